This is an optimization exercise on Yosys and OpenROAD, whose aim is small area and few clock cycles per item, not a production implementation.
Only simulation tests tie the RTL to the original design; equivalence was not proved.
Order is by start time. A run may have started before the one above it ended, and the first run may already hold edits.
Not every run is shown, and edits may drop behaviour that the tests do not exercise.
Power and IR drop assume default switching activity.

<file path="flow/run.sh">
#!/bin/bash
# synth_recipe.tcl (not shown) runs the flow's synth.tcl, then flattens the netlist and writes it again
# the make line also repeats each setting of config.mk as NAME=value (left out here)
make -C /OpenROAD-flow-scripts/flow DESIGN_CONFIG=/design/flow/config.mk WORK_HOME=/design/flow/orfs CLKGATE_MAP_FILE= SYNTH_SCRIPT=/design/flow/synth_recipe.tcl finish
</file>
<file path="flow/config.mk">
export PLATFORM = sky130hd
export DESIGN_NAME = point_loader
export DESIGN_NICKNAME = point_loader
export VERILOG_FILES = /design/flow/design.v
export SDC_FILE = /design/flow/constraint.sdc
export NUM_CORES = 4
export LEC_CHECK = 0
export CAP_MARGIN = 20
export CORE_AREA = 10 10 460 460
export DIE_AREA = 0 0 470 470
export SLEW_MARGIN = 20
</file>
<file path="flow/constraint.sdc">
create_clock -name core_clock -period 5.0 [get_ports {clk}]
set_input_delay 1.0000 -clock core_clock [delete_from_list [all_inputs] [get_ports {clk}]]
set_output_delay 1.0000 -clock core_clock [all_outputs]
set_load 0.01 [all_outputs]
</file>
<file path="flow/design.v">
module point_loader #(
  parameter int LEN    = 256,
  parameter int WORD   = 32,
  parameter int SETTLE = 2
) (
  input  logic            clk,
  input  logic            rst,
  input  logic [LEN-1:0]  p,
  input  logic            in_valid,
  output logic            in_ready,
  input  logic [WORD-1:0] in_data,
  output logic [LEN-1:0]  chk_x,
  output logic [LEN-1:0]  chk_y,
  input  logic            chk_valid,
  output logic            out_valid,
  input  logic            out_ready,
  output logic [LEN-1:0]  out_x,
  output logic [LEN-1:0]  out_y,
  output logic            out_on_curve,
  output logic            out_range_err
);
  localparam int NW   = LEN / WORD;         
  localparam int IDXW = $clog2(2 * NW);     
  logic [2*LEN-1:0] buf_q;      
  logic [WORD-1:0]  hold;       
  logic             hold_v;
  logic [IDXW-1:0]  widx;       
  logic             full;       
  logic             shown;      
  logic             ge;         
  logic             x_err;
  logic             r_err;      
  logic             hand;       
  logic             free;       
  logic             xfer;
  logic [WORD-1:0]  pw;
  logic             ge_new;
  assign hand     = shown && out_ready;
  assign free     = !full || hand;
  assign in_ready = !rst && (free || (widx == '0 && !hold_v));
  assign xfer     = in_valid && in_ready;
  assign pw     = p[widx[IDXW-2:0]*WORD +: WORD];
  assign ge_new = (in_data > pw) || ((in_data == pw) && (widx[IDXW-2:0] == '0 || ge));
  assign chk_x         = buf_q[LEN-1:0];
  assign chk_y         = buf_q[2*LEN-1:LEN];
  assign out_x         = buf_q[LEN-1:0];
  assign out_y         = buf_q[2*LEN-1:LEN];
  assign out_valid     = shown;
  assign out_range_err = r_err;
  assign out_on_curve  = chk_valid && !r_err;
  always_ff @(posedge clk) begin
    if (rst) begin
      widx   <= '0;
      full   <= 1'b0;
      shown  <= 1'b0;
      hold_v <= 1'b0;
    end else begin
      if (hand) begin
        full   <= 1'b0;
        shown  <= 1'b0;
        hold_v <= 1'b0;
      end else if (full) begin
        shown <= 1'b1;
      end
      if (xfer) begin
        widx <= widx + 1'b1;
        if (!free) hold_v <= 1'b1;
        if (widx == IDXW'(2 * NW - 1)) full <= 1'b1;
      end
    end
  end
  always_ff @(posedge clk) begin
    if (xfer) begin
      ge <= ge_new;
      if (widx == IDXW'(NW - 1)) x_err <= ge_new;
      if (widx == IDXW'(2 * NW - 1)) r_err <= x_err || ge_new;
    end
  end
  always_ff @(posedge clk) begin
    if (xfer && !free) hold <= in_data;
  end
  for (genvar k = 0; k < 2 * NW; k++) begin : g_word
    always_ff @(posedge clk) begin
      if (k == 0) begin
        if (free && hold_v) buf_q[k*WORD +: WORD] <= hold;
        else if (xfer && free && widx == IDXW'(k)) buf_q[k*WORD +: WORD] <= in_data;
      end else begin
        if (xfer && free && widx == IDXW'(k)) buf_q[k*WORD +: WORD] <= in_data;
      end
    end
  end
endmodule
</file>
==> out/qor.csv, run 1 <==
metric;value;unit
cts.repair.resized;0;
ys_warn_count;1;
grt_max_degree;51;
min_period;4.10;ns
ys_ff_latch;554;
finalHoldViolations;0;
cp_slowest_cell;clkdlybuf4s50_1;
clock.fmax;0.244;GHz
drc;0;
ys_seq_area_share;69.8;%
maxCapViolCount;0;
syn-instance-count;1367;
clk_pin_slew;0.05;ns
dr.pass1.iters;5;
dpl_worst_slack;0.670;ns
fin_crit_sh;82.0;%
status;complete, no violations;
synth_area;23700;um^2
slew_headroom;36.2;%
fin_ws;0.900;ns
clk_path_buf_depth;3;
synth-edff-count;547;
arrival;3.10;ns
clock_latency;0.70;ns
die_h;470;um
place.gp.congestion;0.870;
setup_violations;0;
vias_per_cell;3.24;
stdcell_area;39400;um^2
wl_per_cell;37.1;um
cts_root_buf;clkbuf_16;
grt-ovfl-total;0;
num_vias;16400;
hold_class;flop to flop;
critPathMaxFanout;50;
layout-drive-gt1-share;13.2;%
postLayoutCoreUtil;19.5;%
p_per_area;285;nW/um^2
rsz0062_at_grt;false;
min_to;shown$_SDFFE_PP0P_;
antenna_found_initial;89;
rows;165;
coreArea;202000;um^2
holdPathStages;2;
antenna_left;0;
routed_wl;188000;um
grt_use_total;16.2;%
crit_chain;inv_1, ha_1, or4b_4, a21oi_1, clkdlybuf4s50_1;
crit_type;flop to primary output;
io_pins;1321;
die_w;470;um
maxSlewViolCount;0;
reg2reg_to;r_err$_DFFE_PP_;
area_growth;66.1;%
rrSetupSlack;0.90;ns
cp-startpoint;widx[1]$_SDFFE_PP0P_;
ir_worst_vdd;0.000218;V
p_leak;12.9;nW
h-tree-depth;3;
grt_pass1_vias;17300;
r2r_start;widx[0]$_SDFFE_PP0P_;
clock_skew;0.0276;ns
cts.sinks;554;
holdCritStartpoint;full$_SDFF_PP0_;
cp-start-kind;flop;
ys_types;42;
synth-async-reset-ratio;0;%
worstMarginPinSlew;0.958;ns
tns;0;ns
worstRegToRegCells;9;
cts_tree;done;
required;4.00;ns
power.total;11.2;mW
cts_hold_buffers;0;
dp.final_hpwl;155000;um
post_cts_buffers;0;
drt_iter0_markers;1268;
critical_path.max_stage_delay;0.65;ns
avgSynthCellArea;17.4;um^2
syn_nets;1696;
synth_ff_type;edfxtp_1;
numCtsBuffers;70;
start_util;11.8;%
grt_pass1_wl;227000;um
dieArea;221000;um^2
fin_nets;2633;
io_buffers;1320;
end_kind;primary output;
dpl_cell_area;37100;um^2
cell families (layout without fill, tap and decap cells):
kind of cell    after synthesis  in the layout  share of synthesized area (%)
flops                       554            554                           69.8
buf+inv                     541           1530                           16.8
mux                         127            127                           8.90
simple gates                 68             68                           1.46
compound gates               38             38                           1.04
fa+ha+maj                    36             36                           1.90
xor+xnor                      3              3                          0.111
other cells                   0             28                              0
registers in the layout, summed over array words and instances (netlist names):
signal and flops:
hold_v 1, ge 1, r_err 1, shown 1
widx 4, buf_q 512, full 1, hold 32
x_err 1
cells in the final DEF, fill, tap and decap left out, types with 5 or more instances in the layout:
master,netlist,routed
inv_6,0,10
nand2_1,18,17
nor2_4,1,13
buf_2,5,7
buf_4,514,73
diode_2,0,28
clkbuf_16,0,71
ha_1,36,36
clkdlybuf4s50_1,0,1313
nand4_1,8,8
clkinv_1,0,10
edfxtp_1,547,547
a21oi_1,18,18
mux4_2,64,64
mux2i_1,31,31
clkinv_4,0,5
dfxtp_1,7,5
clkbuf_1,8,16
buf_12,0,8
mux2_2,32,32
nor2_1,20,8
critical path: cells and delay by family (launching register included):
| kind | cells | cell delay (ns) |
|---|---|---|
| and+or+nand+nor | 1 | 0.52 |
| adders and majority gates | 1 | 0.25 |
| AOI/OAI and AO/OA | 1 | 0.17 |
| buffers and inverters | 2 | 0.88 |
| DFF | 1 | 0.60 |
worst max path at each step:
stage / slack, ns / cells after the start / endpoint
2_1_floorplan: 0.40 / 5 / buf_q[0]$_DFFE_PP_
3_3_place_gp: 0.61 / 9 / r_err$_DFFE_PP_
3_5_place_dp: 0.67 / 9 / r_err$_DFFE_PP_
4_1_cts: 0.79 / 5 / in_ready
5_1_grt: 0.69 / 9 / r_err$_DFFE_PP_
6_report: 0.90 / 5 / in_ready
report_power, final:
part / switching, mW / internal (mW) / total (mW) / leakage, nW
combinational: 0.484 / 0.497 / 0.981 / 6.90
sequential: 0.0577 / 5.14 / 5.19 / 4.99
clock: 2.25 / 2.81 / 5.06 / 1.06
routing by layer:
metal | vias to the layer above | track usage (%) | part of all wire, %
met5 | - | 0 | 0.21
met4 | 64 | 3.85 | 2.6
met3 | 249 | 11.0 | 15
met2 | 1232 | 28.0 | 49
met1 | 8374 | 15.9 | 33
li1 | 6486 | - | -
final cells by class:
type | instances | area (um^2)
diodes | 28 | 70.1
clock buffers | 87 | 1840
clock inverters | 37 | 372
fillers | 21600 | 162000
inverters | 5 | 18.8
multi-input cells | 272 | 3330
flip-flops and latches | 554 | 16600
well taps | 2672 | 3340
repair buffers | 1401 | 13900
Yosys cell counts, types with 2 or more instances:
cell | instances | share of area [%]
nor2b_1 | 2 | 0.053
edfxtp_1 | 547 | 69
o211ai_1 | 2 | 0.063
buf_4 | 514 | 16
mux2_2 | 32 | 1.5
a21o_1 | 4 | 0.13
xnor2_1 | 2 | 0.074
buf_2 | 5 | 0.11
inv_1 | 4 | 0.063
nor3_1 | 5 | 0.11
o21ai_0 | 3 | 0.063
nand2b_1 | 2 | 0.053
nor2_1 | 20 | 0.32
o31ai_1 | 3 | 0.095
nand4_1 | 8 | 0.21
a21oi_1 | 18 | 0.38
nand2_1 | 18 | 0.28
nor4_1 | 2 | 0.053
ha_1 | 36 | 1.9
nand3_1 | 4 | 0.084
a211oi_1 | 2 | 0.063
mux4_2 | 64 | 6.1
buf_1 | 7 | 0.11
buf_6 | 2 | 0.095
clkbuf_1 | 8 | 0.13
dfxtp_1 | 7 | 0.59
mux2i_1 | 31 | 1.3
through the flow:
stage | instances | hold slack [ns]
after floorplan | 1367 | 0.477
after global placement | 4904 | 0.492
after detailed placement | 4904 | 0.509
after CTS | 5028 | 0.515
after global routing | 5034 | 0.550
final | 5056 | 0.517
Testbench counts, summed over its fixed seeds: cycles 12,816, items 800.
==> inputs of run 2 (changes only) <==
--- a/flow/design.v
+++ b/flow/design.v
@@ -24,4 +24,2 @@
   logic [2*LEN-1:0] buf_q;      
-  logic [WORD-1:0]  hold;       
-  logic             hold_v;
   logic [IDXW-1:0]  widx;       
@@ -39,3 +37,3 @@
   assign free     = !full || hand;
-  assign in_ready = !rst && (free || (widx == '0 && !hold_v));
+  assign in_ready = !rst && free;
   assign xfer     = in_valid && in_ready;
@@ -55,3 +53,2 @@
       shown  <= 1'b0;
-      hold_v <= 1'b0;
     end else begin
@@ -60,3 +57,2 @@
         shown  <= 1'b0;
-        hold_v <= 1'b0;
       end else if (full) begin
@@ -66,3 +62,2 @@
         widx <= widx + 1'b1;
-        if (!free) hold_v <= 1'b1;
         if (widx == IDXW'(2 * NW - 1)) full <= 1'b1;
@@ -78,13 +73,5 @@
   end
-  always_ff @(posedge clk) begin
-    if (xfer && !free) hold <= in_data;
-  end
   for (genvar k = 0; k < 2 * NW; k++) begin : g_word
     always_ff @(posedge clk) begin
-      if (k == 0) begin
-        if (free && hold_v) buf_q[k*WORD +: WORD] <= hold;
-        else if (xfer && free && widx == IDXW'(k)) buf_q[k*WORD +: WORD] <= in_data;
-      end else begin
-        if (xfer && free && widx == IDXW'(k)) buf_q[k*WORD +: WORD] <= in_data;
-      end
+      if (xfer && widx == IDXW'(k)) buf_q[k*WORD +: WORD] <= in_data;
     end
==> out/qor.csv, run 2 <==
metric;value;unit;change
reg2reg_to;r_err$_DFFE_PP_;;unchanged
slew_headroom;25.3;%;was 36.2%
fin_crit_sh;88.9;%;was 82.0%
clock_latency;0.69;ns;was 0.70 ns
synth_simple_gate_area_share;1.34;%;was 1.46%
grt_pass1_vias;16600;;was 17300
cts.repair.resized;0;;unchanged
area_growth;70.4;%;was 66.1%
synth_compound_area_share;1.02;%;was 1.04%
routed_wl;200000;um;was 188000 um
synth-edff-count;515;;was 547
hold_class;flop to flop;;unchanged
yosys.cell_count.top_type;edfxtp_1;;unchanged
power_frac_comb;9.0;%;was 8.7%
crit_chain;buf_12, mux4_2, mux2i_1, ha_1, nand4_1, or3_2, buf_12, a21oi_1, buf_4, o311a_1, a211o_1;;was inv_1, ha_1, or4b_4, a21oi_1, clkdlybuf4s50_1
worstMarginPinSlew;1.11;ns;was 0.958 ns
crit_family;simple AND/OR/NAND/NOR gates;;was buffers and inverters
rows;165;;unchanged
crit_type;flop to flop;;was flop to primary output
cpMostUsedCell;buf_12;;
drc;0;;unchanged
critical_path.max_stage_delay;0.79;ns;was 0.65 ns
cts_tree;done;;unchanged
synthAdderAreaFrac;2.02;%;was 1.90%
ys_ff_latch;521;;was 554
synth_top_cell_by_area;edfxtp_1;;unchanged
die_w;470;um;unchanged
ys_top_cells_by_area;edfxtp_1, buf_4, mux4_2;;unchanged
die_h;470;um;unchanged
stdcell_area;38000;um^2;was 39400 um^2
synth_top_area_share;69.3;%;was 69.2%
clk_path_buf_depth;3;;unchanged
p_per_area;291;nW/um^2;was 285 nW/um^2
cts.sinks;521;;was 554
grt_pass1_wl;238000;um;was 227000 um
netlist_top_cells_count;edfxtp_1, buf_4, mux4_2;;unchanged
r2r_start;widx[0]$_SDFFE_PP0P_;;unchanged
dpl_cell_area;35700;um^2;was 37100 um^2
status;complete, no violations;;unchanged
clk_pin_slew;0.06;ns;was 0.05 ns
fin_nets;2550;;was 2633
coreArea;202000;um^2;unchanged
regMostFlops;buf_q;;unchanged
fin_ws;0.557;ns;was 0.900 ns
avgSynthCellArea;17.3;um^2;was 17.4 um^2
grt_use_total;17.3;%;was 16.2%
rsz0062_at_grt;false;;unchanged
synth_area;22300;um^2;was 23700 um^2
swShare;25.0;%;was 24.9%
syn_nets;1617;;was 1696
layout-drive-gt1-share;12.4;%;was 13.2%
start_util;11.0;%;was 11.8%
p_clk_share;46.8;%;was 45.1%
power.total;11.1;mW;was 11.2 mW
vias_per_cell;3.23;;was 3.24
antenna_found_initial;105;;was 89
largest_reg_flops;512;;unchanged
dpl_worst_slack;0.250;ns;was 0.670 ns
dp.final_hpwl;169000;um;was 155000 um
setup_violations;0;;unchanged
synth_ff_type;edfxtp_1;;unchanged
arrival;4.99;ns;was 3.10 ns
dr.pass1.iters;5;;unchanged
maxSlewViolCount;0;;unchanged
cp-start-kind;flop;;unchanged
tns;0;ns;unchanged
wl_per_cell;40.2;um;was 37.1 um
syn-instance-count;1288;;was 1367
ys_seq_area_share;69.9;%;was 69.8%
post_cts_buffers;0;;unchanged
min_to;full$_SDFF_PP0_;;was shown$_SDFFE_PP0P_
io_pins;1321;;unchanged
grt-ovfl-total;0;;unchanged
dieArea;221000;um^2;unchanged
cp_slowest_cell;dfxtp_4;;was clkdlybuf4s50_1
clock.fmax;0.225;GHz;was 0.244 GHz
p_leak;12.5;nW;was 12.9 nW
required;5.54;ns;was 4.00 ns
holdCritStartpoint;full$_SDFF_PP0_;;unchanged
synthMuxAreaShare;7.85;%;was 8.90%
end_kind;flop;;was primary output
hold_ws;0.531;ns;was 0.517 ns
synth_xor_area_share;0.118;%;was 0.111%
io_buffers;1320;;unchanged
p_seq_share;44.2;%;was 46.2%
synth_comb_area_leader;buffers and inverters;;unchanged
h-tree-depth;3;;unchanged
intPower;8.29;mW;was 8.44 mW
grt_max_degree;42;;was 51
critPathMaxFanout;26;;was 50
antenna_left;0;;unchanged
cts_root_buf;clkbuf_16;;unchanged
clock_skew;0.0294;ns;was 0.0276 ns
final_cells;4973;;was 5056
ys_warn_count;1;;unchanged
reg_top3;buf_q: 512 flops, widx: 4 flops;;was buf_q: 512 flops, hold: 32 flops, widx: 4 flops
numCtsBuffers;70;;unchanged
holdPathStages;2;;unchanged
finalHoldViolations;0;;unchanged
worstRegToRegCells;11;;was 9
drt_iter0_markers;1749;;was 1268
synth-async-reset-ratio;0;%;unchanged
final_cell_mix;clkdlybuf4s50_1, edfxtp_1, clkbuf_16;;was clkdlybuf4s50_1, edfxtp_1, buf_4
rrSetupSlack;0.56;ns;was 0.90 ns
ir_worst_vdd;0.000208;V;was 0.000218 V
p_sw;2.76;mW;was 2.80 mW
path_buf_inv;3;;was 2
num_vias;16100;;was 16400
place.gp.congestion;0.940;;was 0.870
postLayoutCoreUtil;18.8;%;was 19.5%
maxCapViolCount;0;;unchanged
ys_types;39;;was 42
final_common_cell;clkdlybuf4s50_1;;unchanged
cts_hold_buffers;0;;unchanged
min_period;4.44;ns;was 4.10 ns
placed_cells;4821;;was 4904
## run 2: cell types whose count changed after synthesis, moves of 2 or more
cell      previous run  this run
o21a_1               0         2
mux2_2              32         0
a211oi_1             2         0
nor2_1              20        17
edfxtp_1           547       515
buf_1                7         5
o31ai_1              3         1
## run 2: worst max path at each step
| stage | startpoint | endpoint | depth (start not counted) |
|---|---|---|---|
| floorplan | rst | buf_q[100]$_DFFE_PP_ | 4 |
| detailed placement | p[111] | r_err$_DFFE_PP_ | 11 |
| global route | widx[0]$_SDFFE_PP0P_ | r_err$_DFFE_PP_ | 11 |
| finish | widx[0]$_SDFFE_PP0P_ | r_err$_DFFE_PP_ | 11 |
| global placement | p[111] | r_err$_DFFE_PP_ | 11 |
| CTS | widx[0]$_SDFFE_PP0P_ | ge$_DFFE_PP_ | 11 |
## run 2: layer usage
metal	global-route usage (%)	vias up	routed length, um
li1	-	6174	-
met1	16.5	8218	65000
met2	29.9	1313	98200
met3	12.0	267	31000
met4	4.61	80	5270
met5	0	-	543
## run 2: area by class of cell
type | count | area, um^2
inverters | 6 | 23.8
diodes | 28 | 70.1
flip-flops and latches | 521 | 15600
clock inverters | 46 | 462
repair buffers | 1394 | 13800
fillers | 21800 | 164000
multi-input cells | 228 | 2860
well taps | 2672 | 3340
clock buffers | 78 | 1820
## run 2: cells by family after synthesis
family,Yosys count
buffers and inverters,539
DFF,521
muxes,95
and+or+nand+nor,59
adders and majority gates,36
AOI/OAI and AO/OA,35
xor gates and xnor gates,3
## run 2: worst min-delay path, delay by kind of cell, from the launching register on
kind | cells | cell delay, ns
AO/OA/AOI/OAI | 1 | 0.06
flip-flops | 1 | 0.35
AND/OR/NAND/NOR | 1 | 0.08
## run 2: power by group through the flow
stage	clock (mW)	combinational [mW]	sequential [mW]
finish	5.17	0.995	4.88
global route	5.49	1.05	4.89
CTS	5.36	1.02	4.89
detailed placement	0	1.02	4.98
global placement	0	1.02	4.98
floorplan	0	0.330	4.95
Testbench counts for the RTL of run 2, summed over its fixed seeds: cycles 13,608, items 800.
==> inputs of run 3 (changes only) <==
--- a/flow/design.v
+++ b/flow/design.v
@@ -24,2 +24,3 @@
   logic [2*LEN-1:0] buf_q;      
+  logic [WORD-1:0]  hold;       
   logic [IDXW-1:0]  widx;       
@@ -37,3 +38,3 @@
   assign free     = !full || hand;
-  assign in_ready = !rst && free;
+  assign in_ready = !rst && (free || widx == '0);
   assign xfer     = in_valid && in_ready;
@@ -73,5 +74,12 @@
   end
+  always_ff @(posedge clk) begin
+    if (xfer && widx == '0) hold <= in_data;
+  end
   for (genvar k = 0; k < 2 * NW; k++) begin : g_word
     always_ff @(posedge clk) begin
-      if (xfer && widx == IDXW'(k)) buf_q[k*WORD +: WORD] <= in_data;
+      if (k == 0) begin
+        if (free) buf_q[k*WORD +: WORD] <= hold;
+      end else begin
+        if (xfer && free && widx == IDXW'(k)) buf_q[k*WORD +: WORD] <= in_data;
+      end
     end
==> flow/flow/run.sh (new file) <==
#!/bin/bash
# Standard ORFS layout, with plain minimum-size buffers on the ports instead of the
# buffer cell buffer_ports picks by default.
set -euo pipefail
export BUFFER_PORTS_ARGS="-buffer_cell sky130_fd_sc_hd__buf_1"
if [[ -n "${FLOW_PLACE_PINS_ARGS:-}" ]]; then export PLACE_PINS_ARGS="$FLOW_PLACE_PINS_ARGS"; fi
bash standard.sh > standard.log 2>&1
==> flow/standard.sh (new file) <==
#!/bin/bash
# synth_recipe.tcl (not shown) runs the flow's synth.tcl, then flattens the netlist and writes it again
# the make line also repeats each setting of config.mk as NAME=value (left out here)
make -C /OpenROAD-flow-scripts/flow DESIGN_CONFIG=/design/flow/config.mk WORK_HOME=/design/flow/orfs CLKGATE_MAP_FILE= SYNTH_SCRIPT=/design/flow/synth_recipe.tcl "${@:-finish}"
--- a/flow/config.mk
+++ b/flow/config.mk
@@ -7,4 +7,6 @@
 export LEC_CHECK = 0
+export ABC_AREA = 1
 export CAP_MARGIN = 20
 export CORE_AREA = 10 10 460 460
+export CTS_BUF_LIST = sky130_fd_sc_hd__clkbuf_2 sky130_fd_sc_hd__clkbuf_4 sky130_fd_sc_hd__clkbuf_8
 export DIE_AREA = 0 0 470 470
removed: flow/run.sh
==> out/qor.csv, run 3 <==
metric;value;unit;change
cts_root_buf;clkbuf_8;;was clkbuf_16
layout-drive-gt1-share;10.9;%;was 12.4%
ys_warn_count;1;;unchanged
fillers;22500;;was 21800
hold_class;input port to flop;;was flop to flop
numCtsBuffers;108;;was 70
min_period;4.46;ns;was 4.44 ns
synthMuxAreaShare;0;%;was 7.85%
cpMostUsedCell;nand2_1;;was buf_12
vias_per_cell;3.50;;was 3.23
h-tree-depth;3;;unchanged
dpl_cell_area;28400;um^2;was 35700 um^2
synth_comb_area_leader;buffers and inverters;;unchanged
synth-edff-count;547;;was 515
drc;0;;unchanged
setup_violations;0;;unchanged
grt_pass1_wl;249000;um;was 238000 um
end_kind;primary output;;was flop
avgSynthCellArea;14.2;um^2;was 17.3 um^2
postLayoutCoreUtil;15.3;%;was 18.8%
io_pins;1321;;unchanged
antenna_found_initial;147;;was 105
critical_path.max_stage_delay;0.62;ns;was 0.79 ns
grt_pass1_vias;18800;;was 16600
power.total;11.2;mW;was 11.1 mW
clk_pin_slew;0.06;ns;about the same
synthAdderAreaFrac;1.91;%;was 2.02%
grt-ovfl-total;0;;unchanged
coreArea;202000;um^2;unchanged
synth_ff_type;edfxtp_1;;unchanged
stdcell_area;31000;um^2;was 38000 um^2
die_h;470;um;unchanged
syn-instance-count;1662;;was 1288
cp_slowest_cell;dfxtp_4;;unchanged
status;complete, no violations;;unchanged
synth_top_cell_by_area;edfxtp_1;;unchanged
place.gp.congestion;0.994;;was 0.940
clock_skew;0.0667;ns;was 0.0294 ns
synth_compound_area_share;6.05;%;was 1.02%
maxCapViolCount;0;;unchanged
clock_latency;0.90;ns;was 0.69 ns
final_cell_mix;buf_1, edfxtp_1, nor2_1;;was clkdlybuf4s50_1, edfxtp_1, clkbuf_16
ir_worst_vdd;0.000189;V;was 0.000208 V
yosys.cell_count.top_type;edfxtp_1;;unchanged
cts.repair.resized;0;;unchanged
rsz0062_at_grt;false;;unchanged
wl_per_cell;38.3;um;was 40.2 um
multi_input_area;2920;um^2;was 2860 um^2
p_per_area;361;nW/um^2;was 291 nW/um^2
antenna_left;0;;unchanged
maxSlewViolCount;0;;unchanged
die_w;470;um;unchanged
ys_types;28;;was 39
reg_top3;buf_q: 512 flops, hold: 32 flops, widx: 4 flops;;was buf_q: 512 flops, widx: 4 flops
fin_crit_sh;89.1;%;was 88.9%
rows;165;;unchanged
dieArea;221000;um^2;unchanged
final_common_cell;buf_1;;was clkdlybuf4s50_1
slew_headroom;30.5;%;was 25.3%
syn_nets;1991;;was 1617
drt_iter0_markers;2282;;was 1749
finalHoldViolations;0;;unchanged
synth_simple_gate_area_share;3.94;%;was 1.34%
p_leak;9.34;nW;was 12.5 nW
synth_area;23600;um^2;was 22300 um^2
ys_seq_area_share;70.2;%;was 69.9%
clk_path_buf_depth;3;;unchanged
ys_top_cells_by_area;edfxtp_1, buf_4, nor2_1;;was edfxtp_1, buf_4, mux4_2
crit_type;flop to primary output;;was flop to flop
clock.fmax;0.224;GHz;was 0.225 GHz
num_vias;18900;;was 16100
regMostFlops;buf_q;;unchanged
largest_reg_flops;512;;unchanged
cp-start-kind;flop;;unchanged
post_cts_buffers;0;;unchanged
cts_hold_buffers;0;;unchanged
grt_use_total;17.9;%;was 17.3%
synth-async-reset-ratio;0;%;unchanged
arrival;3.46;ns;was 4.99 ns
required;4.00;ns;was 5.54 ns
start_util;11.7;%;was 11.0%
tns;0;ns;unchanged
cts_tree;done;;unchanged
fin_nets;2918;;was 2550
synth_top_area_share;69.7;%;was 69.3%
cts.sinks;553;;was 521
crit_chain;clkinv_2, buf_4, ha_1, nand2_1, nand2_2, nand2_1, inv_1, buf_1;;was buf_12, mux4_2, mux2i_1, ha_1, nand4_1, or3_2, buf_12, a21oi_1, buf_4, o311a_1, a211o_1
register_area;16600;um^2;was 15600 um^2
grt_max_degree;79;;was 42
routed_wl;207000;um;was 200000 um
hold_ws;0.337;ns;was 0.531 ns
worstMarginPinSlew;1.04;ns;was 1.11 ns
dr.pass1.iters;8;;was 5
synth_xor_area_share;0;%;was 0.118%
critPathMaxFanout;41;;was 26
dp.final_hpwl;174000;um;was 169000 um
io_buffers;1320;;unchanged
area_growth;31.4;%;was 70.4%
ys_ff_latch;553;;was 521
netlist_top_cells_count;edfxtp_1, buf_4, nor2_1;;was edfxtp_1, buf_4, mux4_2
[run 3: cell count changes after synthesis, moves of 8 or more]
cell and change:
buf_4 +8, clkbuf_1 +21, edfxtp_1 +32, inv_1 +20, mux2i_1 -31, mux4_2 -64, nand2_1 +36, nand4_1 -8
nor2_1 +147, o21ai_0 +117, o21ai_1 +45, o221ai_1 +31, o22ai_1 +32
[run 3: final timing paths]
check / cells past startpoint / from / slack [ns] / end
setup / recovery: 8 / widx[1]$_SDFFE_PP0P_ / 0.54 / in_ready
hold / removal: 1 / in_data[5] / 0.34 / buf_q[293]$_DFFE_PP_
setup reg to reg: 15 / widx[0]$_SDFFE_PP0P_ / 1.02 / ge$_DFFE_PP_
hold reg to reg: 0 / hold[11]$_DFFE_PP_ / 0.40 / buf_q[11]$_DFFE_PN_
[run 3: layout make-up]
cell class / instances / area share (%)
flip-flops and latches: 553 / 53.5
repair buffers: 1378 / 17.7
well taps: 2672 / 10.8
multi-input cells: 519 / 9.42
clock buffers: 130 / 5.33
clock inverters: 66 / 2.40
diodes: 58 / 0.469
inverters: 29 / 0.380
[run 3: power breakdown]
part           switching [mW]  internal, mW
registers              0.0351          5.13
logic                   0.531         0.195
clock network            2.41          2.86
total                    2.97          8.19
[run 3: per-stage QoR]
stage	setup slack, ns	instances
2_1_floorplan	0.426	1662
3_3_place_gp	0.854	5151
3_5_place_dp	0.863	5151
4_1_cts	0.360	5347
5_1_grt	0.294	5361
6_report	0.544	5405
[run 3: kinds of logic after synthesis]
group	Yosys count
fa+ha+maj	36
flops	553
buf+inv	590
simple gates	232
compound gates	251
[run 3: worst max-delay path, delay by kind of cell, from the launching register on]
family                     cells  cell delay [ns]
and+or+nand+nor                3             0.32
adders and majority gates      1             0.27
buffers and inverters          4             1.29
DFF                            1             0.62
[run 3: layer usage]
layer | GRT usage (%) | part of all wire, %
met1 | 17.6 | 33
met3 | 14.0 | 18
met4 | 6.58 | 3.9
met2 | 28.2 | 45
met5 | 0 | 0.34
Testbench counts for the RTL of run 3, summed over its fixed seeds: cycles 12,816, items 800.
==> inputs of run 4 (changes only) <==
==> flow/flow/run.sh (replaced) <==
#!/bin/bash
# Standard ORFS layout, with plain minimum-size buffers on the ports instead of the
# buffer cell buffer_ports picks by default.
set -euo pipefail
export BUFFER_PORTS_ARGS="-buffer_cell sky130_fd_sc_hd__buf_1"
export PLACE_PINS_ARGS="-min_distance 1 -min_distance_in_tracks"
bash standard.sh > standard.log 2>&1
--- a/flow/config.mk
+++ b/flow/config.mk
@@ -9,5 +9,5 @@
 export CAP_MARGIN = 20
-export CORE_AREA = 10 10 460 460
+export CORE_AREA = 10 10 320 320
 export CTS_BUF_LIST = sky130_fd_sc_hd__clkbuf_2 sky130_fd_sc_hd__clkbuf_4 sky130_fd_sc_hd__clkbuf_8
-export DIE_AREA = 0 0 470 470
+export DIE_AREA = 0 0 330 330
 export SLEW_MARGIN = 20
==> out/qor.csv, run 4 <==
metric;value;unit;change
grt_pass1_vias;18500;;was 18800
clock_latency;0.73;ns;was 0.90 ns
clock.fmax;0.273;GHz;was 0.224 GHz
ir_worst_vdd;0.000162;V;was 0.000189 V
syn_nets;1991;;unchanged
io_buffers;1320;;unchanged
cts_tree;done;;unchanged
dieArea;109000;um^2;was 221000 um^2
vias_per_cell;4.58;;was 3.50
wl_per_cell;31.0;um;was 38.3 um
crit_type;flop to primary output;;unchanged
status;complete, no violations;;unchanged
ys_warn_count;1;;unchanged
grt_max_degree;97;;was 79
hold_class;flop to flop;;was input port to flop
final_cell_mix;buf_1, edfxtp_1, nor2_1;;unchanged
tns;0;ns;unchanged
maxSlewViolCount;0;;unchanged
grt_use_total;21.1;%;was 17.9%
clk_path_buf_depth;3;;unchanged
slew_headroom;40.2;%;was 30.5%
synth_top_area_share;69.7;%;unchanged
ys_types;28;;unchanged
layout-drive-gt1-share;9.36;%;was 10.9%
synth_top_cell_by_area;edfxtp_1;;unchanged
finalHoldViolations;0;;unchanged
num_vias;18200;;was 18900
h-tree-depth;3;;unchanged
netlist_top_cells_count;edfxtp_1, buf_4, nor2_1;;unchanged
regMostFlops;buf_q;;unchanged
critical_path.max_stage_delay;0.56;ns;was 0.62 ns
grt_pass1_wl;157000;um;was 249000 um
yosys.cell_count.top_type;edfxtp_1;;unchanged
grt-ovfl-total;0;;unchanged
ys_ff_latch;553;;unchanged
fin_crit_sh;73.2;%;was 89.1%
syn-instance-count;1662;;unchanged
start_util;24.8;%;was 11.7%
critPathMaxFanout;67;;was 41
area_growth;22.0;%;was 31.4%
ys_top_cells_by_area;edfxtp_1, buf_4, nor2_1;;unchanged
fin_ws;1.34;ns;was 0.544 ns
placed_cells;3747;;was 5151
drc;0;;unchanged
holdCritStartpoint;hold[16]$_DFFE_PP_;;was in_data[5]
largest_reg_flops;512;;unchanged
synth_ff_type;edfxtp_1;;unchanged
power.total;10.0;mW;was 11.2 mW
cts_hold_buffers;0;;unchanged
crit_family;buffers and inverters;;unchanged
io_pins;1321;;unchanged
arrival;2.66;ns;was 3.46 ns
synth_area;23600;um^2;unchanged
required;4.00;ns;about the same
ys_seq_area_share;70.2;%;unchanged
rows;113;;was 165
final_common_cell;buf_1;;unchanged
final_cells;3981;;was 5405
dp.final_hpwl;96600;um;was 174000 um
cp_slowest_cell;inv_4;;was dfxtp_4
die_h;330;um;was 470 um
cts_root_buf;clkbuf_8;;unchanged
numCtsBuffers;94;;was 108
die_w;330;um;was 470 um
crit_chain;inv_4, ha_1, nand2_1, nand2_2, nand2_1, inv_1, buf_1;;was clkinv_2, buf_4, ha_1, nand2_1, nand2_2, nand2_1, inv_1, buf_1
clk_pin_slew;0.06;ns;about the same
drt_iter0_markers;1683;;was 2282
r2r_start;widx[0]$_SDFFE_PP0P_;;unchanged
p_per_area;349;nW/um^2;was 361 nW/um^2
cts.repair.resized;0;;unchanged
synth-edff-count;547;;unchanged
clock_skew;0.0416;ns;was 0.0667 ns
fin_nets;2907;;was 2918
post_cts_buffers;0;;unchanged
cpMostUsedCell;nand2_1;;unchanged
avgSynthCellArea;14.2;um^2;unchanged
place.gp.congestion;0.896;;was 0.994
routed_wl;123000;um;was 207000 um
rsz0062_at_grt;false;;unchanged
cts.sinks;553;;unchanged
min_period;3.66;ns;was 4.46 ns
coreArea;95200;um^2;was 202000 um^2
path_buf_inv;3;;was 4
postLayoutCoreUtil;30.2;%;was 15.3%
reg_top3;buf_q: 512 flops, hold: 32 flops, widx: 4 flops;;unchanged
antenna_found_initial;83;;was 147
end_kind;primary output;;unchanged
maxCapViolCount;0;;unchanged
synth-async-reset-ratio;0;%;unchanged
setup_violations;0;;unchanged
dr.pass1.iters;8;;unchanged
dpl_worst_slack;1.43;ns;was 0.863 ns
worstMarginPinSlew;0.893;ns;was 1.04 ns
antenna_left;0;;unchanged
cp-startpoint;widx[0]$_SDFFE_PP0P_;;was widx[1]$_SDFFE_PP0P_
p_leak;9.10;nW;was 9.34 nW
cp-start-kind;flop;;unchanged
==> run 4: cell count changes in the layout (fill, tap and decap cells not counted), moves of 4 or more <==
| cell | change |
|---|---|
| buf_1 | +15 |
| bufinv_16 | -5 |
| clkbuf_2 | -15 |
| clkbuf_4 | +4 |
| clkbuf_8 | -14 |
| clkinv_2 | +4 |
| clkinv_4 | -12 |
| clkinvlp_4 | -6 |
| diode_2 | +9 |
==> run 4: kinds of logic after synthesis <==
kind of cell	Yosys count	share of synthesized area (%)
AND/OR/NAND/NOR	232	3.94
AO/OA/AOI/OAI	251	6.05
flip-flops	553	70.2
buffers and inverters	590	17.9
adder cells (fa/ha/maj)	36	1.91
==> run 4: routing by layer <==
layer  global-route usage, %  part of all wire, %  vias to the layer above
met5                   0.887                0.096                        -
met4                    17.1                  7.2                       18
met3                    7.36                   10                      487
met2                    32.0                   46                     1655
met1                    24.0                   36                     8728
li1                        -                    -                     7337
==> run 4: final timing paths <==
check	to	slack, ns	cells past startpoint
worst max-delay path	in_ready	1.34	7
worst min-delay path	buf_q[16]$_DFFE_PN_	0.42	0
worst max register to register	buf_q[32]$_DFFE_PP_	1.49	11
worst min register to register	buf_q[16]$_DFFE_PN_	0.42	0
==> run 4: layout make-up <==
type | count | area [um^2]
timing repair buffer | 1381 | 5500
inverter | 29 | 114
antenna | 67 | 168
sequential | 553 | 16600
tap | 1265 | 1580
clock buffer | 120 | 1490
fill | 9728 | 66400
clock inverter | 47 | 429
multi-input combinational | 519 | 2920
==> run 4: stage by stage <==
step           hold WS [ns]  instance area [um^2]
2_1_floorplan         0.400                 23600
3_3_place_gp          0.401                 26700
3_5_place_dp          0.405                 26700
4_1_cts               0.378                 28600
5_1_grt               0.421                 28700
6_report              0.418                 28800
==> run 4: where the power goes <==
group | internal, mW | switching, mW
registers | 5.14 | 0.0295
clock network | 2.33 | 1.90
logic | 0.195 | 0.448
total | 7.66 | 2.37
==> inputs of run 5 (changes only) <==
--- a/flow/design.v
+++ b/flow/design.v
@@ -22,6 +22,6 @@
   localparam int NW   = LEN / WORD;         
-  localparam int IDXW = $clog2(2 * NW);     
   logic [2*LEN-1:0] buf_q;      
   logic [WORD-1:0]  hold;       
-  logic [IDXW-1:0]  widx;       
+  logic [NW-1:0]    wsel;       
+  logic             wy;         
   logic             full;       
@@ -36,8 +36,15 @@
   logic             ge_new;
+  logic             first;      
+  logic             last;       
   assign hand     = shown && out_ready;
   assign free     = !full || hand;
-  assign in_ready = !rst && (free || widx == '0);
+  assign first    = wsel[0] && !wy;
+  assign last     = wsel[NW-1] && wy;
+  assign in_ready = !rst && (free || first);
   assign xfer     = in_valid && in_ready;
-  assign pw     = p[widx[IDXW-2:0]*WORD +: WORD];
-  assign ge_new = (in_data > pw) || ((in_data == pw) && (widx[IDXW-2:0] == '0 || ge));
+  always_comb begin
+    pw = '0;
+    for (int i = 0; i < NW; i++) pw = pw | (p[i*WORD +: WORD] & {WORD{wsel[i]}});
+  end
+  assign ge_new = (in_data > pw) || ((in_data == pw) && (wsel[0] || ge));
   assign chk_x         = buf_q[LEN-1:0];
@@ -51,3 +58,4 @@
     if (rst) begin
-      widx   <= '0;
+      wsel   <= NW'(1);
+      wy     <= 1'b0;
       full   <= 1'b0;
@@ -62,4 +70,5 @@
       if (xfer) begin
-        widx <= widx + 1'b1;
-        if (widx == IDXW'(2 * NW - 1)) full <= 1'b1;
+        wsel <= {wsel[NW-2:0], wsel[NW-1]};
+        if (wsel[NW-1]) wy <= !wy;
+        if (last) full <= 1'b1;
       end
@@ -70,4 +79,4 @@
       ge <= ge_new;
-      if (widx == IDXW'(NW - 1)) x_err <= ge_new;
-      if (widx == IDXW'(2 * NW - 1)) r_err <= x_err || ge_new;
+      if (wsel[NW-1] && !wy) x_err <= ge_new;
+      if (last) r_err <= x_err || ge_new;
     end
@@ -75,12 +84,7 @@
   always_ff @(posedge clk) begin
-    if (xfer && widx == '0) hold <= in_data;
+    if (xfer && first) hold <= in_data;
   end
-  for (genvar k = 0; k < 2 * NW; k++) begin : g_word
-    always_ff @(posedge clk) begin
-      if (k == 0) begin
-        if (free) buf_q[k*WORD +: WORD] <= hold;
-      end else begin
-        if (xfer && free && widx == IDXW'(k)) buf_q[k*WORD +: WORD] <= in_data;
-      end
-    end
+  always_ff @(posedge clk) begin
+    if (free) buf_q[WORD-1:0] <= hold;
+    if (xfer && free) buf_q[2*LEN-1:WORD] <= {in_data, buf_q[2*LEN-1:2*WORD]};
   end
--- a/flow/flow/run.sh
+++ b/flow/flow/run.sh
@@ -5,3 +5,2 @@
 export BUFFER_PORTS_ARGS="-buffer_cell sky130_fd_sc_hd__buf_1"
-export PLACE_PINS_ARGS="-min_distance 1 -min_distance_in_tracks"
 bash standard.sh > standard.log 2>&1
--- a/flow/config.mk
+++ b/flow/config.mk
@@ -7,7 +7,6 @@
 export LEC_CHECK = 0
-export ABC_AREA = 1
 export CAP_MARGIN = 20
-export CORE_AREA = 10 10 320 320
+export CORE_AREA = 10 10 420 420
 export CTS_BUF_LIST = sky130_fd_sc_hd__clkbuf_2 sky130_fd_sc_hd__clkbuf_4 sky130_fd_sc_hd__clkbuf_8
-export DIE_AREA = 0 0 330 330
+export DIE_AREA = 0 0 430 430
 export SLEW_MARGIN = 20
==> out/qor.csv, run 5 <==
metric;value;unit;change
rows;150;;was 113
dpl_worst_slack;1.29;ns;was 1.43 ns
reg_top3;buf_q: 512 flops, hold: 32 flops, wsel: 8 flops;;was buf_q: 512 flops, hold: 32 flops, widx: 4 flops
worstRegToRegCells;9;;was 11
cts_hold_buffers;0;;unchanged
grt_pass1_wl;205000;um;was 157000 um
stdcell_area;28900;um^2;was 28800 um^2
coreArea;167000;um^2;was 95200 um^2
status;complete, no violations;;unchanged
cp-start-kind;flop;;unchanged
synth_area;22800;um^2;was 23600 um^2
io_buffers;1320;;unchanged
maxSlewViolCount;0;;unchanged
dr.pass1.iters;5;;was 8
p_leak;8.68;nW;was 9.10 nW
maxCapViolCount;0;;unchanged
hold_ws;0.319;ns;was 0.418 ns
start_util;13.6;%;was 24.8%
crit_cells;4;;was 7
finalHoldViolations;0;;unchanged
syn-instance-count;1392;;was 1662
fin_nets;2623;;was 2907
antenna_found_initial;63;;was 83
grt_max_degree;137;;was 97
cp_slowest_cell;dfxtp_1;;was inv_4
clk_path_buf_depth;3;;unchanged
synth_top_cell_by_area;edfxtp_1;;unchanged
required;4.00;ns;about the same
dp.final_hpwl;145000;um;was 96600 um
place.gp.congestion;1.02;;was 0.896
clk_pin_slew;0.07;ns;was 0.06 ns
ys_warn_count;1;;unchanged
synth-edff-count;547;;unchanged
cts_root_buf;clkbuf_8;;unchanged
clock_latency;0.88;ns;was 0.73 ns
yosys.cell_count.top_type;edfxtp_1;;unchanged
drt_iter0_markers;2042;;was 1683
reg2reg_to;x_err$_DFFE_PP_;;was buf_q[32]$_DFFE_PP_
r2r_start;wsel[0]$_SDFFE_PP1P_;;was widx[0]$_SDFFE_PP0P_
drc;0;;unchanged
io_pins;1321;;unchanged
synth-async-reset-ratio;0;%;unchanged
end_kind;primary output;;unchanged
tns;0;ns;unchanged
fin_ws;1.25;ns;was 1.34 ns
cts.sinks;558;;was 553
register_area;16600;um^2;about the same
power.total;11.0;mW;was 10.0 mW
critical_path.max_stage_delay;0.85;ns;was 0.56 ns
clock_skew;0.120;ns;was 0.0416 ns
crit_type;flop to primary output;;unchanged
rsz0062_at_grt;false;;unchanged
slew_headroom;30.0;%;was 40.2%
area_growth;26.8;%;was 22.0%
arrival;2.75;ns;was 2.66 ns
h-tree-depth;3;;unchanged
cts_tree;done;;unchanged
holdCritStartpoint;hold[26]$_DFFE_PP_;;was hold[16]$_DFFE_PP_
dpl_cell_area;26900;um^2;was 26700 um^2
netlist_top_cells_count;edfxtp_1, buf_4, a22oi_1;;was edfxtp_1, buf_4, nor2_1
path_buf_inv;2;;was 3
clock.fmax;0.267;GHz;was 0.273 GHz
num_vias;16700;;was 18200
final_common_cell;buf_1;;unchanged
ys_seq_area_share;73.0;%;was 70.2%
ys_ff_latch;558;;was 553
final_cell_mix;buf_1, edfxtp_1, a22oi_1;;was buf_1, edfxtp_1, nor2_1
crit_chain;buf_4, nand2b_1, a21oi_4, buf_1;;was inv_4, ha_1, nand2_1, nand2_2, nand2_1, inv_1, buf_1
ir_worst_vdd;0.000166;V;was 0.000162 V
hold_class;flop to flop;;unchanged
cp-startpoint;wsel[0]$_SDFFE_PP1P_;;was widx[0]$_SDFFE_PP0P_
numCtsBuffers;98;;was 94
syn_nets;1717;;was 1991
min_period;3.75;ns;was 3.66 ns
antenna_left;0;;unchanged
regMostFlops;buf_q;;unchanged
ys_types;37;;was 28
routed_wl;167000;um;was 123000 um
die_h;430;um;was 330 um
crit_family;flip-flops;;was buffers and inverters
die_w;430;um;was 330 um
cts.repair.resized;0;;unchanged
multi_input_area;2220;um^2;was 2920 um^2
ys_top_cells_by_area;edfxtp_1, buf_4, a22oi_1;;was edfxtp_1, buf_4, nor2_1
post_cts_buffers;0;;unchanged
dieArea;185000;um^2;was 109000 um^2
fin_crit_sh;74.9;%;was 73.2%
synth_top_area_share;72.0;%;was 69.7%
fillers;18600;;was 9728
setup.worst_path.end;in_ready;;unchanged
critPathMaxFanout;17;;was 67
setup_violations;0;;unchanged
grt_pass1_vias;16700;;was 18500
synth_ff_type;edfxtp_1;;unchanged
layout-drive-gt1-share;8.45;%;was 9.36%
worstMarginPinSlew;1.05;ns;was 0.893 ns
grt_use_total;17.2;%;was 21.1%
rrSetupSlack;1.55;ns;was 1.49 ns
largest_reg_flops;512;;unchanged
avgSynthCellArea;16.4;um^2;was 14.2 um^2
p_per_area;381;nW/um^2;was 349 nW/um^2
grt-ovfl-total;0;;unchanged
vias_per_cell;3.63;;was 4.58
wl_per_cell;36.3;um;was 31.0 um
[run 5: cell families (layout without fill, tap and decap cells)]
group / Yosys count / in the layout / synth area share (%)
DFF: 558 / 558 / 73.0
buffers and inverters: 549 / 1535 / 17.5
AOI/OAI and AO/OA: 168 / 168 / 5.27
and+or+nand+nor: 84 / 84 / 2.51
adders and majority gates: 32 / 32 / 1.75
xor gates and xnor gates: 1 / 1 / 0.0384
other: 0 / 23 / 0
[run 5: how the worst min path moves through the flow]
| stage | to | depth (start not counted) |
|---|---|---|
| 6_report | buf_q[26]$_DFFE_PN_ | 0 |
| 5_1_grt | buf_q[26]$_DFFE_PN_ | 0 |
| 4_1_cts | shown$_SDFFE_PP0P_ | 2 |
| 3_5_place_dp | buf_q[14]$_DFFE_PN_ | 0 |
| 3_3_place_gp | buf_q[7]$_DFFE_PN_ | 0 |
| 2_1_floorplan | buf_q[0]$_DFFE_PN_ | 0 |
[run 5: stage by stage]
stage                     instances  util [%]
after floorplan                1392         -
after global placement         4402      16.1
after detailed placement       4402      16.1
after CTS                      4582      17.3
after global routing           4596      17.3
final                          4605      17.3
[run 5: final cells by class]
cell class | instances | share of cell area, %
clock inverter | 50 | 1.37
tap | 2204 | 9.53
multi-input combinational | 285 | 7.68
sequential | 558 | 57.5
timing repair buffer | 1352 | 18.1
antenna | 23 | 0.199
clock buffer | 130 | 5.53
inverter | 3 | 0.0389
[run 5: worst register-to-register path: stages, from the launching register on]
cell	delay, ns
dfxtp_1	0.85
buf_4	0.40
a22oi_1	0.16
and4_1	0.24
ha_1	0.31
nand4_1	0.18
or4_4	0.54
or2_1	0.26
nor3_1	0.15
a21oi_1	0.09
[run 5: report_power, final]
group          internal [mW]  switching, mW
registers               5.34          0.237
logic                  0.259          0.721
clock network           2.36           2.12
[run 5: layer usage]
| metal | global-route usage [%] | routed length, um |
|---|---|---|
| met5 | 0 | 263 |
| met3 | 7.31 | 18700 |
| met1 | 17.9 | 56500 |
| met2 | 30.5 | 84900 |
| met4 | 6.30 | 6690 |
Testbench counts for the RTL of run 5, summed over its fixed seeds: cycles 12,816, items 800.
==> inputs of run 6 (changes only) <==
--- a/flow/config.mk
+++ b/flow/config.mk
@@ -9,3 +9,3 @@
 export CORE_AREA = 10 10 420 420
-export CTS_BUF_LIST = sky130_fd_sc_hd__clkbuf_2 sky130_fd_sc_hd__clkbuf_4 sky130_fd_sc_hd__clkbuf_8
+export CTS_BUF_LIST = sky130_fd_sc_hd__clkbuf_4
 export DIE_AREA = 0 0 430 430
==> out/qor.csv, run 6 <==
metric;value;unit;change
status;complete, no violations;;unchanged
slew_headroom;30.4;%;was 30.0%
io_pins;1321;;unchanged
antenna_found_initial;63;;unchanged
required;4.00;ns;about the same
die_h;430;um;unchanged
arrival;2.96;ns;was 2.75 ns
cts_tree;done;;unchanged
reg_top3;buf_q: 512 flops, hold: 32 flops, wsel: 8 flops;;unchanged
wl_per_cell;35.4;um;was 36.3 um
fin_crit_sh;79.2;%;was 74.9%
crit_chain;buf_4, nand2b_1, a21oi_4, buf_1;;unchanged
fillers;18700;;was 18600
multi_input_area;2220;um^2;unchanged
power_frac_comb;9.0;%;was 8.9%
cts_root_buf;clkbuf_4;;was clkbuf_8
hold_class;input port to flop;;was flop to flop
finalHoldViolations;0;;unchanged
critical_path.max_stage_delay;0.85;ns;about the same
maxSlewViolCount;0;;unchanged
critPathMaxFanout;17;;unchanged
crit_family;flip-flops;;unchanged
clk_pin_slew;0.07;ns;about the same
die_w;430;um;unchanged
grt_max_degree;137;;unchanged
intPower;7.79;mW;was 7.96 mW
final_cells;4722;;was 4605
synth-edff-count;547;;unchanged
ys_top_cells_by_area;edfxtp_1, buf_4, a22oi_1;;unchanged
h-tree-depth;4;;was 3
crit_type;flop to primary output;;unchanged
cp-start-kind;flop;;unchanged
drc;0;;unchanged
rows;150;;unchanged
worstRegToRegCells;9;;unchanged
cp_slowest_cell;dfxtp_1;;unchanged
swShare;28.6;%;was 27.9%
register_area;16600;um^2;unchanged
numCtsBuffers;158;;was 98
p_sw;3.12;mW;was 3.07 mW
worstMarginPinSlew;1.04;ns;was 1.05 ns
ys_types;37;;unchanged
syn_nets;1717;;unchanged
synth_top_cell_by_area;edfxtp_1;;unchanged
cts.sinks;558;;unchanged
placed_cells;4402;;unchanged
synth-async-reset-ratio;0;%;unchanged
clock_skew;0.124;ns;was 0.120 ns
setup_violations;0;;unchanged
end_kind;primary output;;unchanged
routed_wl;167000;um;about the same
netlist_top_cells_count;edfxtp_1, buf_4, a22oi_1;;unchanged
min_to;hold[1]$_DFFE_PP_;;was buf_q[26]$_DFFE_PN_
dieArea;185000;um^2;unchanged
ys_warn_count;1;;unchanged
cts.repair.resized;0;;unchanged
fin_nets;2686;;was 2623
grt_pass1_vias;17300;;was 16700
yosys.cell_count.top_type;edfxtp_1;;unchanged
largest_reg_flops;512;;unchanged
ys_seq_area_share;73.0;%;unchanged
rsz0062_at_grt;false;;unchanged
holdCritStartpoint;in_data[1];;was hold[26]$_DFFE_PP_
num_vias;17200;;was 16700
min_period;3.96;ns;was 3.75 ns
clock.fmax;0.253;GHz;was 0.267 GHz
rrSetupSlack;1.55;ns;about the same
final_common_cell;buf_1;;unchanged
layout-drive-gt1-share;11.7;%;was 8.45%
area_growth;27.2;%;was 26.8%
clock_latency;1.16;ns;was 0.88 ns
syn-instance-count;1392;;unchanged
dp.final_hpwl;145000;um;unchanged
vias_per_cell;3.64;;was 3.63
grt_pass1_wl;206000;um;was 205000 um
grt-ovfl-total;0;;unchanged
p_leak;8.85;nW;was 8.68 nW
place.gp.congestion;1.02;;unchanged
grt_use_total;17.2;%;about the same
p_seq_share;51.1;%;was 50.6%
regMostFlops;buf_q;;unchanged
ys_ff_latch;558;;unchanged
reg2reg_to;ge$_DFFE_PP_;;was x_err$_DFFE_PP_
synth_top_area_share;72.0;%;unchanged
holdPathStages;1;;was 0
path_buf_inv;2;;unchanged
synth_ff_type;edfxtp_1;;unchanged
dr.pass1.iters;7;;was 5
p_clk_share;39.9;%;was 40.6%
drt_iter0_markers;2022;;was 2042
start_util;13.6;%;unchanged
hold_ws;0.246;ns;was 0.319 ns
avgSynthCellArea;16.4;um^2;unchanged
synth_area;22800;um^2;unchanged
final_cell_mix;buf_1, edfxtp_1, clkbuf_4;;was buf_1, edfxtp_1, a22oi_1
ir_worst_vdd;0.000174;V;was 0.000166 V
clk_path_buf_depth;3;;unchanged
antenna_left;0;;unchanged
r2r_start;wsel[0]$_SDFFE_PP1P_;;unchanged
maxCapViolCount;0;;unchanged
coreArea;167000;um^2;unchanged
io_buffers;1320;;unchanged
p_per_area;376;nW/um^2;was 381 nW/um^2
==> run 6: cell counts after synthesis <==
No cell type changed its count.
==> run 6: layout make-up <==
cell class	instances	share of cell area, %
multi-input cells	285	7.66
flip-flops and latches	558	57.3
clock buffers	223	5.77
clock inverters	57	1.19
well taps	2204	9.50
diodes	37	0.319
repair buffers	1355	18.2
inverters	3	0.0388
==> run 6: repair_timing <==
action | 4_1_cts | 5_1_grt
setup buffers | 0 | 0
setup endpoints to repair | 0 | 0
hold endpoints to repair | 3 | 0
hold buffers | 3 | 0
==> run 6: kinds of logic (layout without fill, tap and decap cells) <==
logic type | after synthesis | count (layout) | synth area share [%]
DFF | 558 | 558 | 73.0
buffers and inverters | 549 | 1638 | 17.5
AOI/OAI and AO/OA | 168 | 168 | 5.27
and+or+nand+nor | 84 | 84 | 2.51
adders and majority gates | 32 | 32 | 1.75
xor gates and xnor gates | 1 | 1 | 0.0384
other | 0 | 37 | 0
==> run 6: power groups by stage <==
stage	logic (mW)	registers, mW	clock network (mW)
after floorplan	0.468	5.64	0
after global placement	1.01	5.66	0
after detailed placement	1.01	5.67	0
after CTS	1.01	5.57	4.56
after global routing	1.05	5.58	4.80
final	0.983	5.57	4.36
==> run 6: layer usage <==
metal / up-vias / global-route usage, % / wire, um
li1: 6795 / - / -
met1: 8810 / 17.6 / 56900
met2: 1320 / 30.6 / 84500
met3: 242 / 7.76 / 18200
met4: 20 / 6.62 / 7410
met5: - / 0 / 119
==> run 6: stage by stage <==
stage               setup WS [ns]  total power, mW  setup TNS, ns  utilization, %  instance area, um^2
CTS                         0.831             11.1              0            17.3                28900
global route                0.839             11.4              0            17.3                29000
global placement             1.28             6.67              0            16.1                26900
finish                       1.04             10.9              0            17.4                29000
detailed placement           1.29             6.68              0            16.1                26900
floorplan                   -3.93             6.11       -1885.02               -                22800
==> run 6: worst register-to-register path: cells and delay by family, from the launching register on <==
| family | cells | cell delay (ns) |
|---|---|---|
| adders and majority gates | 1 | 0.31 |
| DFF | 1 | 0.85 |
| AOI/OAI and AO/OA | 2 | 0.25 |
| buffers and inverters | 1 | 0.40 |
| and+or+nand+nor | 5 | 1.38 |
==> run 6: how the worst max path moves through the flow <==
stage / start / to / slack, ns / depth (start not counted)
floorplan: out_ready / buf_q[100]$_DFFE_PP_ / -3.93 / 4
global placement: p[249] / ge$_DFFE_PP_ / 1.28 / 9
detailed placement: p[55] / ge$_DFFE_PP_ / 1.29 / 9
CTS: wsel[0]$_SDFFE_PP1P_ / in_ready / 0.83 / 4
global route: wsel[0]$_SDFFE_PP1P_ / in_ready / 0.84 / 4
finish: wsel[0]$_SDFFE_PP1P_ / in_ready / 1.04 / 4
==> inputs of run 7 (changes only) <==
--- a/flow/config.mk
+++ b/flow/config.mk
@@ -9,3 +9,5 @@
 export CORE_AREA = 10 10 420 420
-export CTS_BUF_LIST = sky130_fd_sc_hd__clkbuf_4
+export CTS_BUF_LIST = sky130_fd_sc_hd__clkbuf_8
+export CTS_CLUSTER_DIAMETER = 40
+export CTS_CLUSTER_SIZE = 14
 export DIE_AREA = 0 0 430 430
==> out/qor.csv, run 7 <==
metric;value;unit;change
end_kind;primary output;;unchanged
area_growth;26.9;%;was 27.2%
wl_per_cell;36.2;um;was 35.4 um
ys_ff_latch;558;;unchanged
syn-instance-count;1392;;unchanged
rsz0062_at_grt;false;;unchanged
cts_tree;done;;unchanged
maxSlewViolCount;0;;unchanged
clock_skew;0.0387;ns;was 0.124 ns
top_layer;met5;;unchanged
p_leak;8.67;nW;was 8.85 nW
ys_top_cells_by_area;edfxtp_1, buf_4, a22oi_1;;unchanged
coreArea;167000;um^2;unchanged
worstMarginPinSlew;1.06;ns;was 1.04 ns
placed_cells;4402;;unchanged
synth-edff-count;547;;unchanged
clock_latency;0.80;ns;was 1.16 ns
place.gp.congestion;1.02;;unchanged
final_cell_mix;buf_1, edfxtp_1, a22oi_1;;was buf_1, edfxtp_1, clkbuf_4
final_cells;4594;;was 4722
crit_family;flip-flops;;unchanged
ys_types;37;;unchanged
synth_ff_type;edfxtp_1;;unchanged
clk_pin_slew;0.06;ns;was 0.07 ns
clk_path_buf_depth;3;;unchanged
hold_ws;0.419;ns;was 0.246 ns
finalHoldViolations;0;;unchanged
grt_use_total;17.1;%;was 17.2%
grt_max_degree;137;;unchanged
start_util;13.6;%;unchanged
post_cts_buffers;0;;unchanged
drt_iter0_markers;1813;;was 2022
largest_reg_flops;512;;unchanged
ys_seq_area_share;73.0;%;unchanged
io_buffers;1320;;unchanged
regMostFlops;buf_q;;unchanged
cp-start-kind;flop;;unchanged
die_w;430;um;unchanged
synth_area;22800;um^2;unchanged
dr.pass1.iters;5;;was 7
fin_crit_sh;72.9;%;was 79.2%
critical_path.max_stage_delay;0.84;ns;was 0.85 ns
synth_top_cell_by_area;edfxtp_1;;unchanged
vias_per_cell;3.63;;was 3.64
tns;0;ns;unchanged
die_h;430;um;unchanged
p_per_area;381;nW/um^2;was 376 nW/um^2
yosys.cell_count.top_type;edfxtp_1;;unchanged
cts.sinks;558;;unchanged
dp.final_hpwl;145000;um;unchanged
io_pins;1321;;unchanged
cts.repair.resized;0;;unchanged
routed_wl;166000;um;was 167000 um
synth_top_area_share;72.0;%;unchanged
ir_worst_vdd;0.000172;V;was 0.000174 V
fillers;18600;;was 18700
numCtsBuffers;91;;was 158
dpl_cell_area;26900;um^2;unchanged
setup_violations;0;;unchanged
r2r_start;wsel[0]$_SDFFE_PP1P_;;unchanged
min_period;3.65;ns;was 3.96 ns
cts_hold_buffers;0;;was 3
crit_chain;buf_4, nand2b_1, a21oi_4, buf_1;;unchanged
status;complete, no violations;;unchanged
syn_nets;1717;;unchanged
ys_warn_count;1;;unchanged
drc;0;;unchanged
stdcell_area;29000;um^2;about the same
drt-met1-wl;56500;um;was 56900 um
path_buf_inv;2;;unchanged
layout-drive-gt1-share;8.45;%;was 11.7%
met2WireLength;84700;um;was 84500 um
cp_slowest_cell;dfxtp_1;;unchanged
reg_top3;buf_q: 512 flops, hold: 32 flops, wsel: 8 flops;;unchanged
antenna_found_initial;68;;was 63
rows;150;;unchanged
crit_type;flop to primary output;;unchanged
fin_nets;2616;;was 2686
h-tree-depth;3;;was 4
holdCritStartpoint;hold[17]$_DFFE_PP_;;was in_data[1]
critPathMaxFanout;17;;unchanged
antenna_left;0;;unchanged
maxCapViolCount;0;;unchanged
avgSynthCellArea;16.4;um^2;unchanged
netlist_top_cells_count;edfxtp_1, buf_4, a22oi_1;;unchanged
slew_headroom;29.0;%;was 30.4%
grt_pass1_wl;204000;um;was 206000 um
grt_pass1_vias;16700;;was 17300
clock.fmax;0.274;GHz;was 0.253 GHz
synth-async-reset-ratio;0;%;unchanged
cts_root_buf;clkbuf_8;;was clkbuf_4
final_common_cell;buf_1;;unchanged
dr_wl_met3;18100;um;was 18200 um
arrival;2.65;ns;was 2.96 ns
num_vias;16700;;was 17200
dieArea;185000;um^2;unchanged
hold_class;flop to flop;;was input port to flop
grt-ovfl-total;0;;unchanged
required;4.00;ns;about the same
cp-startpoint;wsel[0]$_SDFFE_PP1P_;;unchanged
==> run 7: layout make-up <==
type | instances | area, um^2 | area share (%)
clock inverters | 77 | 746 | 2.58
inverters | 3 | 11.3 | 0.0389
well taps | 2204 | 2760 | 9.52
flip-flops and latches | 558 | 16600 | 57.5
diodes | 23 | 57.6 | 0.199
clock buffers | 92 | 1270 | 4.37
multi-input cells | 285 | 2220 | 7.68
repair buffers | 1352 | 5250 | 18.1
==> run 7: cell families after synthesis <==
group | count (synthesis) | share of synthesized area, %
buffers and inverters | 549 | 17.5
AO/OA/AOI/OAI | 168 | 5.27
XOR/XNOR | 1 | 0.0384
AND/OR/NAND/NOR | 84 | 2.51
adder cells (fa/ha/maj) | 32 | 1.75
flip-flops | 558 | 73.0
==> run 7: final timing paths <==
path	slack [ns]	depth (start not counted)	end
max	1.35	4	in_ready
min	0.42	0	buf_q[17]$_DFFE_PN_
max reg2reg	1.55	9	ge$_DFFE_PP_
min reg2reg	0.42	0	buf_q[17]$_DFFE_PN_
==> run 7: power by group <==
part           leakage (nW)  switching (mW)  internal (mW)
clock                  1.04            2.35           2.11
combinational          2.38           0.725          0.259
sequential             5.26           0.236           5.33
==> run 7: per-layer routing <==
metal	vias up	GRT usage (%)
met5	-	0
met4	34	6.24
met3	259	7.57
met2	1255	30.4
met1	8595	17.6
li1	6556	-
==> run 7: per-stage QoR <==
| stage | worst slack [ns] | util [%] | power [mW] |
|---|---|---|---|
| after global placement | 1.28 | 16.1 | 6.67 |
| after floorplan | -3.93 | - | 6.11 |
| after global routing | 1.22 | 17.3 | 11.4 |
| final | 1.35 | 17.3 | 11.0 |
| after CTS | 1.21 | 17.3 | 11.2 |
| after detailed placement | 1.29 | 16.1 | 6.68 |
==> inputs of run 8 (changes only) <==
--- a/flow/config.mk
+++ b/flow/config.mk
@@ -10,4 +10,4 @@
 export CTS_BUF_LIST = sky130_fd_sc_hd__clkbuf_8
-export CTS_CLUSTER_DIAMETER = 40
-export CTS_CLUSTER_SIZE = 14
+export CTS_CLUSTER_DIAMETER = 35
+export CTS_CLUSTER_SIZE = 20
 export DIE_AREA = 0 0 430 430
==> out/qor.csv, run 8 <==
metric;value;unit;change
dp.final_hpwl;145000;um;unchanged
routed_wl;167000;um;was 166000 um
synth-async-reset-ratio;0;%;unchanged
grt_use_total;17.1;%;about the same
end_kind;primary output;;unchanged
coreArea;167000;um^2;unchanged
worstMarginPinSlew;1.03;ns;was 1.06 ns
clk_path_buf_depth;3;;unchanged
arrival;2.68;ns;was 2.65 ns
dpl_worst_slack;1.29;ns;unchanged
ys_seq_area_share;73.0;%;unchanged
ys_ff_latch;558;;unchanged
maxCapViolCount;0;;unchanged
cts_root_buf;clkbuf_8;;unchanged
area_growth;29.2;%;was 26.9%
final_cell_mix;buf_1, edfxtp_1, a22oi_1;;unchanged
clk_pin_slew;0.07;ns;was 0.06 ns
synth_ff_type;edfxtp_1;;unchanged
critPathMaxFanout;17;;unchanged
dieArea;185000;um^2;unchanged
synth_top_area_share;72.0;%;unchanged
io_buffers;1320;;unchanged
synth-edff-count;547;;unchanged
postLayoutCoreUtil;17.6;%;was 17.3%
setup_violations;0;;unchanged
ir_worst_vdd;0.000215;V;was 0.000172 V
cp-start-kind;flop;;unchanged
required;4.00;ns;about the same
fillers;18600;;about the same
dr.pass1.iters;5;;unchanged
syn_nets;1717;;unchanged
cts_tree;done;;unchanged
maxSlewViolCount;0;;unchanged
regMostFlops;buf_q;;unchanged
grt_pass1_wl;205000;um;was 204000 um
vias_per_cell;3.64;;was 3.63
grt_max_degree;137;;unchanged
cts.sinks;558;;unchanged
power.total;11.9;mW;was 11.0 mW
rsz0062_at_grt;false;;unchanged
largest_reg_flops;512;;unchanged
avgSynthCellArea;16.4;um^2;unchanged
synth_area;22800;um^2;unchanged
dpl_cell_area;26900;um^2;unchanged
met2WireLength;84900;um;was 84700 um
wl_per_cell;36.0;um;was 36.2 um
die_w;430;um;unchanged
cts.repair.resized;0;;unchanged
clock_latency;0.86;ns;was 0.80 ns
numCtsBuffers;108;;was 91
grt-ovfl-total;0;;unchanged
ys_types;37;;unchanged
drc;0;;unchanged
start_util;13.6;%;unchanged
crit_type;flop to primary output;;unchanged
syn-instance-count;1392;;unchanged
finalHoldViolations;0;;unchanged
io_pins;1321;;unchanged
layout-drive-gt1-share;9.91;%;was 8.45%
final_common_cell;buf_1;;unchanged
place.gp.congestion;1.02;;unchanged
synth_top_cell_by_area;edfxtp_1;;unchanged
cts_hold_buffers;0;;unchanged
drt_iter0_markers;1957;;was 1813
antenna_found_initial;65;;was 68
yosys.cell_count.top_type;edfxtp_1;;unchanged
ys_warn_count;1;;unchanged
clock_skew;0.0397;ns;was 0.0387 ns
grt_pass1_vias;16900;;was 16700
hold_class;flop to flop;;unchanged
num_vias;16800;;was 16700
stdcell_area;29500;um^2;was 29000 um^2
post_cts_buffers;0;;unchanged
h-tree-depth;3;;unchanged
drt-met1-wl;56400;um;was 56500 um
tns;0;ns;unchanged
clock.fmax;0.272;GHz;was 0.274 GHz
status;complete, no violations;;unchanged
antenna_left;0;;unchanged
fin_ws;1.32;ns;was 1.35 ns
die_h;430;um;unchanged
netlist_top_cells_count;edfxtp_1, buf_4, a22oi_1;;unchanged
p_per_area;404;nW/um^2;was 381 nW/um^2
top_layer;met5;;unchanged
min_period;3.68;ns;was 3.65 ns
fin_nets;2633;;was 2616
p_leak;8.92;nW;was 8.67 nW
reg_top3;buf_q: 512 flops, hold: 32 flops, wsel: 8 flops;;unchanged
rows;150;;unchanged
ys_top_cells_by_area;edfxtp_1, buf_4, a22oi_1;;unchanged
dr_wl_met3;18500;um;was 18100 um
slew_headroom;31.4;%;was 29.0%
fin_crit_sh;73.6;%;was 72.9%
==> run 8: worst paths after layout <==
check | start | endpoint | slack [ns] | cells after the start
worst min-delay path | hold[10]$_DFFE_PP_ | buf_q[10]$_DFFE_PN_ | 0.41 | 0
worst max-delay path | wsel[0]$_SDFFE_PP1P_ | in_ready | 1.32 | 4
worst min register to register | hold[10]$_DFFE_PP_ | buf_q[10]$_DFFE_PN_ | 0.41 | 0
worst max register to register | wsel[0]$_SDFFE_PP1P_ | ge$_DFFE_PP_ | 1.56 | 9
==> run 8: cell type report <==
type	instances	area (um^2)	area share, %
Clock buffer	108	1490	5.04
Multi-Input combinational cell	285	2220	7.54
Antenna cell	19	47.5	0.161
Tap cell	2204	2760	9.35
Inverter	3	11.3	0.0382
Clock inverter	96	1070	3.62
Sequential cell	558	16600	56.5
Timing Repair Buffer	1352	5250	17.8
==> run 8: cells by family (layout without fill, tap and decap cells) <==
logic type	Yosys count	count (layout)	share of synthesized area, %
flip-flops	558	558	73.0
adder cells (fa/ha/maj)	32	32	1.75
other	0	19	0
AO/OA/AOI/OAI	168	168	5.27
XOR/XNOR	1	1	0.0384
buffers and inverters	549	1559	17.5
AND/OR/NAND/NOR	84	84	2.51
==> run 8: per-stage QoR <==
stage               instances  hold WS [ns]
floorplan                1392         0.400
global placement         4402         0.403
detailed placement       4402         0.405
CTS                      4606         0.331
global route             4621         0.404
finish                   4625         0.407
==> run 8: per-layer routing <==
layer | GRT usage [%] | vias to the layer above
li1 | - | 6610
met1 | 17.6 | 8661
met2 | 30.5 | 1286
met3 | 7.70 | 256
met4 | 6.29 | 34
met5 | 0 | -
==> run 8: critical path, cell delays in order (launching register included) <==
cell,delay (ns)
dfxtp_1,0.84
buf_4,0.40
nand2b_1,0.19
a21oi_4,0.19
buf_1,0.23
==> run 8: where the power goes <==
part | total, mW | leakage (nW) | internal, mW | switching (mW)
registers | 5.57 | 5.26 | 5.34 | 0.236
clock network | 5.35 | 1.28 | 2.80 | 2.55
logic | 0.983 | 2.38 | 0.259 | 0.724
==> inputs of run 9 (changes only) <==
--- a/flow/config.mk
+++ b/flow/config.mk
@@ -9,6 +9,5 @@
 export CORE_AREA = 10 10 420 420
-export CTS_BUF_LIST = sky130_fd_sc_hd__clkbuf_8
-export CTS_CLUSTER_DIAMETER = 35
-export CTS_CLUSTER_SIZE = 20
+export CTS_BUF_LIST = sky130_fd_sc_hd__clkbuf_2 sky130_fd_sc_hd__clkbuf_4 sky130_fd_sc_hd__clkbuf_8
 export DIE_AREA = 0 0 430 430
+export PLACE_DENSITY = 0.85
 export SLEW_MARGIN = 20
==> out/qor.csv, run 9 <==
metric;value;unit;change
status;complete, no violations;;unchanged
regMostFlops;buf_q;;unchanged
finalHoldViolations;0;;unchanged
final_common_cell;buf_1;;unchanged
setup_violations;0;;unchanged
io_pins;1321;;unchanged
drt_iter0_markers;2115;;was 1957
numCtsBuffers;105;;was 108
cts.sinks;558;;unchanged
worstRegToRegCells;9;;unchanged
yosys.cell_count.top_type;edfxtp_1;;unchanged
clk_pin_slew;0.06;ns;was 0.07 ns
p_per_area;394;nW/um^2;was 404 nW/um^2
drc;0;;unchanged
ir_worst_vdd;0.000169;V;was 0.000215 V
fillers;18500;;was 18600
ys_ff_latch;558;;unchanged
die_w;430;um;unchanged
dp.final_hpwl;166000;um;was 145000 um
ys_warn_count;1;;unchanged
post_cts_buffers;0;;unchanged
ys_seq_area_share;73.0;%;unchanged
coreArea;167000;um^2;unchanged
final_cell_mix;buf_1, edfxtp_1, a22oi_1;;unchanged
vias_per_cell;3.80;;was 3.64
ys_top_cells_by_area;edfxtp_1, buf_4, a22oi_1;;unchanged
rsz0062_at_grt;false;;unchanged
critPathMaxFanout;19;;was 17
p_leak;8.82;nW;was 8.92 nW
h-tree-depth;3;;unchanged
dieArea;185000;um^2;unchanged
required;5.54;ns;was 4.00 ns
rows;150;;unchanged
synth_ff_type;edfxtp_1;;unchanged
start_util;13.6;%;unchanged
holdPathStages;0;;unchanged
end_kind;flop;;was primary output
synth-async-reset-ratio;0;%;unchanged
cp-start-kind;flop;;unchanged
area_growth;28.2;%;was 29.2%
clock.fmax;0.272;GHz;about the same
cts_root_buf;clkbuf_8;;unchanged
grt_max_degree;80;;was 137
antenna_left;0;;unchanged
maxCapViolCount;0;;unchanged
grt-ovfl-total;0;;unchanged
syn-instance-count;1392;;unchanged
io_buffers;1320;;unchanged
cts_hold_buffers;0;;unchanged
hold_ws;0.418;ns;was 0.407 ns
antenna_found_initial;82;;was 65
final_cells;4635;;was 4625
arrival;4.22;ns;was 2.68 ns
grt_use_total;19.5;%;was 17.1%
synth-edff-count;547;;unchanged
routed_wl;190000;um;was 167000 um
multi_input_area;2220;um^2;unchanged
grt_pass1_vias;17600;;was 16900
crit_type;flop to flop;;was flop to primary output
place.gp.congestion;1.19;;was 1.02
min_period;3.68;ns;about the same
netlist_top_cells_count;edfxtp_1, buf_4, a22oi_1;;unchanged
register_area;16600;um^2;about the same
synth_top_cell_by_area;edfxtp_1;;unchanged
cts.repair.resized;0;;unchanged
avgSynthCellArea;16.4;um^2;unchanged
clk_path_buf_depth;3;;unchanged
postLayoutCoreUtil;17.5;%;was 17.6%
hold_class;flop to flop;;unchanged
worstMarginPinSlew;1.09;ns;was 1.03 ns
num_vias;17600;;was 16800
ys_types;37;;unchanged
layout-drive-gt1-share;9.04;%;was 9.91%
reg_top3;buf_q: 512 flops, hold: 32 flops, wsel: 8 flops;;unchanged
wl_per_cell;41.0;um;was 36.0 um
syn_nets;1717;;unchanged
largest_reg_flops;512;;unchanged
placed_cells;4411;;was 4402
fin_crit_sh;73.6;%;about the same
synth_top_area_share;72.0;%;unchanged
clock_skew;0.0628;ns;was 0.0397 ns
grt_pass1_wl;230000;um;was 205000 um
cts_tree;done;;unchanged
dr.pass1.iters;5;;unchanged
clock_latency;0.81;ns;was 0.86 ns
synth_area;22800;um^2;unchanged
fin_nets;2639;;was 2633
maxSlewViolCount;0;;unchanged
power.total;11.5;mW;was 11.9 mW
die_h;430;um;unchanged
slew_headroom;27.0;%;was 31.4%
## run 9: changes by cell type in the layout (fill, tap and decap cells not counted), sizes merged
cell,delta
clkinvlp,-7
bufinv,-3
diode,+12
buf,+9
inv,-35
clkinv,+10
clkbuf,+24
## run 9: kinds of logic (layout without fill, tap and decap cells)
group / after synthesis / in the layout / synth area share, %
AOI/OAI and AO/OA: 168 / 168 / 5.27
xor gates and xnor gates: 1 / 1 / 0.0384
adders and majority gates: 32 / 32 / 1.75
buffers and inverters: 549 / 1557 / 17.5
DFF: 558 / 558 / 73.0
other: 0 / 31 / 0
and+or+nand+nor: 84 / 84 / 2.51
## run 9: area by class of cell
cell class,count,area share [%]
multi-input combinational,285,7.60
clock buffer,132,5.65
antenna,31,0.265
tap,2204,9.43
clock inverter,61,1.86
sequential,558,56.9
inverter,3,0.0385
timing repair buffer,1361,18.3
## run 9: power by group
group / total [mW] / internal [mW] / switching, mW
combinational: 1.05 / 0.263 / 0.791
sequential: 5.61 / 5.34 / 0.267
clock: 4.87 / 2.61 / 2.25
## run 9: stage by stage
step / worst slack (ns) / instance area (um^2) / TNS, ns
6_report: 1.32 / 29300 / 0
5_1_grt: 1.25 / 29200 / 0
4_1_cts: 1.26 / 29200 / 0
3_5_place_dp: 1.31 / 27000 / 0
3_3_place_gp: 1.23 / 27000 / 0
2_1_floorplan: -3.93 / 22800 / -1885.02
## run 9: routing by layer
layer	vias up	part of all wire, %	global-route usage, %
met1	8979	32	19.1
met5	-	0.14	0
met2	1638	49	33.5
met4	38	6.6	11.9
li1	6609	-	-
met3	364	12	9.06
## run 9: final timing paths
kind                              to  slack, ns                  from
setup / recovery        ge$_DFFE_PP_       1.32  wsel[2]$_SDFFE_PP0P_
hold / removal    buf_q[8]$_DFFE_PN_       0.42     hold[8]$_DFFE_PP_
setup reg to reg        ge$_DFFE_PP_       1.32  wsel[2]$_SDFFE_PP0P_
hold reg to reg   buf_q[8]$_DFFE_PN_       0.42     hold[8]$_DFFE_PP_
## run 9: critical path, stage by stage (launching register included)
cell     delay, ns
dfxtp_1       0.97
buf_4         0.38
a22oi_1       0.20
and4_1        0.25
ha_1          0.31
nand4_1       0.18
or4_4         0.57
or2_1         0.27
nor3_1        0.19
a21oi_1       0.08
==> inputs of run 10 (changes only) <==
--- a/flow/config.mk
+++ b/flow/config.mk
@@ -7,3 +7,3 @@
 export LEC_CHECK = 0
-export CAP_MARGIN = 20
+export CAP_MARGIN = 10
 export CORE_AREA = 10 10 420 420
@@ -11,3 +11,3 @@
 export DIE_AREA = 0 0 430 430
-export PLACE_DENSITY = 0.85
-export SLEW_MARGIN = 20
+export GPL_TIMING_DRIVEN = 0
+export SLEW_MARGIN = 10
==> out/qor.csv, run 10 <==
metric;value;unit;change
synth_comb_area_leader;buffers and inverters;;unchanged
register_area;16600;um^2;about the same
p_per_area;343;nW/um^2;was 394 nW/um^2
grt_max_degree;32;;was 80
p_clk_share;40.6;%;was 42.2%
post_cts_buffers;0;;unchanged
dpl_cell_area;31000;um^2;was 27000 um^2
syn-instance-count;1392;;unchanged
power_frac_comb;10.6;%;was 9.1%
cp-startpoint;wsel[7]$_SDFFE_PP0P_;;was wsel[2]$_SDFFE_PP0P_
dieArea;185000;um^2;unchanged
top_layer;met5;;unchanged
rows;150;;unchanged
cts.sinks;558;;unchanged
grt_pass1_vias;19000;;was 17600
drc;0;;unchanged
dr.pass1.iters;5;;unchanged
ir_worst_vdd;0.000160;V;was 0.000169 V
fillers;18400;;was 18500
dpl_worst_slack;0.658;ns;was 1.31 ns
place.gp.congestion;1.10;;was 1.19
synthMuxAreaShare;0;%;unchanged
setup_violations;0;;unchanged
min_period;4.37;ns;was 3.68 ns
clock.fmax;0.229;GHz;was 0.272 GHz
placed_cells;4937;;was 4411
die_h;430;um;unchanged
dp.final_hpwl;152000;um;was 166000 um
cp-start-kind;flop;;unchanged
vias_per_cell;3.59;;was 3.80
maxSlewViolCount;0;;unchanged
start_util;13.6;%;unchanged
drt-met1-wl;61000;um;was 60300 um
synth_ff_type;edfxtp_1;;unchanged
p_sw;3.15;mW;was 3.31 mW
swShare;27.6;%;was 28.7%
worstMarginPinSlew;1.07;ns;was 1.09 ns
worstRegToRegCells;10;;was 9
cts_root_buf;clkbuf_8;;unchanged
netlist_top_cells_count;edfxtp_1, buf_4, a22oi_1;;unchanged
ys_top_cells_by_area;edfxtp_1, buf_4, a22oi_1;;unchanged
critPathMaxFanout;10;;was 19
synth-async-reset-ratio;0;%;unchanged
clk_pin_slew;0.06;ns;about the same
ys_ff_latch;558;;unchanged
synthAdderAreaFrac;1.75;%;unchanged
synth_top_area_share;72.0;%;unchanged
finalHoldViolations;0;;unchanged
cts.repair.resized;0;;unchanged
routed_wl;173000;um;was 190000 um
multi_input_area;2220;um^2;unchanged
ys_types;37;;unchanged
final_cell_mix;buf_1, edfxtp_1, buf_4;;was buf_1, edfxtp_1, a22oi_1
tns;0;ns;unchanged
io_pins;1321;;unchanged
avgSynthCellArea;16.4;um^2;unchanged
slew_headroom;29.0;%;was 27.0%
fin_crit_sh;87.4;%;was 73.6%
syn_nets;1717;;unchanged
met2WireLength;86800;um;was 93800 um
wl_per_cell;33.5;um;was 41.0 um
dr_wl_met3;14900;um;was 23200 um
intPower;8.26;mW;was 8.22 mW
largest_reg_flops;512;;unchanged
hold_ws;0.407;ns;was 0.418 ns
rsz0062_at_grt;false;;unchanged
coreArea;167000;um^2;unchanged
ys_seq_area_share;73.0;%;unchanged
num_vias;18600;;was 17600
h-tree-depth;3;;unchanged
yosys.cell_count.top_type;edfxtp_1;;unchanged
clk_path_buf_depth;3;;unchanged
final_cells;5166;;was 4635
ys_warn_count;1;;unchanged
regMostFlops;buf_q;;unchanged
fin_ws;0.628;ns;was 1.32 ns
grt_use_total;17.8;%;was 19.5%
die_w;430;um;unchanged
grt-ovfl-total;0;;unchanged
antenna_found_initial;73;;was 82
setup.worst_path.end;r_err$_DFFE_PP_;;was ge$_DFFE_PP_
power.total;11.4;mW;was 11.5 mW
antenna_left;0;;unchanged
rrSetupSlack;0.63;ns;was 1.32 ns
postLayoutCoreUtil;19.9;%;was 17.5%
p_leak;11.3;nW;was 8.82 nW
stdcell_area;33300;um^2;was 29300 um^2
synth-edff-count;547;;unchanged
reg2reg_to;r_err$_DFFE_PP_;;was ge$_DFFE_PP_
cts_hold_buffers;0;;unchanged
io_buffers;1320;;unchanged
final_common_cell;buf_1;;unchanged
synth_xor_area_share;0.0384;%;unchanged
p_seq_share;48.8;%;was 48.6%
synth_simple_gate_area_share;2.51;%;unchanged
drt_iter0_markers;1555;;was 2115
synth_compound_area_share;5.27;%;unchanged
maxCapViolCount;0;;unchanged
status;complete, no violations;;unchanged
clock_skew;0.0585;ns;was 0.0628 ns
arrival;4.92;ns;was 4.22 ns
numCtsBuffers;106;;was 105
grt_pass1_wl;215000;um;was 230000 um
r2r_start;wsel[7]$_SDFFE_PP0P_;;was wsel[2]$_SDFFE_PP0P_
fin_nets;3166;;was 2639
cts_tree;done;;unchanged
reg_top3;buf_q: 512 flops, hold: 32 flops, wsel: 8 flops;;unchanged
clock_latency;0.83;ns;was 0.81 ns
end_kind;flop;;unchanged
synth_area;22800;um^2;unchanged
layout-drive-gt1-share;24.7;%;was 9.04%
synth_top_cell_by_area;edfxtp_1;;unchanged
area_growth;45.8;%;was 28.2%
crit_type;flop to flop;;unchanged
hold_class;flop to flop;;unchanged
required;5.54;ns;about the same
run 10: cell counts after synthesis:
No cell type changed its count.
run 10: per-layer routing:
layer	track usage [%]	up-vias
li1	-	7676
met1	18.6	9443
met2	31.3	1157
met3	6.17	283
met4	9.51	10
met5	0	-
run 10: cell families (layout without fill, tap and decap cells):
family,after synthesis,after routing
DFF,558,558
buffers and inverters,549,2084
AOI/OAI and AO/OA,168,168
and+or+nand+nor,84,84
adders and majority gates,32,32
xor gates and xnor gates,1,1
other,0,35
run 10: cell type report:
type,instances,share of cell area (%)
Inverter,3,0.0339
Buffer,546,12.0
Antenna cell,35,0.263
Clock inverter,59,1.39
Timing Repair Buffer,1341,16.3
Clock buffer,135,5.06
Tap cell,2204,8.29
Multi-Input combinational cell,285,6.68
Sequential cell,558,50.0
run 10: critical path, stage by stage, from the launching register on:
cell,delay [ns]
dfxtp_1,0.33
clkbuf_1,0.50
clkbuf_1,0.73
a22oi_1,0.49
and4_1,0.41
ha_1,0.32
nand4_1,0.14
or4_4,0.61
or2_1,0.29
nor4_2,0.17
a21oi_1,0.07
run 10: worst min path at each step:
| stage | slack, ns | cells after the start | endpoint | start |
|---|---|---|---|---|
| 4_1_cts | 0.30 | 1 | buf_q[483]$_DFFE_PP_ | in_data[3] |
| 3_3_place_gp | 0.40 | 0 | buf_q[7]$_DFFE_PN_ | hold[7]$_DFFE_PP_ |
| 6_report | 0.41 | 0 | buf_q[26]$_DFFE_PN_ | hold[26]$_DFFE_PP_ |
| 5_1_grt | 0.36 | 1 | buf_q[483]$_DFFE_PP_ | in_data[3] |
| 3_5_place_dp | 0.40 | 0 | buf_q[0]$_DFFE_PN_ | hold[0]$_DFFE_PP_ |
| 2_1_floorplan | 0.40 | 0 | buf_q[0]$_DFFE_PN_ | hold[0]$_DFFE_PP_ |
run 10: power by group through the flow:
stage / sequential (mW) / clock (mW) / combinational [mW]
6_report: 5.57 / 4.64 / 1.20
3_5_place_dp: 5.66 / 0 / 1.23
3_3_place_gp: 5.73 / 0 / 1.18
2_1_floorplan: 5.64 / 0 / 0.468
5_1_grt: 5.58 / 5.06 / 1.28
4_1_cts: 5.57 / 4.85 / 1.23
==> inputs of run 11 (changes only) <==
==> flow/flow/run.sh (replaced) <==
#!/bin/bash
# Standard ORFS layout, with plain minimum-size buffers on the ports instead of the
# buffer cell buffer_ports picks by default, and a clock tree without dummy loads.
set -euo pipefail
export BUFFER_PORTS_ARGS="-buffer_cell sky130_fd_sc_hd__buf_1"
export CTS_ARGS="-sink_clustering_enable -repair_clock_nets -dont_use_dummy_load -buf_list {sky130_fd_sc_hd__clkbuf_2 sky130_fd_sc_hd__clkbuf_4 sky130_fd_sc_hd__clkbuf_8}"
bash standard.sh > standard.log 2>&1
--- a/flow/config.mk
+++ b/flow/config.mk
@@ -7,3 +7,3 @@
 export LEC_CHECK = 0
-export CAP_MARGIN = 10
+export CAP_MARGIN = 20
 export CORE_AREA = 10 10 420 420
@@ -11,3 +11,2 @@
 export DIE_AREA = 0 0 430 430
-export GPL_TIMING_DRIVEN = 0
-export SLEW_MARGIN = 10
+export SLEW_MARGIN = 20
==> out/qor.csv, run 11 <==
metric;value;unit;change
clock_skew;0.101;ns;was 0.0585 ns
finalHoldViolations;0;;unchanged
maxSlewViolCount;0;;unchanged
p_per_area;357;nW/um^2;was 343 nW/um^2
start_util;13.6;%;unchanged
antenna_left;0;;unchanged
dieArea;185000;um^2;unchanged
rows;150;;unchanged
coreArea;167000;um^2;unchanged
critical_path.max_stage_delay;0.85;ns;was 0.73 ns
grt_use_total;17.1;%;was 17.8%
synth-async-reset-ratio;0;%;unchanged
placed_cells;4402;;was 4937
syn_nets;1717;;unchanged
numCtsBuffers;98;;was 106
synth_top_cell_by_area;edfxtp_1;;unchanged
avgSynthCellArea;16.4;um^2;unchanged
largest_reg_flops;512;;unchanged
ys_seq_area_share;73.0;%;unchanged
clock_latency;0.83;ns;about the same
post_cts_buffers;0;;unchanged
critPathMaxFanout;17;;was 10
final_common_cell;buf_1;;unchanged
clock.fmax;0.270;GHz;was 0.229 GHz
regMostFlops;buf_q;;unchanged
dp.final_hpwl;145000;um;was 152000 um
vias_per_cell;3.68;;was 3.59
grt-ovfl-total;0;;unchanged
die_w;430;um;unchanged
cts_tree;done;;unchanged
crit_type;flop to primary output;;was flop to flop
synth_ff_type;edfxtp_1;;unchanged
place.gp.congestion;1.02;;was 1.10
grt_pass1_vias;16600;;was 19000
cts.repair.resized;0;;unchanged
syn-instance-count;1392;;unchanged
ys_ff_latch;558;;unchanged
grt_pass1_wl;204000;um;was 215000 um
reg_top3;buf_q: 512 flops, hold: 32 flops, wsel: 8 flops;;unchanged
io_buffers;1320;;unchanged
ir_worst_vdd;0.000165;V;was 0.000160 V
cp_slowest_cell;dfxtp_1;;was clkbuf_1
synth_area;22800;um^2;unchanged
dr.pass1.iters;5;;unchanged
h-tree-depth;3;;unchanged
cts_hold_buffers;0;;unchanged
maxCapViolCount;0;;unchanged
io_pins;1321;;unchanged
final_cell_mix;buf_1, edfxtp_1, a22oi_1;;was buf_1, edfxtp_1, buf_4
clk_path_buf_depth;3;;unchanged
synth_top_area_share;72.0;%;unchanged
grt_max_degree;137;;was 32
routed_wl;167000;um;was 173000 um
final_cells;4521;;was 5166
cts.sinks;558;;unchanged
die_h;430;um;unchanged
crit_chain;buf_4, nand2b_1, a21oi_4, buf_1;;was clkbuf_1, clkbuf_1, a22oi_1, and4_1, ha_1, nand4_1, or4_4, or2_1, nor4_2, a21oi_1
ys_warn_count;1;;unchanged
clk_pin_slew;0.06;ns;about the same
fin_crit_sh;74.0;%;was 87.4%
ys_types;37;;unchanged
cts_root_buf;clkbuf_8;;unchanged
status;complete, no violations;;unchanged
antenna_found_initial;69;;was 73
rsz0062_at_grt;false;;unchanged
tns;0;ns;unchanged
setup_violations;0;;unchanged
drt_iter0_markers;1931;;was 1555
drc;0;;unchanged
wl_per_cell;36.8;um;was 33.5 um
area_growth;24.0;%;was 45.8%
fin_nets;2623;;was 3166
slew_headroom;31.0;%;was 29.0%
netlist_top_cells_count;edfxtp_1, buf_4, a22oi_1;;unchanged
num_vias;16600;;was 18600
min_period;3.70;ns;was 4.37 ns
hold_class;flop to flop;;unchanged
layout-drive-gt1-share;6.18;%;was 24.7%
end_kind;primary output;;was flop
yosys.cell_count.top_type;edfxtp_1;;unchanged
synth-edff-count;547;;unchanged
arrival;2.70;ns;was 4.92 ns
p_leak;8.34;nW;was 11.3 nW
cp-start-kind;flop;;unchanged
ys_top_cells_by_area;edfxtp_1, buf_4, a22oi_1;;unchanged
required;4.00;ns;was 5.54 ns
worstMarginPinSlew;1.04;ns;was 1.07 ns
run 11: kinds of logic after synthesis:
logic type	Yosys count	share of synthesized area (%)
xor gates and xnor gates	1	0.0384
adders and majority gates	32	1.75
buffers and inverters	549	17.5
DFF	558	73.0
AOI/OAI and AO/OA	168	5.27
and+or+nand+nor	84	2.51
run 11: per-layer routing:
layer | routed length, um | GRT usage, % | vias to the layer above
met4 | 7270 | 6.68 | 42
met1 | 56500 | 17.7 | 8557
met3 | 18300 | 7.52 | 266
li1 | - | - | 6472
met5 | 270 | 0 | -
met2 | 84200 | 30.2 | 1304
run 11: path summary, 6_finish.rpt:
| path | startpoint | end | slack, ns | cells past startpoint |
|---|---|---|---|---|
| worst max-delay path | wsel[0]$_SDFFE_PP1P_ | in_ready | 1.30 | 4 |
| worst min-delay path | hold[26]$_DFFE_PP_ | buf_q[26]$_DFFE_PN_ | 0.35 | 0 |
| worst max register to register | wsel[0]$_SDFFE_PP1P_ | ge$_DFFE_PP_ | 1.53 | 9 |
| worst min register to register | hold[26]$_DFFE_PP_ | buf_q[26]$_DFFE_PN_ | 0.35 | 0 |
run 11: where the power goes:
group	internal, mW	switching, mW	leakage [nW]
Clock	1.71	1.83	0.705
Combinational	0.259	0.720	2.38
Sequential	5.35	0.237	5.26
run 11: critical path: cells and delay by family, from the launching register on:
family,cells,cell delay [ns]
flops,1,0.85
buf+inv,2,0.63
simple gates,1,0.19
compound gates,1,0.19
run 11: stage by stage:
stage	total power, mW	hold WS [ns]	setup WS [ns]	area [um^2]	utilization (%)
floorplan	6.11	0.400	-3.93	22800	-
global placement	6.67	0.403	1.28	26900	16.1
detailed placement	6.68	0.405	1.29	26900	16.1
CTS	10.3	0.316	1.16	28200	16.9
global route	10.5	0.362	1.17	28300	16.9
finish	10.1	0.351	1.30	28300	16.9
run 11: final cells by class:
cell class	instances	area (um^2)
sequential	558	16600
clock buffer	98	1350
inverter	3	11.3
antenna	21	52.6
timing repair buffer	1352	5250
tap	2204	2760
fill	18700	139000
multi-input combinational	285	2220
==> inputs of run 12 (changes only) <==
--- a/flow/config.mk
+++ b/flow/config.mk
@@ -8,5 +8,5 @@
 export CAP_MARGIN = 20
-export CORE_AREA = 10 10 420 420
+export CORE_AREA = 10 10 380 380
 export CTS_BUF_LIST = sky130_fd_sc_hd__clkbuf_2 sky130_fd_sc_hd__clkbuf_4 sky130_fd_sc_hd__clkbuf_8
-export DIE_AREA = 0 0 430 430
+export DIE_AREA = 0 0 390 390
 export SLEW_MARGIN = 20
==> out/qor.csv, run 12 <==
metric;value;unit;change
final_cell_mix;buf_1, edfxtp_1, a22oi_1;;unchanged
crit_cells;8;;was 4
largest_reg_flops;512;;unchanged
critPathMaxFanout;26;;was 17
cts_hold_buffers;0;;unchanged
clk_path_buf_depth;3;;unchanged
drt_iter0_markers;1967;;was 1931
syn_nets;1717;;unchanged
grt_pass1_wl;188000;um;was 204000 um
wl_per_cell;37.3;um;was 36.8 um
setup_violations;0;;unchanged
cts_root_buf;clkbuf_8;;unchanged
h-tree-depth;3;;unchanged
required;5.50;ns;was 4.00 ns
grt_pass1_vias;16800;;was 16600
slew_headroom;34.2;%;was 31.0%
synth_area;22800;um^2;unchanged
fin_crit_sh;75.5;%;was 74.0%
final_common_cell;buf_1;;unchanged
cp-start-kind;flop;;unchanged
status;complete, no violations;;unchanged
rsz0062_at_grt;false;;unchanged
crit_chain;a22oi_1, and4_1, ha_1, nand4_2, or4_4, or2_1, nor3_1, a21oi_1;;was buf_4, nand2b_1, a21oi_4, buf_1
ir_worst_vdd;0.000258;V;was 0.000165 V
crit_family;simple AND/OR/NAND/NOR gates;;was flip-flops
p_leak;8.34;nW;about the same
crit_type;flop to flop;;was flop to primary output
avgSynthCellArea;16.4;um^2;unchanged
synth-async-reset-ratio;0;%;unchanged
ys_top_cells_by_area;edfxtp_1, buf_4, a22oi_1;;unchanged
critical_path.max_stage_delay;0.95;ns;was 0.85 ns
dp.final_hpwl;132000;um;was 145000 um
coreArea;136000;um^2;was 167000 um^2
clock.fmax;0.265;GHz;was 0.270 GHz
numCtsBuffers;103;;was 98
synth_top_area_share;72.0;%;unchanged
syn-instance-count;1392;;unchanged
start_util;16.8;%;was 13.6%
area_growth;21.9;%;was 24.0%
cts_tree;done;;unchanged
routed_wl;153000;um;was 167000 um
fin_nets;2619;;was 2623
clk_pin_slew;0.06;ns;about the same
synth_ff_type;edfxtp_1;;unchanged
ys_ff_latch;558;;unchanged
io_pins;1321;;unchanged
num_vias;16900;;was 16600
antenna_left;0;;unchanged
cts.sinks;558;;unchanged
rows;135;;was 150
path_buf_inv;0;;was 2
maxCapViolCount;0;;unchanged
grt_max_degree;141;;was 137
synth_top_cell_by_area;edfxtp_1;;unchanged
fillers;14800;;was 18700
regMostFlops;buf_q;;unchanged
dpl_worst_slack;1.02;ns;was 1.29 ns
hold_class;flop to flop;;unchanged
end_kind;flop;;was primary output
synth-edff-count;547;;unchanged
arrival;4.27;ns;was 2.70 ns
place.gp.congestion;0.995;;was 1.02
finalHoldViolations;0;;unchanged
layout-drive-gt1-share;6.28;%;was 6.18%
p_per_area;364;nW/um^2;was 357 nW/um^2
dieArea;152000;um^2;was 185000 um^2
cp_slowest_cell;dfxtp_2;;was dfxtp_1
cts.repair.resized;0;;unchanged
ys_warn_count;1;;unchanged
maxSlewViolCount;0;;unchanged
yosys.cell_count.top_type;edfxtp_1;;unchanged
ys_types;37;;unchanged
post_cts_buffers;0;;unchanged
clock_latency;0.77;ns;was 0.83 ns
holdPathStages;0;;unchanged
grt_use_total;18.8;%;was 17.1%
antenna_found_initial;64;;was 69
die_h;390;um;was 430 um
reg_top3;buf_q: 512 flops, hold: 32 flops, wsel: 8 flops;;unchanged
netlist_top_cells_count;edfxtp_1, buf_4, a22oi_1;;unchanged
vias_per_cell;4.12;;was 3.68
ys_seq_area_share;73.0;%;unchanged
drc;0;;unchanged
tns;0;ns;unchanged
fin_ws;1.22;ns;was 1.30 ns
worstMarginPinSlew;0.987;ns;was 1.04 ns
dr.pass1.iters;5;;unchanged
clock_skew;0.0998;ns;was 0.101 ns
io_buffers;1320;;unchanged
min_period;3.78;ns;was 3.70 ns
die_w;390;um;was 430 um
worstRegToRegCells;8;;was 9
grt-ovfl-total;0;;unchanged
run 12: cell counts after synthesis:
Identical to the previous run, type by type.
run 12: per-stage QoR:
stage               area, um^2  hold slack (ns)  instances  utilization (%)  power (mW)
floorplan                22800            0.400       1392                -        6.11
global placement         26300            0.403       3969             19.4        6.61
detailed placement       26300            0.405       3970             19.4        6.62
CTS                      27800            0.390       4073             20.4        10.3
global route             27800            0.406       4089             20.5        10.5
finish                   27800            0.389       4100             20.5        10.1
run 12: power breakdown:
part / leakage, nW / switching [mW] / internal [mW] / total [mW]
clock network: 0.741 / 1.82 / 1.79 / 3.61
logic: 2.34 / 0.701 / 0.259 / 0.961
registers: 5.26 / 0.213 / 5.35 / 5.56
total: 8.34 / 2.73 / 7.40 / 10.1
run 12: layer usage:
| metal | up-vias | GRT usage [%] | part of all wire [%] |
|---|---|---|---|
| met5 | - | 0 | 0.052 |
| met4 | 10 | 6.03 | 4.0 |
| met3 | 264 | 8.18 | 12 |
| met2 | 1396 | 31.3 | 47 |
| met1 | 8756 | 21.7 | 37 |
| li1 | 6472 | - | - |
run 12: worst reg2reg max path, stage by stage (launching register included):
cell and delay (ns):
dfxtp_2 0.95, a22oi_1 0.49, and4_1 0.34, ha_1 0.31, nand4_2 0.23, or4_4 0.65
or2_1 0.28, nor3_1 0.17, a21oi_1 0.09
run 12: worst paths after layout:
path | start | to | slack, ns
worst max-delay path | wsel[1]$_SDFFE_PP0P_ | ge$_DFFE_PP_ | 1.22
worst min-delay path | hold[10]$_DFFE_PP_ | buf_q[10]$_DFFE_PN_ | 0.39
worst max register to register | wsel[1]$_SDFFE_PP0P_ | ge$_DFFE_PP_ | 1.22
worst min register to register | hold[10]$_DFFE_PP_ | buf_q[10]$_DFFE_PN_ | 0.39
run 12: cells by family (layout without fill, tap and decap cells):
group           Yosys count  in the layout  share of synthesized area, %
compound gates          168            168                          5.27
xor+xnor                  1              1                        0.0384
other cells               0             27                             0
fa+ha+maj                32             32                          1.75
buf+inv                 549           1449                          17.5
simple gates             84             84                          2.51
flops                   558            558                          73.0
run 12: layout make-up:
class | count | area (um^2) | share of cell area (%)
sequential | 558 | 16700 | 59.9
tap | 1781 | 2230 | 8.01
multi-input combinational | 285 | 2220 | 7.99
antenna | 27 | 67.6 | 0.243
clock buffer | 103 | 1420 | 5.10
timing repair buffer | 1343 | 5220 | 18.7
inverter | 3 | 11.3 | 0.0405
==> inputs of run 13 (changes only) <==
==> flow/flow/run.sh (replaced) <==
#!/bin/bash
# Standard ORFS layout, with plain minimum-size buffers on the ports instead of the
# buffer cell buffer_ports picks by default, and a clock tree without dummy loads.
set -euo pipefail
export BUFFER_PORTS_ARGS="-buffer_cell sky130_fd_sc_hd__buf_1"
export CTS_ARGS="-sink_clustering_enable -repair_clock_nets -dont_use_dummy_load -buf_list sky130_fd_sc_hd__clkbuf_4 -sink_clustering_size 8 -sink_clustering_max_diameter 50"
bash standard.sh > standard.log 2>&1
--- a/flow/config.mk
+++ b/flow/config.mk
@@ -8,5 +8,7 @@
 export CAP_MARGIN = 20
-export CORE_AREA = 10 10 380 380
-export CTS_BUF_LIST = sky130_fd_sc_hd__clkbuf_2 sky130_fd_sc_hd__clkbuf_4 sky130_fd_sc_hd__clkbuf_8
-export DIE_AREA = 0 0 390 390
+export CORE_AREA = 10 10 420 420
+export CTS_BUF_LIST = sky130_fd_sc_hd__clkbuf_4
+export CTS_CLUSTER_DIAMETER = 50
+export CTS_CLUSTER_SIZE = 8
+export DIE_AREA = 0 0 430 430
 export SLEW_MARGIN = 20
==> out/qor.csv, run 13 <==
metric;value;unit;change
grt_use_total;17.0;%;was 18.8%
worstRegToRegCells;9;;was 8
dr.pass1.iters;5;;unchanged
crit_chain;buf_4, nand2b_1, a21oi_4, buf_1;;was a22oi_1, and4_1, ha_1, nand4_2, or4_4, or2_1, nor3_1, a21oi_1
die_w;430;um;was 390 um
fin_nets;2613;;was 2619
h-tree-depth;3;;unchanged
routed_wl;166000;um;was 153000 um
synth-async-reset-ratio;0;%;unchanged
grt_max_degree;137;;was 141
coreArea;167000;um^2;was 136000 um^2
grt_pass1_vias;16500;;was 16800
layout-drive-gt1-share;5.77;%;was 6.28%
fin_ws;1.15;ns;was 1.22 ns
rsz0062_at_grt;false;;unchanged
p_leak;8.04;nW;was 8.34 nW
clk_path_buf_depth;3;;unchanged
status;complete, no violations;;unchanged
io_pins;1321;;unchanged
hold_class;input port to flop;;was flop to flop
power.total;8.98;mW;was 10.1 mW
ys_ff_latch;558;;unchanged
dpl_worst_slack;1.29;ns;was 1.02 ns
vias_per_cell;3.64;;was 4.12
ir_worst_vdd;0.000138;V;was 0.000258 V
wl_per_cell;36.8;um;was 37.3 um
drc;0;;unchanged
ys_seq_area_share;73.0;%;unchanged
synth_top_cell_by_area;edfxtp_1;;unchanged
clock_skew;0.0658;ns;was 0.0998 ns
cts_root_buf;clkbuf_4;;was clkbuf_8
final_cell_mix;buf_1, edfxtp_1, a22oi_1;;unchanged
dpl_cell_area;26900;um^2;was 26300 um^2
netlist_top_cells_count;edfxtp_1, buf_4, a22oi_1;;unchanged
fillers;18700;;was 14800
cts_tree;done;;unchanged
dieArea;185000;um^2;was 152000 um^2
end_kind;primary output;;was flop
die_h;430;um;was 390 um
holdPathStages;2;;was 0
start_util;13.6;%;was 16.8%
final_cells;4508;;was 4100
maxCapViolCount;0;;unchanged
ys_types;37;;unchanged
clock_latency;0.99;ns;was 0.77 ns
grt_pass1_wl;203000;um;was 188000 um
antenna_found_initial;63;;was 64
setup_violations;0;;unchanged
maxSlewViolCount;0;;unchanged
grt-ovfl-total;0;;unchanged
rows;150;;was 135
avgSynthCellArea;16.4;um^2;unchanged
area_growth;20.9;%;was 21.9%
slew_headroom;30.9;%;was 34.2%
place.gp.congestion;1.02;;was 0.995
fin_crit_sh;77.0;%;was 75.5%
largest_reg_flops;512;;unchanged
finalHoldViolations;0;;unchanged
numCtsBuffers;88;;was 103
antenna_left;0;;unchanged
cts.sinks;558;;unchanged
min_period;3.85;ns;was 3.78 ns
arrival;2.85;ns;was 4.27 ns
synth-edff-count;547;;unchanged
ys_warn_count;1;;unchanged
num_vias;16400;;was 16900
top_layer;met5;;unchanged
hold_ws;0.339;ns;was 0.389 ns
cts.repair.resized;0;;unchanged
critical_path.max_stage_delay;0.85;ns;was 0.95 ns
synth_top_area_share;72.0;%;unchanged
stdcell_area;27600;um^2;was 27800 um^2
ys_top_cells_by_area;edfxtp_1, buf_4, a22oi_1;;unchanged
clock.fmax;0.260;GHz;was 0.265 GHz
syn_nets;1717;;unchanged
regMostFlops;buf_q;;unchanged
synth_ff_type;edfxtp_1;;unchanged
drt-met1-wl;56600;um;about the same
drt_iter0_markers;1871;;was 1967
cp_slowest_cell;dfxtp_1;;was dfxtp_2
final_common_cell;buf_1;;unchanged
placed_cells;4402;;was 3970
reg_top3;buf_q: 512 flops, hold: 32 flops, wsel: 8 flops;;unchanged
dp.final_hpwl;145000;um;was 132000 um
required;4.00;ns;was 5.50 ns
dr_wl_met3;18000;um;was 17800 um
clk_pin_slew;0.06;ns;about the same
crit_type;flop to primary output;;was flop to flop
met2WireLength;83300;um;was 72200 um
yosys.cell_count.top_type;edfxtp_1;;unchanged
syn-instance-count;1392;;unchanged
critPathMaxFanout;17;;was 26
synth_area;22800;um^2;unchanged
worstMarginPinSlew;1.04;ns;was 0.987 ns
cts_hold_buffers;0;;unchanged
io_buffers;1320;;unchanged
p_per_area;326;nW/um^2;was 364 nW/um^2
cp-start-kind;flop;;unchanged
post_cts_buffers;0;;unchanged
[run 13: cell counts after synthesis]
Identical to the previous run, type by type.
[run 13: final timing paths]
| kind | to | slack, ns | from |
|---|---|---|---|
| max | in_ready | 1.15 | wsel[0]$_SDFFE_PP1P_ |
| min | shown$_SDFFE_PP0P_ | 0.34 | out_ready |
| max reg2reg | ge$_DFFE_PP_ | 1.51 | wsel[0]$_SDFFE_PP1P_ |
| min reg2reg | buf_q[10]$_DFFE_PN_ | 0.37 | hold[10]$_DFFE_PP_ |
[run 13: layout make-up]
cell class	instances	area, um^2	share of cell area (%)
sequential	558	16600	60.3
timing repair buffer	1352	5250	19.0
tap	2204	2760	9.99
multi-input combinational	285	2220	8.06
clock buffer	88	661	2.39
antenna	18	45.0	0.163
inverter	3	11.3	0.0408
[run 13: cells by family (layout without fill, tap and decap cells)]
logic type	after synthesis	after routing	synth area share, %
other	0	18	0
flip-flops	558	558	73.0
AO/OA/AOI/OAI	168	168	5.27
XOR/XNOR	1	1	0.0384
buffers and inverters	549	1443	17.5
adder cells (fa/ha/maj)	32	32	1.75
AND/OR/NAND/NOR	84	84	2.51
[run 13: metrics by stage]
step	setup TNS, ns	utilization [%]
after floorplan	-1885.02	-
after global placement	0	16.1
after detailed placement	0	16.1
after CTS	0	16.5
after global routing	0	16.5
final	0	16.5
[run 13: report_power, final]
group / switching (mW) / internal, mW / total (mW)
clock: 1.63 / 0.801 / 2.43
combinational: 0.724 / 0.259 / 0.983
sequential: 0.236 / 5.33 / 5.57
total: 2.59 / 6.39 / 8.98
[run 13: layer usage]
metal / global-route usage, % / vias to the layer above
met5: 0 / -
met4: 7.37 / 34
met3: 7.46 / 234
met2: 29.8 / 1232
met1: 17.6 / 8455
li1: - / 6473
[run 13: worst max-delay path, delay by kind of cell, from the launching register on]
family / cells / cell delay [ns]
AOI/OAI and AO/OA: 1 / 0.19
and+or+nand+nor: 1 / 0.19
buffers and inverters: 2 / 0.63
DFF: 1 / 0.85
==> inputs of run 14 (changes only) <==
--- a/flow/config.mk
+++ b/flow/config.mk
@@ -7,3 +7,3 @@
 export LEC_CHECK = 0
-export CAP_MARGIN = 20
+export CAP_MARGIN = 5
 export CORE_AREA = 10 10 420 420
@@ -13,2 +13,2 @@
 export DIE_AREA = 0 0 430 430
-export SLEW_MARGIN = 20
+export SLEW_MARGIN = 5
==> out/qor.csv, run 14 <==
metric;value;unit;change
synth_ff_type;edfxtp_1;;unchanged
grt_max_degree;137;;unchanged
maxSlewViolCount;0;;unchanged
netlist_top_cells_count;edfxtp_1, buf_4, a22oi_1;;unchanged
io_pins;1321;;unchanged
slew_headroom;30.9;%;unchanged
ys_ff_latch;558;;unchanged
arrival;2.85;ns;about the same
status;complete, no violations;;unchanged
register_area;16600;um^2;unchanged
antenna_left;0;;unchanged
rows;150;;unchanged
vias_per_cell;3.64;;unchanged
synth-async-reset-ratio;0;%;unchanged
ys_types;37;;unchanged
finalHoldViolations;0;;unchanged
cts_tree;done;;unchanged
synth_area;22800;um^2;unchanged
worstMarginPinSlew;1.04;ns;unchanged
final_common_cell;buf_1;;unchanged
clk_pin_slew;0.06;ns;about the same
syn_nets;1717;;unchanged
layout-drive-gt1-share;5.77;%;unchanged
ir_worst_vdd;0.000138;V;unchanged
rsz0062_at_grt;false;;unchanged
coreArea;167000;um^2;unchanged
clock.fmax;0.260;GHz;unchanged
die_w;430;um;unchanged
critical_path.max_stage_delay;0.85;ns;about the same
antenna_found_initial;63;;unchanged
dr.pass1.iters;5;;unchanged
largest_reg_flops;512;;unchanged
holdPathStages;2;;unchanged
holdCritStartpoint;out_ready;;unchanged
dpl_cell_area;26900;um^2;unchanged
ys_seq_area_share;73.0;%;unchanged
start_util;13.6;%;unchanged
dpl_worst_slack;1.29;ns;unchanged
grt_pass1_wl;203000;um;unchanged
path_buf_inv;2;;unchanged
cts_root_buf;clkbuf_4;;unchanged
clk_path_buf_depth;3;;unchanged
h-tree-depth;3;;unchanged
wl_per_cell;36.8;um;unchanged
crit_chain;buf_4, nand2b_1, a21oi_4, buf_1;;unchanged
hold_ws;0.339;ns;unchanged
crit_type;flop to primary output;;unchanged
critPathMaxFanout;17;;unchanged
avgSynthCellArea;16.4;um^2;unchanged
post_cts_buffers;0;;unchanged
die_h;430;um;unchanged
yosys.cell_count.top_type;edfxtp_1;;unchanged
area_growth;20.9;%;unchanged
synth_top_cell_by_area;edfxtp_1;;unchanged
reg_top3;buf_q: 512 flops, hold: 32 flops, wsel: 8 flops;;unchanged
setup_violations;0;;unchanged
routed_wl;166000;um;unchanged
multi_input_area;2220;um^2;unchanged
fin_ws;1.15;ns;unchanged
min_period;3.85;ns;unchanged
p_per_area;326;nW/um^2;unchanged
place.gp.congestion;1.02;;unchanged
clock_skew;0.0658;ns;unchanged
crit_cells;4;;unchanged
cts.sinks;558;;unchanged
cp-startpoint;wsel[0]$_SDFFE_PP1P_;;unchanged
numCtsBuffers;88;;unchanged
syn-instance-count;1392;;unchanged
crit_family;flip-flops;;unchanged
fillers;18700;;unchanged
clock_latency;0.99;ns;about the same
io_buffers;1320;;unchanged
grt_use_total;17.0;%;unchanged
fin_crit_sh;77.0;%;unchanged
final_cell_mix;buf_1, edfxtp_1, a22oi_1;;unchanged
cts.repair.resized;0;;unchanged
cp_slowest_cell;dfxtp_1;;unchanged
placed_cells;4402;;unchanged
p_leak;8.04;nW;unchanged
end_kind;primary output;;unchanged
grt-ovfl-total;0;;unchanged
synth-edff-count;547;;unchanged
grt_pass1_vias;16500;;unchanged
maxCapViolCount;0;;unchanged
ys_top_cells_by_area;edfxtp_1, buf_4, a22oi_1;;unchanged
stdcell_area;27600;um^2;unchanged
regMostFlops;buf_q;;unchanged
num_vias;16400;;unchanged
drc;0;;unchanged
dieArea;185000;um^2;unchanged
synth_top_area_share;72.0;%;unchanged
cts_hold_buffers;0;;unchanged
required;4.00;ns;about the same
tns;0;ns;unchanged
fin_nets;2613;;unchanged
hold_class;input port to flop;;unchanged
r2r_start;wsel[0]$_SDFFE_PP1P_;;unchanged
dp.final_hpwl;145000;um;unchanged
worstRegToRegCells;9;;unchanged
cp-start-kind;flop;;unchanged
drt_iter0_markers;1871;;unchanged
ys_warn_count;1;;unchanged
final_cells;4508;;unchanged
run 14: cell counts after synthesis:
Identical to the previous run, type by type.
run 14: layer usage:
layer | vias to the layer above | GRT usage, % | wire length [um]
met4 | 34 | 7.37 | 7660
met5 | - | 0 | 217
li1 | 6473 | - | -
met1 | 8455 | 17.6 | 56600
met3 | 234 | 7.46 | 18000
met2 | 1232 | 29.8 | 83300
run 14: worst paths after layout:
path	end	slack [ns]
setup / recovery	in_ready	1.15
hold / removal	shown$_SDFFE_PP0P_	0.34
setup reg to reg	ge$_DFFE_PP_	1.51
hold reg to reg	buf_q[10]$_DFFE_PN_	0.37
run 14: layout make-up:
class,instances,area share (%)
inverter,3,0.0408
timing repair buffer,1352,19.0
tap,2204,9.99
antenna,18,0.163
clock buffer,88,2.39
multi-input combinational,285,8.06
sequential,558,60.3
run 14: cell families after synthesis:
kind of cell / Yosys count / synth area share, %
DFF: 558 / 73.0
buffers and inverters: 549 / 17.5
AOI/OAI and AO/OA: 168 / 5.27
and+or+nand+nor: 84 / 2.51
adders and majority gates: 32 / 1.75
xor gates and xnor gates: 1 / 0.0384
run 14: per-stage QoR:
| step | power [mW] | util, % |
|---|---|---|
| final | 8.98 | 16.5 |
| after global routing | 9.37 | 16.5 |
| after CTS | 9.16 | 16.5 |
| after detailed placement | 6.68 | 16.1 |
| after global placement | 6.67 | 16.1 |
| after floorplan | 6.11 | - |
run 14: report_power, final:
group / internal, mW / total (mW) / switching, mW
registers: 5.33 / 5.57 / 0.236
logic: 0.259 / 0.983 / 0.724
clock network: 0.801 / 2.43 / 1.63
total: 6.39 / 8.98 / 2.59

separate check: timing with driven ports:
In the flow no input, the clock included, has a driving cell. The finished layouts below were timed again as built, in two steps.
Step 1, drivers: a clkbuf_16 drives clk and a buf_2 each remaining input, both assumed.
Step 2 adds t to the input delays and takes it off the output delays; t is the mean of the earliest and latest rising clock arrival at the registers after step 1. Input paths then give back, and output paths get back, about the clock's delay inside the block.
a / b / c = no drivers / after step 1 / after step 2; a / b = the first two.
run | shift t [ns] | setup WS [ns] | latest minus earliest clock arrival (ns)
run 1 | 0.778 | 0.900 / 0.803 / 0.591 | 0.036 / 0.036
run 2 | 0.768 | 0.557 / 0.557 / 0.246 | 0.032 / 0.031
run 3 | 0.956 | 0.544 / 0.454 / 1.023 | 0.067 / 0.067
run 4 | 0.772 | 1.338 / 1.281 / 1.491 | 0.046 / 0.045
run 5 | 0.910 | 1.254 / 1.167 / 1.329 | 0.130 / 0.130
run 6 | 1.179 | 1.041 / 0.956 / 1.173 | 0.135 / 0.135
run 7 | 0.866 | 1.355 / 1.271 / 1.296 | 0.058 / 0.058
run 8 | 0.914 | 1.321 / 1.237 / 1.251 | 0.054 / 0.055
run 9 | 0.867 | 1.320 / 1.320 / 1.210 | 0.068 / 0.067
run 10 | 0.885 | 0.628 / 0.628 / 0.628 | 0.065 / 0.066
run 11 | 0.865 | 1.302 / 1.215 / 1.325 | 0.110 / 0.110
run 12 | 0.812 | 1.223 / 1.223 / 1.100 | 0.129 / 0.130
run 13 | 1.032 | 1.151 / 1.067 / 1.238 | 0.085 / 0.086
run 14 | 1.032 | 1.151 / 1.067 / 1.238 | 0.085 / 0.086
After both steps setup and hold are still met in every run listed. For run 2, which loses most, drivers alone change the setup slack by 0.000 ns; drivers and shift together by -0.311 ns.
